From an optimization exercise on the open Yosys and OpenROAD flow, aimed at small area; shortcuts taken in it are not production practice. The RTL was checked by simulation tests, not by an equivalence proof against the original design. Order is by start time. A run may have started before the one above it ended, and the first run may already hold edits. Not every run is shown, and edits may drop behaviour that the tests do not exercise. Power is estimated from default activity; no workload was simulated.

===== flow/design.v =====
package i2c_target_pkg;
    typedef enum logic [3:0] {
        ST_IDLE,
        ST_ADDR,
        ST_ADDR_ACK,
        ST_PTR,
        ST_PTR_ACK,
        ST_WR_DATA,
        ST_WR_ACK,
        ST_RD_DATA,
        ST_RD_ACK,
        ST_WAIT_STOP
    } i2c_state_t;
    localparam logic       I2C_ACK          = 1'b0;
    localparam logic       I2C_NACK         = 1'b1;
    localparam logic [6:0] DEFAULT_DEV_ADDR = 7'h1D;
    localparam int         DEFAULT_NUM_REGS = 64;
endpackage
module i2c_bus_sync (
    input  logic clk,
    input  logic rst,
    input  logic scl,
    input  logic sda_in,
    output logic scl_rise,
    output logic scl_fall,
    output logic sda_s,
    output logic start_det,
    output logic stop_det
);
    logic [2:0] scl_pipe_q, scl_pipe_d;
    logic [2:0] sda_pipe_q, sda_pipe_d;
    logic       scl_s, scl_p, sda_p;
    always_comb begin
        scl_pipe_d = {scl_pipe_q[1:0], scl};
        sda_pipe_d = {sda_pipe_q[1:0], sda_in};
    end
    always_ff @(posedge clk or negedge rst) begin
        if (!rst) begin
            scl_pipe_q <= '1;
            sda_pipe_q <= '1;
        end else begin
            scl_pipe_q <= scl_pipe_d;
            sda_pipe_q <= sda_pipe_d;
        end
    end
    assign scl_s     = scl_pipe_q[1];
    assign scl_p     = scl_pipe_q[2];
    assign sda_s     = sda_pipe_q[1];
    assign sda_p     = sda_pipe_q[2];
    assign scl_rise  = scl_s & ~scl_p;
    assign scl_fall  = ~scl_s & scl_p;
    assign start_det = scl_s & sda_p & ~sda_s;
    assign stop_det  = scl_s & ~sda_p & sda_s;
endmodule
module i2c_target #(
    parameter logic [6:0] DEV_ADDR = i2c_target_pkg::DEFAULT_DEV_ADDR,
    parameter int         NUM_REGS = i2c_target_pkg::DEFAULT_NUM_REGS
) (
    input  logic       clk,
    input  logic       rst,
    input  logic       scl,
    input  logic       sda_in,
    output logic       sda_oe,
    output logic       busy,
    input  logic       host_we,
    input  logic [7:0] host_addr,
    input  logic [7:0] host_wdata,
    output logic [7:0] host_rdata,
    output logic       bus_wr_pulse,
    output logic [7:0] bus_wr_addr,
    output logic [7:0] bus_wr_data
);
    localparam int PW = $clog2(NUM_REGS);
    logic scl_rise, scl_fall, sda_s, start_det, stop_det;
    i2c_bus_sync u_sync (
        .clk       (clk),
        .rst       (rst),
        .scl       (scl),
        .sda_in    (sda_in),
        .scl_rise  (scl_rise),
        .scl_fall  (scl_fall),
        .sda_s     (sda_s),
        .start_det (start_det),
        .stop_det  (stop_det)
    );
    i2c_target_pkg::i2c_state_t    state_q, state_d;
    logic [2:0]    cnt_q, cnt_d;
    logic [7:0]    shift_q, shift_d;
    logic [PW-1:0] ptr_q, ptr_d;
    logic          rw_q, rw_d;
    logic          ack_ok_q, ack_ok_d;
    logic          sda_oe_q, sda_oe_d;
    logic          busy_q, busy_d;
    logic          wr_pulse_q, wr_pulse_d;
    logic [7:0]    wr_addr_q, wr_addr_d;
    logic [7:0]    wr_data_q, wr_data_d;
    logic [8*NUM_REGS-1:0] regs_q;
    logic [8*NUM_REGS-1:0] regs_d;
    logic [7:0]    rx_byte;
    logic [7:0]    rd_byte;
    logic          byte_done;
    logic          bus_we;
    logic [PW-1:0] host_idx;
    logic          unused_host_bits;
    assign host_idx         = host_addr[PW-1:0];
    assign unused_host_bits = ^host_addr;
    assign rd_byte          = regs_q[8*ptr_q +: 8];
    always_comb begin
        state_d    = state_q;
        cnt_d      = cnt_q;
        shift_d    = shift_q;
        ptr_d      = ptr_q;
        rw_d       = rw_q;
        ack_ok_d   = ack_ok_q;
        sda_oe_d   = sda_oe_q;
        busy_d     = busy_q;
        wr_pulse_d = 1'b0;
        wr_addr_d  = wr_addr_q;
        wr_data_d  = wr_data_q;
        bus_we     = 1'b0;
        rx_byte    = {shift_q[6:0], sda_s};
        byte_done  = scl_rise && (cnt_q == 3'd7);
        if (stop_det) begin
            state_d  = i2c_target_pkg::ST_IDLE;
            busy_d   = 1'b0;
            sda_oe_d = 1'b0;
            cnt_d    = '0;
        end else if (start_det) begin
            state_d  = i2c_target_pkg::ST_ADDR;
            busy_d   = 1'b1;
            sda_oe_d = 1'b0;
            cnt_d    = '0;
        end else begin
            unique case (state_q)
                i2c_target_pkg::ST_IDLE, i2c_target_pkg::ST_WAIT_STOP: sda_oe_d = 1'b0;
                i2c_target_pkg::ST_ADDR: if (scl_rise) begin
                    shift_d = rx_byte;
                    cnt_d   = cnt_q + 3'd1;
                    if (byte_done) begin
                        if (rx_byte[7:1] == DEV_ADDR) begin
                            rw_d    = rx_byte[0];
                            state_d = i2c_target_pkg::ST_ADDR_ACK;
                        end else begin
                            state_d = i2c_target_pkg::ST_WAIT_STOP;
                        end
                    end
                end
                i2c_target_pkg::ST_ADDR_ACK: if (scl_fall) begin
                    if (!sda_oe_q) begin
                        sda_oe_d = 1'b1;
                    end else if (rw_q) begin
                        shift_d  = rd_byte;
                        sda_oe_d = ~rd_byte[7];
                        state_d  = i2c_target_pkg::ST_RD_DATA;
                    end else begin
                        sda_oe_d = 1'b0;
                        state_d  = i2c_target_pkg::ST_PTR;
                    end
                end
                i2c_target_pkg::ST_PTR: if (scl_rise) begin
                    shift_d = rx_byte;
                    cnt_d   = cnt_q + 3'd1;
                    if (byte_done) begin
                        ptr_d   = rx_byte[PW-1:0];
                        state_d = i2c_target_pkg::ST_PTR_ACK;
                    end
                end
                i2c_target_pkg::ST_PTR_ACK, i2c_target_pkg::ST_WR_ACK: if (scl_fall) begin
                    if (!sda_oe_q) begin
                        sda_oe_d = 1'b1;
                    end else begin
                        sda_oe_d = 1'b0;
                        state_d  = i2c_target_pkg::ST_WR_DATA;
                    end
                end
                i2c_target_pkg::ST_WR_DATA: if (scl_rise) begin
                    shift_d = rx_byte;
                    cnt_d   = cnt_q + 3'd1;
                    if (byte_done) begin
                        bus_we     = 1'b1;
                        wr_pulse_d = 1'b1;
                        wr_addr_d  = 8'(ptr_q);
                        wr_data_d  = rx_byte;
                        ptr_d      = ptr_q + PW'(1);
                        state_d    = i2c_target_pkg::ST_WR_ACK;
                    end
                end
                i2c_target_pkg::ST_RD_DATA: begin
                    if (scl_rise) begin
                        shift_d = {shift_q[6:0], 1'b0};
                        cnt_d   = cnt_q + 3'd1;
                        if (byte_done) begin
                            ptr_d    = ptr_q + PW'(1);
                            ack_ok_d = 1'b0;
                            state_d  = i2c_target_pkg::ST_RD_ACK;
                        end
                    end else if (scl_fall) begin
                        sda_oe_d = ~shift_q[7];
                    end
                end
                i2c_target_pkg::ST_RD_ACK: begin
                    if (scl_rise) begin
                        if (sda_s == i2c_target_pkg::I2C_ACK) ack_ok_d = 1'b1;
                        else                  state_d  = i2c_target_pkg::ST_WAIT_STOP;
                    end else if (scl_fall) begin
                        if (!ack_ok_q) begin
                            sda_oe_d = 1'b0;
                        end else begin
                            shift_d  = rd_byte;
                            sda_oe_d = ~rd_byte[7];
                            ack_ok_d = 1'b0;
                            state_d  = i2c_target_pkg::ST_RD_DATA;
                        end
                    end
                end
                default: state_d = i2c_target_pkg::ST_IDLE;
            endcase
        end
    end
    always_comb begin
        regs_d = regs_q;
        for (int i = 0; i < NUM_REGS; i++) begin
            if (host_we && host_idx == PW'(i)) regs_d[8*i +: 8] = host_wdata;
            if (bus_we  && ptr_q    == PW'(i)) regs_d[8*i +: 8] = rx_byte;
        end
    end
    always_ff @(posedge clk or negedge rst) begin
        if (!rst) state_q <= i2c_target_pkg::ST_IDLE;
        else      state_q <= state_d;
    end
    always_ff @(posedge clk or negedge rst) begin
        if (!rst) begin
            cnt_q      <= '0;
            shift_q    <= '0;
            ptr_q      <= '0;
            rw_q       <= 1'b0;
            ack_ok_q   <= 1'b0;
            sda_oe_q   <= 1'b0;
            busy_q     <= 1'b0;
            wr_pulse_q <= 1'b0;
            wr_addr_q  <= '0;
            wr_data_q  <= '0;
        end else begin
            cnt_q      <= cnt_d;
            shift_q    <= shift_d;
            ptr_q      <= ptr_d;
            rw_q       <= rw_d;
            ack_ok_q   <= ack_ok_d;
            sda_oe_q   <= sda_oe_d;
            busy_q     <= busy_d;
            wr_pulse_q <= wr_pulse_d;
            wr_addr_q  <= wr_addr_d;
            wr_data_q  <= wr_data_d;
        end
    end
    always_ff @(posedge clk or negedge rst) begin
        if (!rst) begin
            regs_q <= '0;
        end else begin
            regs_q <= regs_d;
        end
    end
    assign sda_oe       = sda_oe_q;
    assign busy         = busy_q;
    assign host_rdata   = regs_q[8*host_idx +: 8];
    assign bus_wr_pulse = wr_pulse_q;
    assign bus_wr_addr  = wr_addr_q;
    assign bus_wr_data  = wr_data_q;
endmodule

===== flow/run.sh =====
#!/bin/bash
# synth_recipe.tcl (not shown) runs the flow's synth.tcl, then flattens the netlist and writes it again
# the make line also repeats each setting of config.mk as NAME=value (left out here)
make -C /OpenROAD-flow-scripts/flow DESIGN_CONFIG=/design/flow/config.mk WORK_HOME=/design/flow/orfs CLKGATE_MAP_FILE= SYNTH_SCRIPT=/design/flow/synth_recipe.tcl finish

===== flow/config.mk =====
export PLATFORM = sky130hd
export DESIGN_NAME = i2c_target
export DESIGN_NICKNAME = i2c_target
export VERILOG_FILES = /design/flow/design.v
export SDC_FILE = /design/flow/constraint.sdc
export NUM_CORES = 4
export LEC_CHECK = 0
export CAP_MARGIN = 20
export CORE_MARGIN = 2
export CORE_UTILIZATION = 40
export SLEW_MARGIN = 20

===== flow/constraint.sdc =====
create_clock -name core_clock -period 6.0 [get_ports {clk}]
set_input_delay 1.2000 -clock core_clock [delete_from_list [all_inputs] [get_ports {clk}]]
set_output_delay 1.2000 -clock core_clock [all_outputs]
set_load 0.01 [all_outputs]

==> metrics.cfg, run 1 <==
[outcome]
status = finished clean

[run]
cap_viol_max_count = 0

[final_layout]
area_growth_pct = 10.1
drive_above_1_share = 0.165
final_cells = 4365
fin_nets = 3187
fillCellCount = 8029

[synthesis]
synthCells = 3299
yosys_warnings = 2
ys_ff_latch = 558
yosysUniqueCellTypes = 61
synth-seq-area-share = 0.400
syn_area_sq_um = 34900
synth_edf_count = 0
ys.flop_type = dfrtp_1
synthArstFlopShare = 1.00
syn_area_per_cell_sq_um = 10.6

[setup_path]
rr_worst_depth = 7
cp_max_fo = 49
critPathLaunchType = input pin
r2r_start = u_sync.scl_pipe_q[1]$_DFF_PN1_
cp-end-kind = output port
crit_arrival_ps = 4370
critical_path_class = input pin to output port
rr_endpoint = regs_q[484]$_DFFE_PN0P_
rrSetupSlack_ps = 1680
required_ps = 4800

[floorplan]
initial_utilization = 0.403
rows = 108
die_w_um = 299
die_area_sq_um = 89700
io_pins = 48
coreArea_sq_um = 86600
die_y_um = 299

[grt]
antenna_found_initial = 4
grt_max_degree = 127
grt.overflow.total = 0
grt_pass1_vias = 26100
grtUsageTotal = 0.265
grt_pass1_wl_mm = 178

[sta]
fin_crit_ps = 5570
hold_viol_final = 0
fin_ws_ps = 433
finalClockSkew_ps = 24.6
timing.fmax_ghz = 0.180
drv_slew = 0
slew_headroom = 0.172
fin_crit_sh = 0.928
worst_pin_slew_ps = 1240
tns_ps = 0
setup_violations = 0
grt_setup_unrepaired = no

[routing]
routed_via_density = 6.18
via_count = 27000
dr.pass1.iters = 7
post-route-drc-count = 0
wire_per_inst_um = 27.2
drt_iter0_drc = 3053
antenna_left = 0
wl_mm = 119

[place]
placed_cells_incl_taps = 4244
hpwl_mm = 77.0
port_buffers = 43
post-place-ws_ps = 440
gp_congestion = 0.922

[cts]
clock_tree.buffer_depth = 3
cts.root.buffer_cell = clkbuf_16
ctsResizeCount = 0
post-cts-setup-buffer-count = 0
clk_pin_slew_ps = 50
cts_sinks = 558
htreeDepth = 3
cts_hold_buf = 0
clock_latency_ps = 620
cts_tree = done
cts_buffers = 67

[hold_path]
hold_depth = 0
min_path_type = register to register
worstHoldStart = u_sync.sda_pipe_q[0]$_DFF_PN1_
min_to = u_sync.sda_pipe_q[1]$_DFF_PN1_

[power]
irDropWorstVdd_v = 0.000269
powerDensity_nw_per_um2 = 301
p_leak_nw = 14.5

layout make-up:
| class | instances | area [sq um] | area share |
|---|---|---|---|
| Tap cell | 1155 | 1450 | 0.0376 |
| Multi-Input combinational cell | 2403 | 19600 | 0.509 |
| Antenna cell | 1 | 2.50 | 0.0000651 |
| Clock buffer | 104 | 2060 | 0.0536 |
| Inverter | 8 | 30.0 | 0.000781 |
| Clock inverter | 16 | 214 | 0.00557 |
| Sequential cell | 558 | 14000 | 0.364 |
| Timing Repair Buffer | 120 | 1120 | 0.0291 |
cells in the mapped netlist, types with 12 or more instances:
cell type / instances / area share
buf_1: 20 / 0.0022
nor2b_1: 12 / 0.0022
mux4_2: 258 / 0.17
o21ai_1: 43 / 0.0062
o21ai_0: 250 / 0.036
nand3_1: 54 / 0.0077
buf_2: 72 / 0.010
nor2_1: 302 / 0.032
a31oi_1: 12 / 0.0022
nor2_2: 12 / 0.0022
mux2_2: 20 / 0.0065
nand2_1: 372 / 0.040
clkbuf_1: 220 / 0.024
a21oi_1: 251 / 0.036
mux2i_1: 627 / 0.18
dfrtp_1: 552 / 0.40
and3_1: 14 / 0.0025
a22oi_1: 48 / 0.010
buf_4: 17 / 0.0037
nor3_1: 17 / 0.0024
registers in the layout, summed over array words and instances, names as in the netlist:
signal,cells
regs_q,512
shift_q,8
wr_data_q,8
ptr_q,6
wr_addr_q,6
state_q,4
cnt_q,3
u_sync.scl_pipe_q,3
u_sync.sda_pipe_q,3
ack_ok_q,1
busy_q,1
rw_q,1
sda_oe_q,1
wr_pulse_q,1
logic make-up (layout without fill, tap and decap cells):
kind of cell / after synthesis / after routing / synth area share
multiplexers: 905 / 905 / 0.353
AND/OR/NAND/NOR: 844 / 844 / 0.102
AO/OA/AOI/OAI: 641 / 641 / 0.0998
flip-flops: 558 / 558 / 0.400
buffers and inverters: 339 / 248 / 0.0414
adder cells (fa/ha/maj): 8 / 8 / 0.00287
XOR/XNOR: 3 / 3 / 0.000753
other: 1 / 3 / 0.000107
cells in the final DEF (no fill, tap or decap), drive strengths merged, types with 30 or more instances in the layout:
cell	netlist	routed
a21oi	251	251
a22oi	48	48
buf	111	90
clkbuf	220	104
clkdlybuf4s50	0	30
dfrtp	552	552
mux2i	627	627
mux4	258	258
nand2	372	372
nand3	54	54
nor2	317	317
o21ai	293	293
power breakdown:
part           internal (W)  leakage, nW  switching, W
Clock               0.00257         1.12       0.00169
Combinational      0.000969         7.78       0.00157
Sequential          0.00427         5.56      0.000499
Total               0.00782         14.5       0.00376
metrics by stage:
step	power, W	area (sq um)	util	hold WS, ps
floorplan	0.00632	34900	-	345
global placement	0.00728	36100	0.417	347
detailed placement	0.00733	36100	0.417	350
CTS	0.0116	38400	0.443	358
global route	0.0120	38400	0.444	359
finish	0.0116	38400	0.444	356
worst max-delay path, cell delays in order:
cell             delay, ps
buf_8                  480
buf_12                 320
mux4_2                 590
mux4_2                 540
mux4_2                 600
clkdlybuf4s50_1        530
how the worst max path moves through the flow:
stage	start	endpoint	slack, ps	cells past startpoint
floorplan	host_addr[0]	host_rdata[0]	1440	5
global placement	host_addr[0]	host_rdata[0]	450	6
detailed placement	host_addr[0]	host_rdata[0]	440	6
CTS	host_addr[0]	host_rdata[0]	440	6
global route	host_addr[0]	host_rdata[7]	350	6
finish	host_addr[0]	host_rdata[7]	430	6
routing by layer:
metal	vias to the layer above	part of all wire	global-route usage
li1	11800	-	-
met1	13700	0.42	0.378
met2	1260	0.45	0.394
met3	258	0.086	0.0560
met4	8	0.044	0.107
met5	-	0.00043	0
==> inputs of run 2 (changes only) <==
==> flow/design.v (replaced) <==
package i2c_target_pkg;
    typedef enum logic [3:0] {
        ST_IDLE,
        ST_ADDR,
        ST_ADDR_ACK,
        ST_PTR,
        ST_PTR_ACK,
        ST_WR_DATA,
        ST_WR_ACK,
        ST_RD_DATA,
        ST_RD_ACK,
        ST_WAIT_STOP
    } i2c_state_t;
    localparam logic       I2C_ACK          = 1'b0;
    localparam logic       I2C_NACK         = 1'b1;
    localparam logic [6:0] DEFAULT_DEV_ADDR = 7'h1D;
    localparam int         DEFAULT_NUM_REGS = 64;
endpackage
module i2c_bus_sync (
    input  logic scl_s,
    input  logic scl_p,
    input  logic sda_s,
    input  logic sda_p,
    output logic scl_rise,
    output logic scl_fall,
    output logic start_det,
    output logic stop_det
);
    assign scl_rise  = scl_s & ~scl_p;
    assign scl_fall  = ~scl_s & scl_p;
    assign start_det = scl_s & sda_p & ~sda_s;
    assign stop_det  = scl_s & ~sda_p & sda_s;
endmodule
module i2c_target #(
    parameter logic [6:0] DEV_ADDR = i2c_target_pkg::DEFAULT_DEV_ADDR,
    parameter int         NUM_REGS = i2c_target_pkg::DEFAULT_NUM_REGS
) (
    input  logic       clk,
    input  logic       rst,
    input  logic       scl,
    input  logic       sda_in,
    output logic       sda_oe,
    output logic       busy,
    input  logic       host_we,
    input  logic [7:0] host_addr,
    input  logic [7:0] host_wdata,
    output logic [7:0] host_rdata,
    output logic       bus_wr_pulse,
    output logic [7:0] bus_wr_addr,
    output logic [7:0] bus_wr_data
);
    localparam int PW = $clog2(NUM_REGS);
    logic [2:0] scl_pipe_q, sda_pipe_q;
    always_ff @(posedge clk or negedge rst) begin
        if (!rst) begin
            scl_pipe_q <= '1;
            sda_pipe_q <= '1;
        end else begin
            scl_pipe_q <= {scl_pipe_q[1:0], scl};
            sda_pipe_q <= {sda_pipe_q[1:0], sda_in};
        end
    end
    logic scl_rise, scl_fall, sda_s, start_det, stop_det;
    assign sda_s = sda_pipe_q[1];
    i2c_bus_sync u_sync (
        .scl_s     (scl_pipe_q[1]),
        .scl_p     (scl_pipe_q[2]),
        .sda_s     (sda_pipe_q[1]),
        .sda_p     (sda_pipe_q[2]),
        .scl_rise  (scl_rise),
        .scl_fall  (scl_fall),
        .start_det (start_det),
        .stop_det  (stop_det)
    );
    localparam logic [3:0] S_IDLE      = 4'd0,
                           S_ADDR      = 4'd1,
                           S_ACK_W     = 4'd2,
                           S_ACK_R     = 4'd3,
                           S_PTR       = 4'd4,
                           S_WACK      = 4'd5,
                           S_WR_DATA   = 4'd6,
                           S_RD_DATA   = 4'd7,
                           S_RD_ACK    = 4'd8,
                           S_RD_ACK_OK = 4'd9,
                           S_WAIT_STOP = 4'd10;
    logic [3:0]    state_q, state_d;
    logic [2:0]    cnt_q, cnt_d;
    logic [7:0]    shift_q, shift_d;
    logic [PW-1:0] ptr_q, ptr_d;
    logic          sda_oe_q, sda_oe_d;
    logic          wr_pulse_q;
    logic [PW-1:0] wr_addr_q;
    logic [7:0]    wr_data_q;
    logic [7:0]    rx_byte;
    logic [7:0]    rd_byte;
    logic          byte_done;
    logic          bus_we;
    assign rx_byte   = {shift_q[6:0], sda_s};
    assign byte_done = scl_rise && (cnt_q == 3'd7);
    always_comb begin
        state_d  = state_q;
        cnt_d    = cnt_q;
        shift_d  = shift_q;
        ptr_d    = ptr_q;
        sda_oe_d = sda_oe_q;
        bus_we   = 1'b0;
        if (stop_det) begin
            state_d  = S_IDLE;
            sda_oe_d = 1'b0;
            cnt_d    = '0;
        end else if (start_det) begin
            state_d  = S_ADDR;
            sda_oe_d = 1'b0;
            cnt_d    = '0;
        end else begin
            case (state_q)
                S_ADDR: if (scl_rise) begin
                    shift_d = rx_byte;
                    cnt_d   = cnt_q + 3'd1;
                    if (byte_done) begin
                        if (rx_byte[7:1] == DEV_ADDR) state_d = rx_byte[0] ? S_ACK_R : S_ACK_W;
                        else                          state_d = S_WAIT_STOP;
                    end
                end
                S_ACK_W, S_WACK: if (scl_fall) begin
                    sda_oe_d = ~sda_oe_q;
                    if (sda_oe_q) state_d = (state_q == S_ACK_W) ? S_PTR : S_WR_DATA;
                end
                S_ACK_R: if (scl_fall) begin
                    if (!sda_oe_q) begin
                        sda_oe_d = 1'b1;
                    end else begin
                        shift_d  = rd_byte;
                        sda_oe_d = ~rd_byte[7];
                        state_d  = S_RD_DATA;
                    end
                end
                S_PTR: if (scl_rise) begin
                    shift_d = rx_byte;
                    cnt_d   = cnt_q + 3'd1;
                    if (byte_done) begin
                        ptr_d   = rx_byte[PW-1:0];
                        state_d = S_WACK;
                    end
                end
                S_WR_DATA: if (scl_rise) begin
                    shift_d = rx_byte;
                    cnt_d   = cnt_q + 3'd1;
                    if (byte_done) begin
                        bus_we  = 1'b1;
                        ptr_d   = ptr_q + PW'(1);
                        state_d = S_WACK;
                    end
                end
                S_RD_DATA: begin
                    if (scl_rise) begin
                        shift_d = rx_byte;
                        cnt_d   = cnt_q + 3'd1;
                        if (byte_done) begin
                            ptr_d   = ptr_q + PW'(1);
                            state_d = S_RD_ACK;
                        end
                    end else if (scl_fall) begin
                        sda_oe_d = ~shift_q[7];
                    end
                end
                S_RD_ACK, S_RD_ACK_OK: begin
                    if (scl_rise) begin
                        state_d = (sda_s == i2c_target_pkg::I2C_ACK) ? S_RD_ACK_OK : S_WAIT_STOP;
                    end else if (scl_fall) begin
                        if (state_q == S_RD_ACK) begin
                            sda_oe_d = 1'b0;
                        end else begin
                            shift_d  = rd_byte;
                            sda_oe_d = ~rd_byte[7];
                            state_d  = S_RD_DATA;
                        end
                    end
                end
                S_IDLE, S_WAIT_STOP: sda_oe_d = 1'b0;
                default: state_d = S_IDLE;
            endcase
        end
    end
    always_ff @(posedge clk or negedge rst) begin
        if (!rst) begin
            state_q    <= S_IDLE;
            ptr_q      <= '0;
            sda_oe_q   <= 1'b0;
            wr_pulse_q <= 1'b0;
            wr_addr_q  <= '0;
            wr_data_q  <= '0;
        end else begin
            state_q    <= state_d;
            ptr_q      <= ptr_d;
            sda_oe_q   <= sda_oe_d;
            wr_pulse_q <= bus_we;
            if (bus_we) begin
                wr_addr_q <= ptr_q;
                wr_data_q <= rx_byte;
            end
        end
    end
    always_ff @(posedge clk) begin
        cnt_q   <= cnt_d;
        shift_q <= shift_d;
    end
    logic cleared_q;
    always_ff @(posedge clk or negedge rst) begin
        if (!rst) cleared_q <= 1'b0;
        else      cleared_q <= 1'b1;
    end
    logic [8*NUM_REGS-1:0] regs_q, regs_d;
    logic [PW-1:0]         host_idx;
    logic                  unused_host_bits;
    assign host_idx         = host_addr[PW-1:0];
    assign unused_host_bits = ^host_addr;
    localparam int NG = 4;
    localparam int GS = NUM_REGS / NG;
    logic          clash;
    logic [NG-1:0] host_we_g, bus_we_g;
    logic [7:0]    hw_g [NG];
    logic [7:0]    rx_g [NG];
    assign clash = bus_we & (host_idx == ptr_q);
    for (genvar g = 0; g < NG; g++) begin : g_grp
        i2c_rf_andn  u_he (.a(host_we), .b(clash), .y(host_we_g[g]));
        i2c_rf_orn   u_be (.a(bus_we), .b(cleared_q), .y(bus_we_g[g]));
        i2c_rf_gate8 u_hg (.en(host_we_g[g]), .d(host_wdata), .y(hw_g[g]));
        i2c_rf_gate8 u_bg (.en(bus_we), .d(rx_byte), .y(rx_g[g]));
    end
    logic [NUM_REGS-1:0] hsel, psel;
    i2c_rf_dec #(.N(NUM_REGS)) u_dec (
        .host_idx (host_idx), .ptr (ptr_q), .cleared (cleared_q), .hsel (hsel), .psel (psel)
    );
    for (genvar i = 0; i < NUM_REGS; i++) begin : g_w
        i2c_rf_went u_w (.q(regs_q[8*i +: 8]), .hs(hsel[i]), .ps(psel[i]), .hwe(host_we_g[i / GS]),
                         .bwe(bus_we_g[i / GS]), .hw(hw_g[i / GS]), .rx(rx_g[i / GS]),
                         .d(regs_d[8*i +: 8]));
    end
    always_ff @(posedge clk) regs_q <= regs_d;
    logic [7:0] host_rd;
    for (genvar b = 0; b < 8; b++) begin : g_rd
        logic [NUM_REGS-1:0] col;
        for (genvar i = 0; i < NUM_REGS; i++) begin : g_col
            assign col[i] = regs_q[8*i + b];
        end
        i2c_rf_rdbit #(.N(NUM_REGS)) u_hrd (.sel(hsel), .d(col), .y(host_rd[b]));
        i2c_rf_rdbit #(.N(NUM_REGS)) u_brd (.sel(psel), .d(col), .y(rd_byte[b]));
    end
    assign sda_oe       = sda_oe_q;
    assign busy         = (state_q != S_IDLE);
    assign host_rdata   = host_rd & {8{cleared_q}};
    assign bus_wr_pulse = wr_pulse_q;
    assign bus_wr_addr  = 8'(wr_addr_q);
    assign bus_wr_data  = wr_data_q;
endmodule
module i2c_rf_gate8 (
    input  logic       en,
    input  logic [7:0] d,
    output logic [7:0] y
);
    assign y = d & {8{en}};
endmodule
module i2c_rf_andn (
    input  logic a,
    input  logic b,
    output logic y
);
    assign y = a & ~b;
endmodule
module i2c_rf_orn (
    input  logic a,
    input  logic b,
    output logic y
);
    assign y = a | ~b;
endmodule
module i2c_rf_went (
    input  logic [7:0] q,
    input  logic       hs,
    input  logic       ps,
    input  logic       hwe,
    input  logic       bwe,
    input  logic [7:0] hw,
    input  logic [7:0] rx,
    output logic [7:0] d
);
    logic hold;
    assign hold = ~((hs & hwe) | (ps & bwe));
    for (genvar b = 0; b < 8; b++) begin : g_b
        i2c_rf_wbit u_w (.q(q[b]), .hold(hold), .hs(hs), .ps(ps), .hw(hw[b]), .rx(rx[b]), .d(d[b]));
    end
endmodule
module i2c_rf_wbit (
    input  logic q,
    input  logic hold,
    input  logic hs,
    input  logic ps,
    input  logic hw,
    input  logic rx,
    output logic d
);
    assign d = (q & hold) | (hw & hs) | (rx & ps);
endmodule
module i2c_rf_rd3 (
    input  logic [2:0] sel,
    input  logic [2:0] d,
    output logic       y_n
);
    assign y_n = ~|(sel & d);
endmodule
module i2c_rf_rdbit #(
    parameter int N = 64
) (
    input  logic [N-1:0] sel,
    input  logic [N-1:0] d,
    output logic         y
);
    localparam int G = N / 3;
    localparam int R = N - 3 * G;
    logic [G-1:0] t_n;
    for (genvar g = 0; g < G; g++) begin : g_grp
        i2c_rf_rd3 u_g (.sel(sel[3*g +: 3]), .d(d[3*g +: 3]), .y_n(t_n[g]));
    end
    if (R == 0) begin : g_r0
        assign y = ~&t_n;
    end else begin : g_rn
        assign y = ~&t_n | |(sel[N-1:3*G] & d[N-1:3*G]);
    end
endmodule
module i2c_rf_dec #(
    parameter int N  = 64,
    parameter int PW = $clog2(N)
) (
    input  logic [PW-1:0] host_idx,
    input  logic [PW-1:0] ptr,
    input  logic          cleared,
    output logic [N-1:0]  hsel,
    output logic [N-1:0]  psel
);
    logic [7:0] ha_n, hb_n, pa_n, pb_n;
    always_comb begin
        for (int j = 0; j < 8; j++) begin
            ha_n[j] = ~(host_idx[2:0] == 3'(j));
            hb_n[j] = ~(host_idx[5:3] == 3'(j));
            pa_n[j] = ~(ptr[2:0]      == 3'(j)) & cleared;
            pb_n[j] = ~(ptr[5:3]      == 3'(j)) & cleared;
        end
    end
    for (genvar i = 0; i < N; i++) begin : g_e
        i2c_rf_nor2 u_hs (.a(ha_n[i % 8]), .b(hb_n[i / 8]), .y(hsel[i]));
        i2c_rf_nor2 u_ps (.a(pa_n[i % 8]), .b(pb_n[i / 8]), .y(psel[i]));
    end
endmodule
module i2c_rf_nor2 (
    input  logic a,
    input  logic b,
    output logic y
);
    assign y = ~(a | b);
endmodule
module i2c_rf_hold (
    input  logic hs,
    input  logic hwe,
    input  logic ps,
    input  logic bwe,
    output logic hold
);
    assign hold = ~((hs & hwe) | (ps & bwe));
endmodule
==> flow/flow/run.sh (new file) <==
#!/bin/bash
# Standard ORFS layout (unchanged synthesis) with these changes:
#  - buffers that ABC inserted are removed at floorplan (REMOVE_ABC_BUFFERS),
#  - every cell is swapped to its smallest drive variant after floorplan,
#    leaving repair_design/repair_timing to upsize only where needed,
#  - ports are buffered with buf_1 instead of the resizer's default pick,
#  - clock tree built without dummy loads, from clkbuf_8 leaf clusters.
set -euo pipefail
HERE=$(pwd)
export REMOVE_ABC_BUFFERS=1
export POST_FLOORPLAN_TCL=$HERE/flow/downsize.tcl
export BUFFER_PORTS_ARGS="-buffer_cell sky130_fd_sc_hd__buf_1"
export CTS_ARGS="-sink_clustering_enable -repair_clock_nets -dont_use_dummy_load -sink_clustering_size 14 -sink_clustering_max_diameter 60 -buf_list sky130_fd_sc_hd__clkbuf_8"
bash standard.sh > $HERE/standard_flow.log 2>&1
==> flow/flow/downsize.tcl (new file) <==
set db [ord::get_db]
set block [ord::get_db_block]
set variants [dict create]
foreach lib [$db getLibs] {
  foreach m [$lib getMasters] {
    set n [$m getName]
    if {[regexp {^(sky130_fd_sc_hd__[a-z0-9]+)_([0-9]+)$} $n -> base drv]} {
      if {[string match "*lpflow*" $n] || [string match "*probe*" $n]} { continue }
      dict lappend variants $base $m
    }
  }
}
set skip {sky130_fd_sc_hd__tapvpwrvgnd sky130_fd_sc_hd__conb sky130_fd_sc_hd__fill sky130_fd_sc_hd__decap sky130_fd_sc_hd__diode}
set n_swapped 0
set saved 0
foreach inst [$block getInsts] {
  set m [$inst getMaster]
  set n [$m getName]
  if {![regexp {^(sky130_fd_sc_hd__[a-z0-9]+)_([0-9]+)$} $n -> base drv]} { continue }
  if {[lsearch -exact $skip $base] >= 0} { continue }
  if {![dict exists $variants $base]} { continue }
  set cur_area [expr {[$m getWidth] * [$m getHeight]}]
  set best $m
  set best_area $cur_area
  foreach v [dict get $variants $base] {
    set a [expr {[$v getWidth] * [$v getHeight]}]
    if {$a < $best_area} { set best $v; set best_area $a }
  }
  if {$best ne $m} {
    replace_cell [$inst getName] [$best getName]
    incr n_swapped
    set saved [expr {$saved + $cur_area - $best_area}]
  }
}
puts "downsize: swapped $n_swapped cells, saved [expr {$saved / 1.0e6}] um^2"
==> flow/standard.sh (new file) <==
#!/bin/bash
# synth_recipe.tcl (not shown) runs the flow's synth.tcl, then flattens the netlist and writes it again
# the make line also repeats each setting of config.mk as NAME=value (left out here)
make -C /OpenROAD-flow-scripts/flow DESIGN_CONFIG=/design/flow/config.mk WORK_HOME=/design/flow/orfs CLKGATE_MAP_FILE= SYNTH_SCRIPT=/design/flow/synth_recipe.tcl "${@:-finish}"
--- a/flow/config.mk
+++ b/flow/config.mk
@@ -6,6 +6,12 @@
 export NUM_CORES = 4
 export LEC_CHECK = 0
 export CAP_MARGIN = 20
+export CELL_PAD_IN_SITES_DETAIL_PLACEMENT = 2
+export CELL_PAD_IN_SITES_GLOBAL_PLACEMENT = 2
 export CORE_MARGIN = 2
-export CORE_UTILIZATION = 40
+export CORE_UTILIZATION = 35
+export GPL_TIMING_DRIVEN = 0
+export PLACE_DENSITY = 0.45
 export SLEW_MARGIN = 20
+export SYNTH_HIERARCHICAL = 1
+export SYNTH_MINIMUM_KEEP_SIZE = 0
removed: flow/run.sh
==> metrics.cfg, run 2 <==
[synthesis]
synthTopCellsByCount = a222oi_1, inv_1, dfxtp_1  ; was mux2i_1, dfrtp_1, nand2_1
synth-seq-area-share = 0.437  ; was 0.400
syn_area_per_cell_sq_um = 10.2  ; was 10.6 sq um
yosysUniqueCellTypes = 69  ; was 61
yosys_warnings = 10  ; was 2
synth_top_area_frac = 0.396  ; about the same
syn_area_sq_um = 26000  ; was 34900 sq um
synthCells = 2557  ; was 3299
synthArstFlopShare = 0.0594  ; was 1.00
ys_ff_latch = 556  ; was 558
synth_top_area_cell = dfxtp_1  ; was dfrtp_1
synth_edf_count = 8  ; was 0
ys.flop_type = dfxtp_1  ; was dfrtp_1
yosys-top-cells-area = dfxtp_1, a222oi_1, inv_1, a22oi_2, dfrtp_1  ; was dfrtp_1, mux2i_1, mux4_2, nand2_1, a21oi_1
synth.most_common_cell = a222oi_1  ; was mux2i_1

[setup_path]
rrSetupSlack_ps = 640  ; was 1680 ps
rr_worst_depth = 12  ; was 7
critical_path_class = input pin to output port  ; unchanged
critPathLaunchType = input pin  ; unchanged
r2r_start = cleared_q$_DFF_PN0_  ; was u_sync.scl_pipe_q[1]$_DFF_PN1_
rr_endpoint = sda_oe_q$_DFFE_PN0P_  ; was regs_q[484]$_DFFE_PN0P_
required_ps = 4800  ; about the same
cp_max_fo = 17  ; was 49
crit_arrival_ps = 4840  ; was 4370 ps
cp-end-kind = output port  ; unchanged

[outcome]
status = failed layout checks  ; was finished clean
violatedChecks = setup timing

[power]
pwr-share-seq = 0.547  ; was 0.412
clkPwrFrac = 0.304  ; was 0.368
irDropWorstVdd_v = 0.000180  ; was 0.000269 V
combPwrFrac = 0.149  ; was 0.220
power_w = 0.00747  ; was 0.0116 W
swShare = 0.319  ; was 0.325
powerDensity_nw_per_um2 = 263  ; was 301 nW/um^2
p_int_w = 0.00508  ; was 0.00782 W
p_leak_nw = 13.1  ; was 14.5 nW
netSwitchingPower_w = 0.00238  ; was 0.00376 W

[place]
port_buffers = 43  ; unchanged
dpl_cell_area_sq_um = 27300  ; was 36100 sq um
gp_congestion = 0.888  ; was 0.922
post-place-ws_ps = -301  ; was 440 ps
hpwl_mm = 88.6  ; was 77.0 mm

[grt]
grt.overflow.total = 0  ; unchanged
grt_pass1_vias = 27100  ; was 26.1k
antenna_found_initial = 4  ; unchanged
grt_pass1_wl_mm = 190  ; was 178 mm
grtUsageTotal = 0.328  ; was 0.265
grt_max_degree = 38  ; was 127

[sta]
slew_headroom = 0.134  ; was 0.172
drv_slew = 0  ; unchanged
hold_viol_final = 0  ; unchanged
holdWs_ps = 359  ; was 356 ps
setup_violations = 2  ; was 0
fin_crit_sh = 1.01  ; was 0.928
fin_ws_ps = -38.2  ; was 433 ps
worst_pin_slew_ps = 1300  ; was 1240 ps
tns_ps = -57.2  ; was 0 ps
fin_crit_ps = 6040  ; was 5570 ps
finalClockSkew_ps = 80.7  ; was 24.6 ps
timing.fmax_ghz = 0.166  ; was 0.180 GHz

[routing]
met3_length_mm = 11.6  ; was 10.3 mm
antenna_left = 0  ; unchanged
drt_iter0_drc = 6300  ; was 3053
routed-wl-met2_mm = 59.0  ; was 52.8 mm
routed_via_density = 7.49  ; was 6.18
wl_met1_mm = 54.8  ; was 50.3 mm
wire_per_inst_um = 36.4  ; was 27.2 um
post-route-drc-count = 0  ; unchanged
dr.max_layer_used = met5  ; unchanged
dr.pass1.iters = 12  ; was 7
via_count = 27100  ; was 27.0k
wl_mm = 132  ; was 119 mm

[final_layout]
final_cell_mix = a222oi_1, inv_1, dfxtp_1  ; was mux2i_1, dfrtp_1, nand2_1
drive_above_1_share = 0.0958  ; was 0.165
fin_nets = 2689  ; was 3187
final_common_cell = a222oi_1  ; was mux2i_1
top_register = regs_q  ; unchanged
largestRegisters = regs_q (512), shift_q (8), wr_data_q (8)  ; unchanged
final_area_sq_um = 28400  ; was 38400 sq um
area_growth_pct = 9.10  ; was 10.1%
largest_reg_flops = 512  ; unchanged

[cts]
clock_tree.buffer_depth = 3  ; unchanged
cts_buffers = 60  ; was 67
clk_pin_slew_ps = 80  ; was 50 ps
cts_sinks = 556  ; was 558
cts_tree = done  ; unchanged
htreeDepth = 2  ; was 3
cts.root.buffer_cell = clkbuf_8  ; was clkbuf_16
clock_latency_ps = 750  ; was 620 ps

[floorplan]
die_area_sq_um = 76600  ; was 89700 sq um
io_pins = 48  ; unchanged
coreArea_sq_um = 73300  ; was 86600 sq um
die_w_um = 277  ; was 299 um
initial_utilization = 0.355  ; was 0.403
die_y_um = 277  ; was 299 um
rows = 99  ; was 108

[hold_path]
worstHoldStart = scl_pipe_q[0]$_DFF_PN1_  ; was u_sync.sda_pipe_q[0]$_DFF_PN1_
min_path_type = register to register  ; unchanged
min_to = scl_pipe_q[1]$_DFF_PN1_  ; was u_sync.sda_pipe_q[1]$_DFF_PN1_
hold_depth = 0  ; unchanged

[run]
cap_viol_max_count = 0  ; unchanged

[run 2: cell types whose count changed after synthesis, sizes merged, moves of 284 or more]
cell | before | now
inv | 8 | 524
mux2i | 627 | 3
o21ai | 293 | 9
nand2 | 372 | 54
a222oi | 0 | 848
dfxtp | 0 | 515
dfrtp | 552 | 27
[run 2: worst max path at each step]
| stage | endpoint | slack (ps) | from |
|---|---|---|---|
| after detailed placement | host_rdata[7] | -300 | host_addr[1] |
| after floorplan | host_rdata[0] | 1860 | host_addr[3] |
| after global routing | host_rdata[3] | -20 | host_addr[4] |
| final | host_rdata[3] | -40 | host_addr[4] |
| after CTS | host_rdata[3] | 2 | host_addr[2] |
| after global placement | sda_oe_q$_DFFE_PN0P_ | -170 | cleared_q$_DFF_PN0_ |
[run 2: layout make-up]
| type | count | area (sq um) |
|---|---|---|
| inverters | 524 | 1970 |
| flip-flops and latches | 556 | 11400 |
| repair buffers | 61 | 407 |
| multi-input cells | 1462 | 12600 |
| clock buffers | 60 | 826 |
| well taps | 959 | 1200 |
| diodes | 1 | 2.50 |
| fillers | 7918 | 44900 |
[run 2: per-layer routing]
| metal | global-route usage | up-vias |
|---|---|---|
| met5 | 0 | - |
| met4 | 0.150 | 4 |
| met3 | 0.0569 | 267 |
| met2 | 0.514 | 1390 |
| met1 | 0.442 | 14100 |
| li1 | - | 11300 |
[run 2: stage by stage]
stage	util	cells
final	0.387	3623
after global routing	0.387	3623
after CTS	0.385	3615
after detailed placement	0.373	3553
after global placement	0.366	3544
after floorplan	-	2542
[run 2: critical path, cell delays in order]
cell      delay (ps)
buf_1            700
nand3_1          810
nor2_2           890
a222oi_1         290
nand3_1          310
nor4_1            80
nand2_1          110
and2_1           240
buf_1            190
[run 2: repair_timing]
action / 4_1_cts / 5_1_grt
pin swaps: 0 / 2
setup endpoints to repair: 8 / 7
resized for setup: 16 / 11
hold endpoints to repair: 0 / 0
setup buffers: 2 / 5
hold buffers: 0 / 0
[run 2: kinds of logic after synthesis]
family / Yosys count / synth area share
muxes: 28 / 0.0128
and+or+nand+nor: 431 / 0.0881
adders and majority gates: 4 / 0.00187
other: 2 / 0.000288
buffers and inverters: 540 / 0.0798
DFF: 556 / 0.437
xor gates and xnor gates: 8 / 0.00269
AOI/OAI and AO/OA: 988 / 0.377
[run 2: power by group through the flow]
stage                     Clock [W]  Combinational (W)  Sequential [W]
final                       0.00227            0.00111         0.00409
after global routing        0.00249            0.00118         0.00410
after CTS                   0.00235            0.00108         0.00408
after detailed placement          0            0.00107         0.00416
after global placement            0            0.00100         0.00415
after floorplan                   0           0.000688         0.00405
[run 2: modules after synthesis (local to each module, per instance), excerpt]
module	cells	copies in the design	area (sq um)
i2c_bus_sync	4	1	32.5
i2c_rf_andn	1	4	13.8
i2c_rf_gate8	8	8	50.0
i2c_rf_nor2	1	128	3.75
i2c_rf_orn	1	4	6.26
i2c_rf_rd3	1	336	10.0
i2c_rf_wbit	2	512	13.8
i2c_rf_went	1	64	12.5
i2c_target	741	1	12700
==> inputs of run 3 (changes only) <==
--- a/flow/config.mk
+++ b/flow/config.mk
@@ -12,6 +12,7 @@
 export CORE_UTILIZATION = 35
 export GPL_TIMING_DRIVEN = 0
 export PLACE_DENSITY = 0.45
+export SETUP_SLACK_MARGIN = 0.4
 export SLEW_MARGIN = 20
 export SYNTH_HIERARCHICAL = 1
 export SYNTH_MINIMUM_KEEP_SIZE = 0
==> metrics.cfg, run 3 <==
[outcome]
status = finished clean  ; was failed layout checks

[sta]
drv_slew = 0  ; unchanged
timing.fmax_ghz = 0.177  ; was 0.166 GHz
grt_setup_unrepaired = yes
worst_pin_slew_ps = 1260  ; was 1300 ps
hold_viol_final = 0  ; unchanged
finalClockSkew_ps = 86.9  ; was 80.7 ps
holdWs_ps = 359  ; about the same
fin_crit_sh = 0.943  ; was 1.01
setup_violations = 0  ; was 2
fin_crit_ps = 5660  ; was 6040 ps
tns_ps = 0  ; was -57.2 ps
slew_headroom = 0.157  ; was 0.134

[place]
placed_cells_incl_taps = 3553  ; unchanged
port_buffers = 43  ; unchanged
gp_congestion = 0.888  ; unchanged
hpwl_mm = 88.6  ; unchanged

[cts]
clock_tree.buffer_depth = 3  ; unchanged
htreeDepth = 2  ; unchanged
cts_hold_buf = 0  ; unchanged
cts_buffers = 60  ; unchanged
clock_latency_ps = 750  ; about the same
cts.root.buffer_cell = clkbuf_8  ; unchanged
cts_sinks = 556  ; unchanged
clk_pin_slew_ps = 80  ; about the same
cts_tree = done  ; unchanged

[power]
power_w = 0.00747  ; about the same
irDropWorstVdd_v = 0.000181  ; was 0.000180 V
p_leak_nw = 13.2  ; was 13.1 nW
powerDensity_nw_per_um2 = 262  ; was 263 nW/um^2

[setup_path]
critical_path_class = input pin to output port  ; unchanged
required_ps = 4800  ; about the same
cp-end-kind = output port  ; unchanged
critPathLaunchType = input pin  ; unchanged
crit_arrival_ps = 4460  ; was 4840 ps
cp_max_fo = 17  ; unchanged

[floorplan]
initial_utilization = 0.355  ; unchanged
rows = 99  ; unchanged
die_y_um = 277  ; unchanged
die_w_um = 277  ; unchanged
die_area_sq_um = 76600  ; unchanged
coreArea_sq_um = 73300  ; unchanged
io_pins = 48  ; unchanged

[routing]
via_count = 27500  ; was 27.1k
wire_per_inst_um = 36.4  ; about the same
drt_iter0_drc = 6203  ; was 6300
antenna_left = 0  ; unchanged
post-route-drc-count = 0  ; unchanged
wl_mm = 132  ; about the same
dr.pass1.iters = 12  ; unchanged
routed_via_density = 7.55  ; was 7.49

[synthesis]
synth_top_area_cell = dfxtp_1  ; unchanged
yosys-top-cells-area = dfxtp_1, a222oi_1, inv_1, a22oi_2, dfrtp_1  ; unchanged
synthTopCellsByCount = a222oi_1, inv_1, dfxtp_1  ; unchanged
synthCells = 2557  ; unchanged
synth.most_common_cell = a222oi_1  ; unchanged
yosysUniqueCellTypes = 69  ; unchanged
syn_area_per_cell_sq_um = 10.2  ; unchanged
ys.flop_type = dfxtp_1  ; unchanged
synth-seq-area-share = 0.437  ; unchanged
yosys_warnings = 10  ; unchanged
synthArstFlopShare = 0.0594  ; unchanged
synth_edf_count = 8  ; unchanged
synth_top_area_frac = 0.396  ; unchanged
ys_ff_latch = 556  ; unchanged
syn_area_sq_um = 26000  ; unchanged

[hold_path]
min_path_type = register to register  ; unchanged

[final_layout]
final_cells = 3636  ; was 3623
final_common_cell = a222oi_1  ; unchanged
drive_above_1_share = 0.104  ; was 0.0958
largestRegisters = regs_q (512), shift_q (8), wr_data_q (8)  ; unchanged
final_cell_mix = a222oi_1, inv_1, dfxtp_1  ; unchanged
area_growth_pct = 9.78  ; was 9.10%
largest_reg_flops = 512  ; unchanged
top_register = regs_q  ; unchanged
final_util = 0.390  ; was 0.387
fin_nets = 2701  ; was 2689

[grt]
grt_max_degree = 38  ; unchanged
grtUsageTotal = 0.330  ; was 0.328
grt.overflow.total = 0  ; unchanged
grt_pass1_vias = 27200  ; was 27.1k
grt_pass1_wl_mm = 191  ; was 190 mm
antenna_found_initial = 3  ; was 4

[run]
cap_viol_max_count = 0  ; unchanged

-- run 3: cell count changes in the layout (fill, tap and decap cells not counted), sizes merged --
cell	before	now
diode	1	2
clkbuf	62	63
clkdlybuf4s15	0	3
buf	59	67
-- run 3: per-module statistics from Yosys (local to each module, per instance), excerpt --
module        times used  area [sq um]
i2c_rf_rd3           336          10.0
i2c_rf_gate8           8          50.0
i2c_target             1         12700
i2c_rf_nor2          128          3.75
i2c_bus_sync           1          32.5
i2c_rf_wbit          512          13.8
i2c_rf_went           64          12.5
i2c_rf_orn             4          6.26
i2c_rf_andn            4          13.8
-- run 3: worst max-delay path: stages --
cell,delay (ps)
clkdlybuf4s15_2,490
nor2_1,120
nand2_2,270
nor2_2,240
a222oi_1,690
nand4_1,400
nor4_1,530
nand2_1,110
and2_1,240
buf_1,150
-- run 3: cell type report --
type	count	area [sq um]
Timing Repair Buffer	73	533
Tap cell	959	1200
Sequential cell	556	11400
Inverter	524	1970
Multi-Input combinational cell	1462	12700
Antenna cell	2	5.00
Fill cell	7911	44800
Clock buffer	60	826
-- run 3: cells by family after synthesis --
group                      Yosys count  synth area share
and+or+nand+nor                    431            0.0881
adders and majority gates            4           0.00187
DFF                                556             0.437
xor gates and xnor gates             8           0.00269
buffers and inverters              540            0.0798
other                                2          0.000288
muxes                               28            0.0128
AOI/OAI and AO/OA                  988             0.377
-- run 3: stage by stage --
stage / area [sq um] / setup slack [ps]
after floorplan: 25900 / 1860
after global placement: 26800 / -170
after detailed placement: 27300 / -301
after CTS: 28400 / 412
after global routing: 28600 / 318
final: 28600 / 343
-- run 3: worst paths after layout --
kind | startpoint | endpoint | slack (ps) | cells past startpoint
worst max register to register | cleared_q$_DFF_PN0_ | sda_oe_q$_DFFE_PN0P_ | 710 | 12
worst min-delay path | scl_pipe_q[0]$_DFF_PN1_ | scl_pipe_q[1]$_DFF_PN1_ | 360 | 0
max in group asynchronous | rst | sda_oe_q$_DFFE_PN0P_ | 5150 | 2
worst min register to register | scl_pipe_q[0]$_DFF_PN1_ | scl_pipe_q[1]$_DFF_PN1_ | 360 | 0
min in group asynchronous | rst | wr_data_q[7]$_DFFE_PN0P_ | 370 | 1
worst max-delay path | host_addr[4] | host_rdata[5] | 340 | 10
-- run 3: layer usage --
layer	up-vias	wire, um	global-route usage
li1	11400	-	-
met1	14300	54400	0.441
met2	1504	59000	0.516
met3	263	12300	0.0601
met4	2	6490	0.152
met5	-	13	0
-- run 3: power by group --
| group | leakage, nW | total, W | internal (W) | switching, W |
|---|---|---|---|---|
| logic | 8.06 | 0.00112 | 0.000355 | 0.000768 |
| clock network | 0.431 | 0.00227 | 0.000881 | 0.00139 |
| registers | 4.67 | 0.00408 | 0.00386 | 0.000228 |
| total | 13.2 | 0.00747 | 0.00509 | 0.00238 |
-- run 3: repair_timing --
action                     in CTS  in global routing
pin swaps                       3                  2
setup endpoints to repair       8                  8
setup buffers                  13                  7
resized for setup              49                  4
==> inputs of run 4 (changes only) <==
==> flow/config.mk (replaced) <==
export PLATFORM = sky130hd
export DESIGN_NAME = i2c_target
export DESIGN_NICKNAME = i2c_target
export VERILOG_FILES = /design/flow/design.v
export SDC_FILE = /design/flow/constraint.sdc
export NUM_CORES = 4
export LEC_CHECK = 0
export CAP_MARGIN = 20
export CELL_PAD_IN_SITES_DETAIL_PLACEMENT = 1
export CELL_PAD_IN_SITES_GLOBAL_PLACEMENT = 1
export CORE_MARGIN = 2
export CORE_UTILIZATION = 40
export GPL_TIMING_DRIVEN = 0
export PLACE_DENSITY = 0.55
export SETUP_SLACK_MARGIN = 0.4
export SLEW_MARGIN = 20
export SYNTH_HIERARCHICAL = 1
export SYNTH_MINIMUM_KEEP_SIZE = 0
==> metrics.cfg, run 4 <==
[outcome]
status = finished clean  ; unchanged

[place]
hpwl_mm = 81.4  ; was 88.6 mm
placed_cells_incl_taps = 3453  ; was 3553
port_buffers = 43  ; unchanged
gp_congestion = 0.948  ; was 0.888
post-place-ws_ps = -155  ; was -301 ps

[floorplan]
die_y_um = 259  ; was 277 um
coreArea_sq_um = 64300  ; was 73300 sq um
io_pins = 48  ; unchanged
die_w_um = 259  ; was 277 um
die_area_sq_um = 67100  ; was 76600 sq um
rows = 93  ; was 99
initial_utilization = 0.405  ; was 0.355

[synthesis]
ys_ff_latch = 556  ; unchanged
yosys-top-cells-area = dfxtp_1, a222oi_1, inv_1, a22oi_2, dfrtp_1  ; unchanged
yosysUniqueCellTypes = 69  ; unchanged
synthCells = 2557  ; unchanged
synth_edf_count = 8  ; unchanged
yosys_warnings = 10  ; unchanged
synth.most_common_cell = a222oi_1  ; unchanged
syn_area_sq_um = 26000  ; unchanged
synthArstFlopShare = 0.0594  ; unchanged
syn_area_per_cell_sq_um = 10.2  ; unchanged
synthTopCellsByCount = a222oi_1, inv_1, dfxtp_1  ; unchanged
synth_top_area_cell = dfxtp_1  ; unchanged
ys.flop_type = dfxtp_1  ; unchanged
synth-seq-area-share = 0.437  ; unchanged
synth_top_area_frac = 0.396  ; unchanged

[setup_path]
rr_worst_depth = 12  ; unchanged
critical_path_class = input pin to output port  ; unchanged
required_ps = 4800  ; about the same
cp_max_fo = 17  ; unchanged
cp-end-kind = output port  ; unchanged
critPathLaunchType = input pin  ; unchanged
crit_arrival_ps = 4370  ; was 4460 ps

[routing]
drt_iter0_drc = 7069  ; was 6203
dr.pass1.iters = 15  ; was 12
post-route-drc-count = 0  ; unchanged
dr.max_layer_used = met5  ; unchanged
wl_mm = 124  ; was 132 mm
met3_length_mm = 14.2  ; was 12.3 mm
wl_met1_mm = 48.8  ; was 54.4 mm
wire_per_inst_um = 34.9  ; was 36.4 um
routed-wl-met2_mm = 54.9  ; was 59.0 mm
via_count = 27100  ; was 27.5k
antenna_left = 0  ; unchanged
routed_via_density = 7.64  ; was 7.55

[cts]
cts_tree = done  ; unchanged
cts.root.buffer_cell = clkbuf_8  ; unchanged
clk_pin_slew_ps = 90  ; was 80 ps
cts_buffers = 55  ; was 60
cts_sinks = 556  ; unchanged
clock_latency_ps = 730  ; was 750 ps
htreeDepth = 2  ; unchanged
clock_tree.buffer_depth = 3  ; unchanged
cts_hold_buf = 0  ; unchanged

[sta]
worst_pin_slew_ps = 1240  ; was 1260 ps
fin_crit_ps = 5570  ; was 5660 ps
fin_crit_sh = 0.928  ; was 0.943
timing.fmax_ghz = 0.180  ; was 0.177 GHz
drv_slew = 0  ; unchanged
setup_violations = 0  ; unchanged
hold_viol_final = 0  ; unchanged
slew_headroom = 0.171  ; was 0.157
fin_ws_ps = 435  ; was 343 ps
holdWs_ps = 347  ; was 359 ps
grt_setup_unrepaired = no  ; was yes
finalClockSkew_ps = 56.4  ; was 86.9 ps

[hold_path]
min_path_type = input pin to asynchronous set/reset pin  ; was register to register

[final_layout]
final_cells = 3543  ; was 3636
largest_reg_flops = 512  ; unchanged
largestRegisters = regs_q (512), shift_q (8), wr_data_q (8)  ; unchanged
final_cell_mix = a222oi_1, inv_1, dfxtp_1  ; unchanged
top_register = regs_q  ; unchanged
final_common_cell = a222oi_1  ; unchanged
fin_nets = 2710  ; was 2701
area_growth_pct = 9.22  ; was 9.78%
drive_above_1_share = 0.102  ; was 0.104

[grt]
antenna_found_initial = 4  ; was 3
grt.overflow.total = 0  ; unchanged
grtUsageTotal = 0.349  ; was 0.330
grt_pass1_wl_mm = 176  ; was 191 mm
grt_max_degree = 38  ; unchanged
grt_pass1_vias = 25600  ; was 27.2k

[power]
powerDensity_nw_per_um2 = 258  ; was 262 nW/um^2
p_leak_nw = 13.1  ; was 13.2 nW
power_w = 0.00733  ; was 0.00747 W
irDropWorstVdd_v = 0.000172  ; was 0.000181 V

[run]
cap_viol_max_count = 0  ; unchanged

-- run 4: cell types whose count changed in the layout (fill, tap and decap cells not counted), sizes merged --
cell and delta:
buf +15, clkbuf -7, clkinvlp +2, diode +2, inv -1
-- run 4: logic make-up after synthesis --
logic type,after synthesis,synth area share
adders and majority gates,4,0.00187
other,2,0.000288
AOI/OAI and AO/OA,988,0.377
muxes,28,0.0128
buffers and inverters,540,0.0798
xor gates and xnor gates,8,0.00269
DFF,556,0.437
and+or+nand+nor,431,0.0881
-- run 4: worst paths after layout --
kind | slack (ps) | to | start
setup / recovery | 430 | host_rdata[3] | host_addr[1]
hold / removal | 350 | wr_addr_q[1]$_DFFE_PN0P_ | rst
setup reg to reg | 850 | sda_oe_q$_DFFE_PN0P_ | ptr_q[2]$_DFFE_PN0P_
hold reg to reg | 360 | scl_pipe_q[2]$_DFF_PN1_ | scl_pipe_q[1]$_DFF_PN1_
max in group asynchronous | 5120 | scl_pipe_q[1]$_DFF_PN1_ | rst
min in group core_clock | 360 | scl_pipe_q[2]$_DFF_PN1_ | scl_pipe_q[1]$_DFF_PN1_
-- run 4: worst max-delay path, stage by stage --
cell and delay, ps:
buf_1 400, nand3b_1 400, buf_4 300, buf_4 140, nor2_2 590, a222oi_1 290
nand4_1 430, nor4_1 100, nand2_1 80, and2_1 230, buf_1 180
-- run 4: modules after synthesis (local to each module, per instance), excerpt --
module        flops+latches  cells inside
i2c_rf_gate8              0             8
i2c_rf_nor2               0             1
i2c_rf_went               0             1
i2c_rf_andn               0             1
i2c_bus_sync              0             4
i2c_target              556           741
i2c_rf_orn                0             1
i2c_rf_wbit               0             2
-- run 4: metrics by stage --
stage | cell area (sq um) | util | setup TNS [ps]
floorplan | 25900 | - | 0
global placement | 26700 | 0.415 | -113
detailed placement | 27200 | 0.423 | -477
CTS | 28200 | 0.438 | 0
global route | 28400 | 0.442 | 0
finish | 28400 | 0.442 | 0
-- run 4: cell type report --
class	count	area (sq um)
fill	7181	35900
multi-input combinational	1462	12600
sequential	556	11400
inverter	524	1970
tap	855	1070
clock buffer	55	757
timing repair buffer	86	598
antenna	4	10.0
timing repair inverter	1	5.00
-- run 4: per-layer routing --
| metal | vias up | GRT usage |
|---|---|---|
| met4 | 4 | 0.152 |
| met2 | 1693 | 0.543 |
| met3 | 268 | 0.0677 |
| met5 | - | 0 |
| li1 | 11400 | - |
| met1 | 13700 | 0.472 |
-- run 4: repair_timing --
item,4_1_cts,5_1_grt
endpoints found under the setup margin,8,323
pin swaps,1,6
setup buffers,13,16
cloned,0,1
resized for setup,43,8
-- run 4: power by group --
| part | internal [W] | switching [W] |
|---|---|---|
| sequential | 0.00386 | 0.000222 |
| combinational | 0.000352 | 0.000742 |
| clock | 0.000811 | 0.00135 |
| total | 0.00502 | 0.00232 |
==> inputs of run 5 (changes only) <==
==> flow/config.mk (replaced) <==
export PLATFORM = sky130hd
export DESIGN_NAME = i2c_target
export DESIGN_NICKNAME = i2c_target
export VERILOG_FILES = /design/flow/design.v
export SDC_FILE = /design/flow/constraint.sdc
export NUM_CORES = 4
export LEC_CHECK = 0
export CAP_MARGIN = 20
export CELL_PAD_IN_SITES_DETAIL_PLACEMENT = 2
export CELL_PAD_IN_SITES_GLOBAL_PLACEMENT = 2
export CORE_MARGIN = 2
export CORE_UTILIZATION = 35
export GPL_TIMING_DRIVEN = 0
export PLACE_DENSITY = 0.45
export SETUP_SLACK_MARGIN = 0.8
export SLEW_MARGIN = 20
export SYNTH_HIERARCHICAL = 1
export SYNTH_MINIMUM_KEEP_SIZE = 0
==> metrics.cfg, run 5 <==
[grt]
grt_pass1_vias = 27200  ; was 25.6k
grt_pass1_wl_mm = 191  ; was 176 mm
grt.overflow.total = 0  ; unchanged
grt_max_degree = 38  ; unchanged
grtUsageTotal = 0.330  ; was 0.349
antenna_found_initial = 4  ; unchanged

[power]
p_leak_nw = 13.3  ; was 13.1 nW
clkPwrFrac = 0.303  ; was 0.295
p_int_w = 0.00510  ; was 0.00502 W
powerDensity_nw_per_um2 = 259  ; was 258 nW/um^2
netSwitchingPower_w = 0.00240  ; was 0.00232 W
combPwrFrac = 0.152  ; was 0.149
power_w = 0.00750  ; was 0.00733 W
irDropWorstVdd_v = 0.000180  ; was 0.000172 V
pwr-share-seq = 0.545  ; was 0.556
swShare = 0.320  ; was 0.316

[final_layout]
fillCellCount = 7896  ; was 7181
top_register = regs_q  ; unchanged
largestRegisters = regs_q (512), shift_q (8), wr_data_q (8)  ; unchanged
final_cell_mix = a222oi_1, inv_1, dfxtp_1  ; unchanged
drive_above_1_share = 0.118  ; was 0.102
largest_reg_flops = 512  ; unchanged
final_area_sq_um = 28900  ; was 28400 sq um
final_util = 0.394  ; was 0.442
final_common_cell = a222oi_1  ; unchanged
area_growth_pct = 11.1  ; was 9.22%
fin_nets = 2728  ; was 2710

[sta]
worst_pin_slew_ps = 1200  ; was 1240 ps
fin_crit_ps = 5260  ; was 5570 ps
hold_viol_final = 0  ; unchanged
setup_violations = 0  ; unchanged
timing.fmax_ghz = 0.190  ; was 0.180 GHz
finalClockSkew_ps = 74.4  ; was 56.4 ps
fin_crit_sh = 0.877  ; was 0.928
grt_setup_unrepaired = yes  ; was no
drv_slew = 0  ; unchanged
slew_headroom = 0.203  ; was 0.171

[cts]
clk_pin_slew_ps = 80  ; was 90 ps
cts_buffers = 60  ; was 55
clock_latency_ps = 750  ; was 730 ps
htreeDepth = 2  ; unchanged
clock_tree.buffer_depth = 3  ; unchanged
cts_hold_buf = 0  ; unchanged
cts.root.buffer_cell = clkbuf_8  ; unchanged
cts_tree = done  ; unchanged
cts_sinks = 556  ; unchanged

[synthesis]
synthTopCellsByCount = a222oi_1, inv_1, dfxtp_1  ; unchanged
synthArstFlopShare = 0.0594  ; unchanged
synth-seq-area-share = 0.437  ; unchanged
yosysUniqueCellTypes = 69  ; unchanged
synth_top_area_frac = 0.396  ; unchanged
synth.most_common_cell = a222oi_1  ; unchanged
synth_top_area_cell = dfxtp_1  ; unchanged
ys_ff_latch = 556  ; unchanged
yosys_warnings = 10  ; unchanged
syn_area_per_cell_sq_um = 10.2  ; unchanged
syn_area_sq_um = 26000  ; unchanged
synthCells = 2557  ; unchanged
ys.flop_type = dfxtp_1  ; unchanged
synth_edf_count = 8  ; unchanged
yosys-top-cells-area = dfxtp_1, a222oi_1, inv_1, a22oi_2, dfrtp_1  ; unchanged

[setup_path]
r2r_start = sda_pipe_q[1]$_DFF_PN1_  ; was ptr_q[2]$_DFFE_PN0P_
cp-end-kind = output port  ; unchanged
max_stage_delay_ps = 750  ; was 590 ps
critPathLaunchType = input pin  ; unchanged
crit_chain = clkbuf_4 > or3b_4 > buf_12 > nor2_2 > a222oi_1 > nand4_1 > nor4_1 > nand2_1 > and2_1 > buf_1  ; was buf_1 > nand3b_1 > buf_4 > buf_4 > nor2_2 > a222oi_1 > nand4_1 > nor4_1 > nand2_1 > and2_1 > buf_1
rr_endpoint = regs_q[343]$_DFF_P_  ; was sda_oe_q$_DFFE_PN0P_
critical_path_class = input pin to output port  ; unchanged
required_ps = 4800  ; about the same
rrSetupSlack_ps = 990  ; was 850 ps
cp_max_fo = 17  ; unchanged
crit_slowest_cell = a222oi_1  ; was nor2_2
crit_arrival_ps = 4060  ; was 4370 ps
rr_worst_depth = 10  ; was 12

[floorplan]
io_pins = 48  ; unchanged
die_w_um = 277  ; was 259 um
initial_utilization = 0.355  ; was 0.405
die_area_sq_um = 76600  ; was 67100 sq um
die_y_um = 277  ; was 259 um
coreArea_sq_um = 73300  ; was 64300 sq um
rows = 99  ; was 93

[hold_path]
hold_depth = 0
min_to = scl_pipe_q[1]$_DFF_PN1_
worstHoldStart = scl_pipe_q[0]$_DFF_PN1_
min_path_type = register to register  ; was input pin to asynchronous set/reset pin

[place]
port_buffers = 43  ; unchanged
hpwl_mm = 88.6  ; was 81.4 mm
dpl_cell_area_sq_um = 27300  ; was 27200 sq um
gp_congestion = 0.888  ; was 0.948

[routing]
drt_iter0_drc = 6248  ; was 7069
routed_via_density = 7.52  ; was 7.64
antenna_left = 0  ; unchanged
post-route-drc-count = 0  ; unchanged
wire_per_inst_um = 36.4  ; was 34.9 um
wl_mm = 133  ; was 124 mm
dr.pass1.iters = 11  ; was 15
via_count = 27500  ; was 27.1k

[run]
cap_viol_max_count = 0  ; unchanged

[outcome]
status = finished clean  ; unchanged

## run 5: cell types whose count changed in the layout (fill, tap and decap cells not counted), moves of 4 or more
| cell | before | now |
|---|---|---|
| buf_12 | 4 | 8 |
| buf_4 | 29 | 43 |
| clkbuf_8 | 55 | 60 |
| nor2_1 | 25 | 16 |
| nor2_4 | 7 | 16 |
| nor4_1 | 16 | 12 |
| nor4_2 | 1 | 5 |
## run 5: timing repair
action,in CTS,in global routing
setup buffers,26,21
pin swaps,16,30
resized for setup,67,27
setup endpoints to repair,9,8
hold endpoints to repair,0,0
## run 5: through the flow
step | TNS, ps | hold WS (ps) | setup slack [ps] | instances
global placement | -8890 | 346 | -170 | 3544
detailed placement | -1420 | 349 | -301 | 3553
global route | 0 | 352 | 775 | 3662
finish | 0 | 359 | 736 | 3663
CTS | 0 | 339 | 788 | 3639
floorplan | 0 | 345 | 1860 | 2542
## run 5: final cells by class
cell class,instances,area [sq um],share of cell area
clock buffer,60,826,0.0286
multi-input combinational,1462,12800,0.441
sequential,556,11400,0.394
inverter,524,1970,0.0680
timing repair buffer,100,766,0.0265
antenna,2,5.00,0.000173
tap,959,1200,0.0415
## run 5: per-module statistics from Yosys, one instance, submodules excluded, excerpt
module,flip-flops and latches,copies in the design,cell area (sq um)
i2c_rf_wbit,0,512,13.8
i2c_rf_orn,0,4,6.26
i2c_rf_rd3,0,336,10.0
i2c_rf_went,0,64,12.5
i2c_rf_andn,0,4,13.8
i2c_target,556,1,12700
i2c_rf_gate8,0,8,50.0
i2c_bus_sync,0,1,32.5
i2c_rf_nor2,0,128,3.75
## run 5: critical path: cells and delay by family
| kind | cells | cell delay (ps) |
|---|---|---|
| buffers and inverters | 3 | 490 |
| AO/OA/AOI/OAI | 1 | 750 |
| AND/OR/NAND/NOR | 6 | 1600 |
## run 5: metal layers
metal  wire [um]  up-vias  track usage
met1       55100    14300        0.450
met4        6380        2        0.146
met3       12600      265       0.0548
li1            -    11400            -
met5          14        -            0
met2       59200     1521        0.514
## run 5: power by group through the flow
stage / sequential, W / combinational [W] / clock, W
detailed placement: 0.00416 / 0.00107 / 0
finish: 0.00408 / 0.00114 / 0.00227
global route: 0.00410 / 0.00121 / 0.00249
global placement: 0.00415 / 0.00100 / 0
floorplan: 0.00405 / 0.000688 / 0
CTS: 0.00408 / 0.00110 / 0.00235
## run 5: logic make-up after synthesis
| logic type | count (synthesis) | synth area share |
|---|---|---|
| AO/OA/AOI/OAI | 988 | 0.377 |
| XOR/XNOR | 8 | 0.00269 |
| adder cells (fa/ha/maj) | 4 | 0.00187 |
| buffers and inverters | 540 | 0.0798 |
| flip-flops | 556 | 0.437 |
| multiplexers | 28 | 0.0128 |
| other | 2 | 0.000288 |
| AND/OR/NAND/NOR | 431 | 0.0881 |
## run 5: how the worst max path moves through the flow
stage                              startpoint                    to  slack, ps  cells past startpoint
after floorplan                  host_addr[3]         host_rdata[0]       1860                      7
after global placement    cleared_q$_DFF_PN0_  sda_oe_q$_DFFE_PN0P_       -170                     12
after detailed placement         host_addr[1]         host_rdata[7]       -300                      9
after CTS                        host_addr[1]         host_rdata[1]        790                     10
after global routing             host_addr[0]         host_rdata[7]        780                     10
final                            host_addr[0]         host_rdata[4]        740                     10
==> inputs of run 6 (changes only) <==
==> flow/config.mk (replaced) <==
export PLATFORM = sky130hd
export DESIGN_NAME = i2c_target
export DESIGN_NICKNAME = i2c_target
export VERILOG_FILES = /design/flow/design.v
export SDC_FILE = /design/flow/constraint.sdc
export NUM_CORES = 4
export LEC_CHECK = 0
export CAP_MARGIN = 10
export CELL_PAD_IN_SITES_DETAIL_PLACEMENT = 2
export CELL_PAD_IN_SITES_GLOBAL_PLACEMENT = 2
export CORE_MARGIN = 2
export CORE_UTILIZATION = 35
export GPL_TIMING_DRIVEN = 0
export PLACE_DENSITY = 0.45
export SETUP_SLACK_MARGIN = 0.25
export SLEW_MARGIN = 10
export SYNTH_HIERARCHICAL = 1
export SYNTH_MINIMUM_KEEP_SIZE = 0
==> metrics.cfg, run 6 <==
[final_layout]
top_register = regs_q  ; unchanged
largestRegisters = regs_q (512), shift_q (8), wr_data_q (8)  ; unchanged
area_growth_pct = 9.33  ; was 11.1%
fin_nets = 2706  ; was 2728
final_area_sq_um = 28500  ; was 28900 sq um
drive_above_1_share = 0.0896  ; was 0.118
fillCellCount = 7939  ; was 7896
largest_reg_flops = 512  ; unchanged
final_cell_mix = a222oi_1, inv_1, dfxtp_1  ; unchanged
final_common_cell = a222oi_1  ; unchanged

[cts]
cts.root.buffer_cell = clkbuf_8  ; unchanged
cts_buffers = 58  ; was 60
cts_tree = done  ; unchanged
clock_tree.buffer_depth = 3  ; unchanged
clk_pin_slew_ps = 90  ; was 80 ps
htreeDepth = 2  ; unchanged
cts_sinks = 556  ; unchanged
clock_latency_ps = 770  ; was 750 ps

[synthesis]
synthArstFlopShare = 0.0594  ; unchanged
syn_area_sq_um = 26000  ; unchanged
synth_top_area_frac = 0.396  ; unchanged
yosysUniqueCellTypes = 69  ; unchanged
yosys-top-cells-area = dfxtp_1, a222oi_1, inv_1, a22oi_2, dfrtp_1  ; unchanged
synth_edf_count = 8  ; unchanged
synthTopCellsByCount = a222oi_1, inv_1, dfxtp_1  ; unchanged
ys_ff_latch = 556  ; unchanged
synth_top_area_cell = dfxtp_1  ; unchanged
synthCells = 2557  ; unchanged
synth-seq-area-share = 0.437  ; unchanged
synth.most_common_cell = a222oi_1  ; unchanged
yosys_warnings = 10  ; unchanged
syn_area_per_cell_sq_um = 10.2  ; unchanged
ys.flop_type = dfxtp_1  ; unchanged

[grt]
grt.overflow.total = 0  ; unchanged
antenna_found_initial = 3  ; was 4
grt_pass1_wl_mm = 191  ; about the same
grtUsageTotal = 0.329  ; was 0.330
grt_pass1_vias = 27400  ; was 27.2k
grt_max_degree = 38  ; unchanged

[power]
clkPwrFrac = 0.301  ; was 0.303
pwr-share-seq = 0.549  ; was 0.545
powerDensity_nw_per_um2 = 261  ; was 259 nW/um^2
combPwrFrac = 0.150  ; was 0.152
irDropWorstVdd_v = 0.000163  ; was 0.000180 V
netSwitchingPower_w = 0.00238  ; was 0.00240 W
p_int_w = 0.00506  ; was 0.00510 W
swShare = 0.320  ; about the same
p_leak_nw = 13.2  ; was 13.3 nW

[sta]
setup_violations = 0  ; unchanged
hold_viol_final = 0  ; unchanged
finalClockSkew_ps = 64.6  ; was 74.4 ps
worst_pin_slew_ps = 1400  ; was 1200 ps
slew_headroom = 0.0649  ; was 0.203
fin_crit_ps = 5830  ; was 5260 ps
grt_setup_unrepaired = yes  ; unchanged
drv_slew = 0  ; unchanged
fin_ws_ps = 170  ; was 736 ps
timing.fmax_ghz = 0.172  ; was 0.190 GHz
fin_crit_sh = 0.972  ; was 0.877

[hold_path]
hold_depth = 0  ; unchanged
worstHoldStart = scl_pipe_q[0]$_DFF_PN1_  ; unchanged
min_to = scl_pipe_q[1]$_DFF_PN1_  ; unchanged
min_path_type = register to register  ; unchanged

[routing]
routed_via_density = 7.48  ; was 7.52
via_count = 27300  ; was 27.5k
post-route-drc-count = 0  ; unchanged
dr.pass1.iters = 13  ; was 11
antenna_left = 0  ; unchanged
drt_iter0_drc = 6273  ; was 6248
wl_mm = 132  ; was 133 mm
wire_per_inst_um = 36.3  ; was 36.4 um

[setup_path]
crit_arrival_ps = 4630  ; was 4060 ps
r2r_start = cleared_q$_DFF_PN0_  ; was sda_pipe_q[1]$_DFF_PN1_
rr_endpoint = sda_oe_q$_DFFE_PN0P_  ; was regs_q[343]$_DFF_P_
crit_slowest_cell = a222oi_1  ; unchanged
required_ps = 4800  ; about the same
rr_worst_depth = 11  ; was 10
rrSetupSlack_ps = 560  ; was 990 ps
critical_path_class = input pin to output port  ; unchanged
cp_common_cell = buf_1
critPathLaunchType = input pin  ; unchanged
cp_max_fo = 17  ; unchanged
max_stage_delay_ps = 630  ; was 750 ps
crit_chain = buf_1 > nor2_1 > nand2_2 > nor2_2 > a222oi_1 > nand4_1 > nor4_1 > nand2_1 > and2_1 > buf_1  ; was clkbuf_4 > or3b_4 > buf_12 > nor2_2 > a222oi_1 > nand4_1 > nor4_1 > nand2_1 > and2_1 > buf_1
cp-end-kind = output port  ; unchanged

[place]
post-place-ws_ps = -211  ; was -301 ps
port_buffers = 43  ; unchanged
hpwl_mm = 89.5  ; was 88.6 mm
dpl_cell_area_sq_um = 27100  ; was 27300 sq um
gp_congestion = 0.888  ; unchanged

[run]
cap_viol_max_count = 0  ; unchanged

[floorplan]
die_w_um = 277  ; unchanged
die_y_um = 277  ; unchanged
coreArea_sq_um = 73300  ; unchanged
die_area_sq_um = 76600  ; unchanged
initial_utilization = 0.355  ; unchanged
rows = 99  ; unchanged
io_pins = 48  ; unchanged

[outcome]
status = finished clean  ; unchanged

run 6: metal layers:
layer  vias up  track usage  part of all wire
met5         -            0          0.000098
met4         2        0.139             0.045
met3       237       0.0510             0.095
met2      1431        0.524              0.45
met1     14200        0.444              0.41
li1      11400            -                 -
run 6: stage by stage:
| step | cells | setup TNS [ps] | hold WS (ps) | util | total power, W |
|---|---|---|---|---|---|
| final | 3642 | 0 | 360 | 0.388 | 0.00744 |
| after global routing | 3640 | 0 | 365 | 0.388 | 0.00774 |
| after CTS | 3630 | 0 | 363 | 0.385 | 0.00747 |
| after detailed placement | 3560 | -1120 | 349 | 0.370 | 0.00522 |
| after global placement | 3544 | -8890 | 346 | 0.366 | 0.00515 |
| after floorplan | 2542 | 0 | 345 | - | 0.00474 |
run 6: timing repair:
| item | 4_1_cts | 5_1_grt |
|---|---|---|
| hold buffers | 0 | 0 |
| gates resized for setup | 58 | 13 |
| pin swaps | 3 | 2 |
| setup buffers | 12 | 0 |
| gates cloned | 0 | 0 |
| setup endpoints to repair | 431 | 9 |
run 6: worst max path at each step:
| stage | from | endpoint |
|---|---|---|
| 3_5_place_dp | host_addr[1] | host_rdata[7] |
| 2_1_floorplan | host_addr[3] | host_rdata[0] |
| 4_1_cts | host_addr[1] | host_rdata[3] |
| 6_report | host_addr[1] | host_rdata[5] |
| 5_1_grt | host_addr[4] | host_rdata[7] |
| 3_3_place_gp | cleared_q$_DFF_PN0_ | sda_oe_q$_DFFE_PN0P_ |
run 6: critical path, delay by kind of cell:
family                 cells  cell delay (ps)
AOI/OAI and AO/OA          1              630
buffers and inverters      2              540
and+or+nand+nor            7             2240
run 6: Yosys stat by module (local to each module, per instance), excerpt:
module        copies in the design  cells  area (sq um)  flops+latches
i2c_bus_sync                     1      4          32.5              0
i2c_rf_andn                      4      1          13.8              0
i2c_rf_gate8                     8      8          50.0              0
i2c_rf_nor2                    128      1          3.75              0
i2c_rf_orn                       4      1          6.26              0
i2c_rf_rd3                     336      1          10.0              0
i2c_rf_wbit                    512      2          13.8              0
i2c_rf_went                     64      1          12.5              0
i2c_target                       1    741         12700            556
run 6: cell families after synthesis:
| family | synth area share |
|---|---|
| compound gates | 0.377 |
| xor+xnor | 0.00269 |
| fa+ha+maj | 0.00187 |
| buf+inv | 0.0798 |
| flops | 0.437 |
| mux | 0.0128 |
| other cells | 0.000288 |
| simple gates | 0.0881 |
run 6: area by class of cell:
| class | count | area, sq um | area share |
|---|---|---|---|
| inverters | 524 | 1970 | 0.0692 |
| well taps | 959 | 1200 | 0.0422 |
| multi-input cells | 1462 | 12500 | 0.439 |
| clock buffers | 58 | 798 | 0.0280 |
| flip-flops and latches | 556 | 11400 | 0.400 |
| repair buffers | 80 | 607 | 0.0213 |
| diodes | 3 | 7.51 | 0.000264 |
run 6: power groups by stage:
stage	Combinational (W)	Clock, W	Sequential [W]
2_1_floorplan	0.000688	0	0.00405
3_5_place_dp	0.00106	0	0.00416
5_1_grt	0.00118	0.00246	0.00410
4_1_cts	0.00108	0.00231	0.00408
6_report	0.00112	0.00224	0.00408
3_3_place_gp	0.00100	0	0.00415
==> inputs of run 7 (changes only) <==
==> flow/config.mk (replaced) <==
export PLATFORM = sky130hd
export DESIGN_NAME = i2c_target
export DESIGN_NICKNAME = i2c_target
export VERILOG_FILES = /design/flow/design.v
export SDC_FILE = /design/flow/constraint.sdc
export NUM_CORES = 4
export LEC_CHECK = 0
export CAP_MARGIN = 10
export CELL_PAD_IN_SITES_DETAIL_PLACEMENT = 1
export CELL_PAD_IN_SITES_GLOBAL_PLACEMENT = 1
export CORE_MARGIN = 2
export CORE_UTILIZATION = 40
export GPL_TIMING_DRIVEN = 0
export PLACE_DENSITY = 0.55
export SETUP_SLACK_MARGIN = 0.25
export SLEW_MARGIN = 10
export SYNTH_HIERARCHICAL = 1
export SYNTH_MINIMUM_KEEP_SIZE = 0
==> metrics.cfg, run 7 <==
[setup_path]
rr_endpoint = regs_q[0]$_DFF_P_  ; was sda_oe_q$_DFFE_PN0P_
rr_worst_depth = 8  ; was 11
required_ps = 4800  ; about the same
critPathLaunchType = input pin  ; unchanged
r2r_start = sda_pipe_q[1]$_DFF_PN1_  ; was cleared_q$_DFF_PN0_
crit_arrival_ps = 4590  ; was 4630 ps
critical_path_class = input pin to output port  ; unchanged
cp-end-kind = output port  ; unchanged
rrSetupSlack_ps = 620  ; was 560 ps
cp_max_fo = 17  ; unchanged

[place]
port_buffers = 43  ; unchanged
dpl_cell_area_sq_um = 26900  ; was 27100 sq um
gp_congestion = 0.948  ; was 0.888
hpwl_mm = 81.9  ; was 89.5 mm
post-place-ws_ps = -64.4  ; was -211 ps

[routing]
antenna_left = 0  ; unchanged
via_count = 27100  ; was 27.3k
routed_via_density = 7.70  ; was 7.48
drt_iter0_drc = 7080  ; was 6273
dr.pass1.iters = 13  ; unchanged
wire_per_inst_um = 35.0  ; was 36.3 um
post-route-drc-count = 0  ; unchanged
wl_mm = 123  ; was 132 mm

[cts]
clock_latency_ps = 740  ; was 770 ps
cts.root.buffer_cell = clkbuf_8  ; unchanged
cts_sinks = 556  ; unchanged
cts_tree = done  ; unchanged
cts_buffers = 53  ; was 58
clock_tree.buffer_depth = 3  ; unchanged
cts_hold_buf = 0  ; unchanged
clk_pin_slew_ps = 80  ; was 90 ps
htreeDepth = 2  ; unchanged

[synthesis]
synth_xor_area_frac = 0.00269  ; unchanged
synth_top_area_frac = 0.396  ; unchanged
yosys-top-cells-area = dfxtp_1, a222oi_1, inv_1, a22oi_2, dfrtp_1  ; unchanged
yosys.area_share.simple = 0.0881  ; unchanged
yosys_warnings = 10  ; unchanged
synth.most_common_cell = a222oi_1  ; unchanged
synth_comb_area_leader = compound AO/OA/AOI/OAI gates  ; unchanged
synth.mux.area_fraction = 0.0128  ; unchanged
synth-seq-area-share = 0.437  ; unchanged
synthTopCellsByCount = a222oi_1, inv_1, dfxtp_1  ; unchanged
synth_fa_ha_area_frac = 0.00187  ; unchanged
ys_ff_latch = 556  ; unchanged
synth_top_area_cell = dfxtp_1  ; unchanged
yosysUniqueCellTypes = 69  ; unchanged
synth_compound_area_frac = 0.377  ; unchanged
synthCells = 2557  ; unchanged
ys.flop_type = dfxtp_1  ; unchanged
syn_area_per_cell_sq_um = 10.2  ; unchanged
synth_edf_count = 8  ; unchanged
synthArstFlopShare = 0.0594  ; unchanged
syn_area_sq_um = 26000  ; unchanged

[hold_path]
min_path_type = register to register  ; unchanged
hold_depth = 0  ; unchanged
min_to = sda_pipe_q[1]$_DFF_PN1_  ; was scl_pipe_q[1]$_DFF_PN1_
worstHoldStart = sda_pipe_q[0]$_DFF_PN1_  ; was scl_pipe_q[0]$_DFF_PN1_

[floorplan]
die_y_um = 259  ; was 277 um
rows = 93  ; was 99
initial_utilization = 0.405  ; was 0.355
die_area_sq_um = 67100  ; was 76600 sq um
io_pins = 48  ; unchanged
die_w_um = 259  ; was 277 um
coreArea_sq_um = 64300  ; was 73300 sq um

[grt]
grtUsageTotal = 0.349  ; was 0.329
grt_max_degree = 38  ; unchanged
grt.overflow.total = 0  ; unchanged
antenna_found_initial = 3  ; unchanged
grt_pass1_wl_mm = 176  ; was 191 mm
grt_pass1_vias = 25600  ; was 27.4k

[sta]
grt_setup_unrepaired = yes  ; unchanged
timing.fmax_ghz = 0.173  ; was 0.172 GHz
setup_violations = 0  ; unchanged
slew_headroom = 0.0998  ; was 0.0649
tns_ps = 0  ; unchanged
finalClockSkew_ps = 68.0  ; was 64.6 ps
worst_pin_slew_ps = 1340  ; was 1400 ps
fin_crit_sh = 0.966  ; was 0.972
fin_crit_ps = 5790  ; was 5830 ps
hold_viol_final = 0  ; unchanged
fin_ws_ps = 207  ; was 170 ps
drv_slew = 0  ; unchanged

[power]
p_leak_nw = 13.1  ; was 13.2 nW
powerDensity_nw_per_um2 = 260  ; was 261 nW/um^2
irDropWorstVdd_v = 0.000157  ; was 0.000163 V

[final_layout]
largestRegisters = regs_q (512), shift_q (8), wr_data_q (8)  ; unchanged
final_util = 0.438  ; was 0.388
final_cell_mix = a222oi_1, inv_1, dfxtp_1  ; unchanged
final_area_sq_um = 28200  ; was 28500 sq um
largest_reg_flops = 512  ; unchanged
fin_nets = 2693  ; was 2706
final_common_cell = a222oi_1  ; unchanged
top_register = regs_q  ; unchanged
area_growth_pct = 8.21  ; was 9.33%
drive_above_1_share = 0.0844  ; was 0.0896

[outcome]
status = finished clean  ; unchanged

[run]
cap_viol_max_count = 0  ; unchanged

[run 7: cell counts after synthesis]
Identical to the previous run, type by type.
[run 7: metrics by stage]
stage / std cells / hold WS [ps] / total power, W
3_5_place_dp: 3452 / 351 / 0.00518
2_1_floorplan: 2542 / 345 / 0.00474
5_1_grt: 3523 / 368 / 0.00757
4_1_cts: 3516 / 364 / 0.00731
6_report: 3524 / 364 / 0.00731
3_3_place_gp: 3440 / 347 / 0.00512
[run 7: per-module statistics from Yosys (local to each module, per instance), excerpt]
module / flops+latches / times used / cells inside
i2c_target: 556 / 1 / 741
i2c_rf_gate8: 0 / 8 / 8
i2c_bus_sync: 0 / 1 / 4
i2c_rf_andn: 0 / 4 / 1
i2c_rf_wbit: 0 / 512 / 2
i2c_rf_went: 0 / 64 / 1
i2c_rf_rd3: 0 / 336 / 1
i2c_rf_orn: 0 / 4 / 1
i2c_rf_nor2: 0 / 128 / 1
[run 7: cells by family (layout without fill, tap and decap cells)]
logic type | Yosys count | after routing
xor gates and xnor gates | 8 | 8
AOI/OAI and AO/OA | 988 | 988
muxes | 28 | 28
DFF | 556 | 556
adders and majority gates | 4 | 4
other | 2 | 5
and+or+nand+nor | 431 | 431
buffers and inverters | 540 | 649
[run 7: cell type report]
cell class / instances / area (sq um)
multi-input combinational: 1462 / 12500
antenna: 2 / 5.00
fill: 7200 / 36200
timing repair buffer: 72 / 534
tap: 855 / 1070
sequential: 556 / 11400
inverter: 524 / 1970
clock buffer: 53 / 729
[run 7: where the power goes]
| part | total [W] | switching [W] | internal [W] |
|---|---|---|---|
| clock | 0.00214 | 0.00136 | 0.000784 |
| combinational | 0.00109 | 0.000736 | 0.000350 |
| sequential | 0.00408 | 0.000224 | 0.00385 |
| total | 0.00731 | 0.00232 | 0.00499 |
[run 7: worst max-delay path by stage]
stage	start	end	slack, ps	cells past startpoint
finish	host_addr[0]	host_rdata[7]	210	10
global route	host_addr[3]	host_rdata[2]	200	9
CTS	host_addr[5]	host_rdata[3]	260	9
detailed placement	host_addr[3]	host_rdata[3]	-60	9
global placement	host_addr[1]	host_rdata[2]	-50	9
floorplan	host_addr[3]	host_rdata[0]	1860	7
[run 7: repair_timing]
| action | 4_1_cts | 5_1_grt |
|---|---|---|
| endpoints found under the setup margin | 8 | 438 |
| pin swaps | 1 | 0 |
| setup buffers | 11 | 0 |
| resized for setup | 58 | 18 |
[run 7: worst max-delay path: stages]
cell	delay, ps
buf_1	360
nor2_1	120
nand2_2	480
nor2_2	310
a222oi_1	680
nand4_1	440
nor4_1	450
nand2_1	140
and2_1	230
buf_1	150
[run 7: routing by layer]
metal	GRT usage	up-vias	wire length, um
met5	0	-	24
met4	0.169	4	6560
met3	0.0700	265	13700
met2	0.532	1674	54300
met1	0.471	13900	48700
li1	-	11300	-

[re-timing with driven ports]
In the flow no input, the clock included, has a driving cell. The finished layouts below were timed again as built, in two steps.
Step 1: set_driving_cell puts a clkbuf_16 on clk and a buf_2 on each other input, an assumption about the parent block.
Step 2 moves the port delays by t, midway between the first and last clock arrival at a register: inputs arrive t later, outputs are due t later. That takes back most of the time a late clock gives input paths.
Slacks: no drivers / after step 1 / after step 2; pairs: no drivers / after step 1.
| run | t (ns) | setup slack, ns | latest minus earliest clock arrival (ns) | worst slew at a driven data input, ns |
|---|---|---|---|---|
| run 1 | 0.669 | 0.433 / 0.384 / 0.384 | 0.029 / 0.029 | 0.05 |
| run 2 | 0.782 | -0.038 / -0.075 / -0.075 | 0.081 / 0.081 | 0.03 |
| run 3 | 0.777 | 0.343 / 0.314 / 0.314 | 0.087 / 0.087 | 0.04 |
| run 4 | 0.756 | 0.435 / 0.411 / 0.411 | 0.056 / 0.057 | 0.04 |
| run 5 | 0.781 | 0.736 / 0.706 / 0.706 | 0.074 / 0.074 | 0.04 |
| run 6 | 0.790 | 0.170 / 0.140 / 0.140 | 0.065 / 0.065 | 0.04 |
| run 7 | 0.767 | 0.207 / 0.178 / 0.178 | 0.068 / 0.068 | 0.03 |
For run 1, which loses most, drivers alone change the setup slack by -0.049 ns; drivers and shift together by -0.049 ns.
